Source: an optimization exercise on an open RTL-to-GDS flow (aim: small area). Production flows keep margins and buffers that such runs may drop.
Function was checked by simulation only, so behaviour that the tests miss may differ from the original.
Order is by start time. A run may have started before the one above it ended, and the first run may already hold edits.
The series may have gaps, and a smaller design here may also do less where the tests do not look.
No run shown here takes its clock network from TritonCTS; it comes from the design's own scripts or RTL.
The flow treats the clock pin as an ideal source. Dropping or thinning the clock tree relies on that and would not hold on a real chip.
Power and IR drop assume default switching activity.

==> flow/config.mk <==
export PLATFORM = sky130hd
export DESIGN_NAME = checkers_top
export DESIGN_NICKNAME = checkers_top
export VERILOG_FILES = /design/flow/design.v
export SDC_FILE = /design/flow/constraint.sdc
export NUM_CORES = 4
export LEC_CHECK = 0
export CAP_MARGIN = 20
export CORE_MARGIN = 2
export CORE_UTILIZATION = 65
export SLEW_MARGIN = 20
==> flow/constraint.sdc <==
create_clock -name core_clock -period 8.0 [get_ports {clk}]
set_input_delay 1.6000 -clock core_clock [delete_from_list [all_inputs] [get_ports {clk}]]
set_output_delay 1.6000 -clock core_clock [all_outputs]
set_load 0.01 [all_outputs]
==> flow/design.v <==
`timescale 1ns/1ps
`default_nettype none
module checkers_top (
  input  logic         clk,
  input  logic         resetn,
  input  logic [7:0]   scan_code,
  input  logic         scan_valid,
  output logic [191:0] board,
  output logic         turn,
  output logic [2:0]   cursor_x,
  output logic [2:0]   cursor_y,
  output logic [2:0]   sel_x,
  output logic [2:0]   sel_y,
  output logic         show_highlight,
  output logic [6:0]   hex0,
  output logic [6:0]   hex1,
  output logic [6:0]   hex4,
  output logic [6:0]   hex5
);
  logic brk_seen;   
  logic go;         
  logic go_q;       
  always_ff @(posedge clk) begin
    if (!resetn) begin
      cursor_x <= '0;
      cursor_y <= '0;
      go       <= 1'b0;
      brk_seen <= 1'b0;
    end else begin
      go <= scan_valid && !brk_seen && scan_code == 8'h29;
      if (scan_valid) begin
        if (brk_seen) begin
          brk_seen <= 1'b0;
        end else begin
          case (scan_code)
            8'hF0: brk_seen <= 1'b1;
            8'h6B:  cursor_x <= 3'(cursor_x - 1'b1);
            8'h74: cursor_x <= 3'(cursor_x + 1'b1);
            8'h75:    cursor_y <= 3'(cursor_y - 1'b1);
            8'h72:  cursor_y <= 3'(cursor_y + 1'b1);
            default: ;
          endcase
        end
      end
    end
  end
  logic started;
  logic placing;
  logic latch_sel;
  logic apply_move;
  always_ff @(posedge clk) begin
    if (!resetn) begin
      go_q    <= 1'b0;
      started <= 1'b0;
      placing <= 1'b0;
    end else begin
      go_q <= go;
      if (go_q) begin
        started <= 1'b1;
        placing <= started && !placing;
      end
    end
  end
  assign latch_sel      = go_q && started && !placing;
  assign apply_move     = go_q && placing;
  assign show_highlight = placing;
  logic [2:0] sq    [32];    
  logic [1:0] edge0 [4];     
  logic [1:0] edge7 [4];     
  logic [2:0] mid   [32];    
  logic [7:0] cy_dec, sy_dec, my_dec;
  logic [3:0] ck_dec, sk_dec, mk_dec;
  logic [31:0] cur_dec, sel_dec, mid_dec;
  logic [3:0] sum_x, sum_y;
  logic [2:0] mid_x, mid_y;
  logic [2:0] dx, dy;
  logic [2:0] cur_pc, mid_pc;
  logic       own_q, king_q;    
  logic       opp_mid, fwd, step, jump, move_ok;
  logic       cur_dark;
  logic       m2, m1, m0;       
  assign sum_x = {1'b0, sel_x} + {1'b0, cursor_x};
  assign sum_y = {1'b0, sel_y} + {1'b0, cursor_y};
  assign mid_x = sum_x[3:1];
  assign mid_y = sum_y[3:1];
  always_comb begin
    for (int i = 0; i < 8; i++) begin
      cy_dec[i] = cursor_y == 3'(i);
      sy_dec[i] = sel_y == 3'(i);
      my_dec[i] = mid_y == 3'(i);
    end
    for (int i = 0; i < 4; i++) begin
      ck_dec[i] = cursor_x[2:1] == 2'(i);
      sk_dec[i] = sel_x[2:1] == 2'(i);
      mk_dec[i] = mid_x[2:1] == 2'(i);
    end
    for (int i = 0; i < 32; i++) begin
      cur_dec[i] = cy_dec[i/4] & ck_dec[i%4];
      sel_dec[i] = sy_dec[i/4] & sk_dec[i%4];
      mid_dec[i] = my_dec[i/4] & mk_dec[i%4];
    end
  end
  always_comb begin
    for (int k = 0; k < 4; k++) begin
      sq[k]      = {~edge0[k][1] & edge0[k][0], edge0[k][1], edge0[k][1] & edge0[k][0]};
      sq[28 + k] = {~edge7[k][1] & edge7[k][0], edge7[k][1] & edge7[k][0], edge7[k][1]};
    end
    for (int i = 4; i < 28; i++)
      sq[i] = mid[i];
  end
  always_comb begin
    cur_pc = '0;
    mid_pc = '0;
    for (int i = 0; i < 32; i++) begin
      cur_pc = cur_pc | ({3{cur_dec[i]}} & sq[i]);
      mid_pc = mid_pc | ({3{mid_dec[i]}} & sq[i]);
    end
  end
  assign cur_dark = cursor_x[0] == cursor_y[0];
  assign dx = (cursor_x > sel_x) ? 3'(cursor_x - sel_x) : 3'(sel_x - cursor_x);
  assign dy = (cursor_y > sel_y) ? 3'(cursor_y - sel_y) : 3'(sel_y - cursor_y);
  assign opp_mid = turn ? (mid_pc[2] | (mid_pc[1] & ~mid_pc[0])) : mid_pc[0];
  assign fwd     = turn ? (cursor_y < sel_y) : (cursor_y > sel_y);
  assign step    = (dx == 3'd1) && (dy == 3'd1);
  assign jump    = (dx == 3'd2) && (dy == 3'd2) && opp_mid;
  assign move_ok = apply_move && own_q && (cur_pc == 3'd0) && (king_q || fwd) && (step || jump);
  logic crown;
  assign crown = king_q || (turn ? (cursor_y == 3'd0) : (cursor_y == 3'd7));
  assign m2 = ~turn & crown;
  assign m1 = turn ? crown : ~crown;
  assign m0 = turn;
  logic [3:0] red_score, black_score;
  always_ff @(posedge clk) begin
    if (latch_sel) begin
      own_q  <= cur_dark && (turn ? cur_pc[0] : (cur_pc[2] | (cur_pc[1] & ~cur_pc[0])));
      king_q <= cur_pc[2] | (cur_pc[1] & cur_pc[0]);
    end
  end
  always_ff @(posedge clk) begin
    if (!resetn) begin
      for (int k = 0; k < 4; k++) begin
        edge0[k] <= 2'b10;   
        edge7[k] <= 2'b10;   
      end
      for (int i = 4; i < 28; i++)
        mid[i] <= (i < 12) ? 3'd2 : (i >= 20) ? 3'd1 : 3'd0;
      turn        <= 1'b0;
      sel_x       <= '0;
      sel_y       <= '0;
      red_score   <= '0;
      black_score <= '0;
    end else begin
      if (latch_sel) begin
        sel_x <= cursor_x;
        sel_y <= cursor_y;
      end
      if (move_ok) begin
        for (int i = 0; i < 32; i++) begin
          if (cur_dec[i]) begin
            if (i < 4)       edge0[i]      <= {turn, 1'b1};
            else if (i >= 28) edge7[i - 28] <= {turn, 1'b1};
            else             mid[i]        <= {m2, m1, m0};
          end else if (sel_dec[i] || (jump && mid_dec[i])) begin
            if (i < 4)       edge0[i]      <= 2'b00;
            else if (i >= 28) edge7[i - 28] <= 2'b00;
            else             mid[i]        <= 3'd0;
          end
        end
        turn <= !turn;
        if (jump && !turn)
          red_score <= 4'(red_score + 1'b1);
        if (jump && turn)
          black_score <= 4'(black_score + 1'b1);
      end
    end
  end
  always_comb begin
    for (int y = 0; y < 8; y++)
      for (int x = 0; x < 8; x++)
        board[3*(8*y+x) +: 3] = ((x + y) % 2 == 0) ? sq[y*4 + x/2] : 3'd0;
  end
  function automatic logic [6:0] digit_seg(input logic [3:0] d);
    case (d)
      4'd0:    digit_seg = 7'b100_0000;
      4'd1:    digit_seg = 7'b111_1001;
      4'd2:    digit_seg = 7'b010_0100;
      4'd3:    digit_seg = 7'b011_0000;
      4'd4:    digit_seg = 7'b001_1001;
      4'd5:    digit_seg = 7'b001_0010;
      4'd6:    digit_seg = 7'b000_0010;
      4'd7:    digit_seg = 7'b111_1000;
      4'd8:    digit_seg = 7'b000_0000;
      4'd9:    digit_seg = 7'b001_0000;
      default: digit_seg = 7'b111_1111;
    endcase
  endfunction
  function automatic logic [3:0] ones_of(input logic [3:0] s);
    ones_of = (s > 4'd9) ? 4'(s - 4'd10) : s;
  endfunction
  assign hex0 = digit_seg(ones_of(black_score));
  assign hex1 = digit_seg({3'd0, black_score > 4'd9});
  assign hex4 = digit_seg(ones_of(red_score));
  assign hex5 = digit_seg({3'd0, red_score > 4'd9});
endmodule
`default_nettype wire
==> flow/flow/run.sh <==
#!/bin/bash
# Own layout flow: the standard flow (standard.sh), with
#  - the standard flow's synthesis script, but ABC maps the logic with an area script (flow/area.abc)
#    instead of ORFS's delay script, and adders are left to ABC (no ADDER_MAP_FILE);
#    registers and their names come out exactly as in the standard synthesis
#  - port buffers of the smallest buffer cell (buf_1)
#  - a small clock tree built by flow/cts.tcl (root buffer, then leaf buffers each
#    driving one cluster of flip-flops) in place of ORFS's CTS step
# Logs: standard_place.log, cts.log, standard_finish.log in the work folder.
set -uo pipefail
W=$(pwd)
export MY_FLOW="$W/flow"
export MY_RESULTS="$W/orfs/results/$FLOW_PLATFORM/checkers_top/base"
export MYCTS_NBUF=${MYCTS_NBUF:-8}
export MYCTS_CELL=${MYCTS_CELL:-sky130_fd_sc_hd__clkbuf_8}
export MYCTS_ROOT=${MYCTS_ROOT:-sky130_fd_sc_hd__clkbuf_8}
{
  echo 'proc abc {args} {'
  echo '  set i [lsearch -exact $args -script]'
  echo "  if {\$i >= 0} { set args [lreplace \$args [expr {\$i + 1}] [expr {\$i + 1}] $W/flow/area.abc] }"
  echo '  yosys abc {*}$args'
  echo '}'
  cat "$W/synth_recipe.tcl"
} > "$W/flow_synth.tcl"
ARGS=(SYNTH_SCRIPT="$W/flow_synth.tcl" ADDER_MAP_FILE= BUFFER_PORTS_ARGS="-buffer_cell sky130_fd_sc_hd__buf_1")
bash "$W/standard.sh" "${ARGS[@]}" place > "$W/standard_place.log" 2>&1 || exit 1
openroad -no_init -exit "$W/flow/cts.tcl" > "$W/cts.log" 2>&1 || exit 1
bash "$W/standard.sh" "${ARGS[@]}" finish > "$W/standard_finish.log" 2>&1
==> flow/flow/area.abc <==
strash; &get -n; &deepsyn -T 60; &dch -f; &nf -R 1000; &put
==> flow/flow/cts.tcl <==
# Clock tree step in place of ORFS's CTS: reads 3_place, writes 4_1_cts.odb and 4_cts.sdc.
set R $::env(MY_RESULTS)
set P $::env(FLOW_HOME)/platforms/$::env(FLOW_PLATFORM)
read_lef $P/lef/sky130_fd_sc_hd.tlef
read_lef $P/lef/sky130_fd_sc_hd_merged.lef
read_liberty $P/lib/sky130_fd_sc_hd__tt_025C_1v80.lib
read_db $R/3_place.odb
read_sdc $R/3_place.sdc
source $P/setRC.tcl
source $::env(MY_FLOW)/ties.tcl
source $::env(MY_FLOW)/mycts.tcl
detailed_placement
check_placement -verbose
set_propagated_clock [all_clocks]
estimate_parasitics -placement
report_clock_skew
report_worst_slack -min
report_worst_slack -max
set worst 0
foreach pin [get_pins -hierarchical */CLK] {
  foreach e {rise fall} { set s [get_property $pin slew_max_$e]; if {$s > $worst} {set worst $s} }
}
puts "worst flip-flop clock slew (estimate) $worst"
write_db $R/4_1_cts.odb
write_sdc -no_timestamp $R/4_cts.sdc
==> flow/flow/mycts.tcl <==
# Manual clock tree: the clock port drives NBUF buffers directly, each buffer
# drives the flip-flops of one cluster (k-means on the placed flip-flops).
set nbuf [expr {[info exists ::env(MYCTS_NBUF)] ? $::env(MYCTS_NBUF) : 4}]
set bufcell [expr {[info exists ::env(MYCTS_CELL)] ? $::env(MYCTS_CELL) : "sky130_fd_sc_hd__clkbuf_8"}]
set db [ord::get_db]
set block [ord::get_db_block]
set clk [$block findNet clk]
set sinks {}
foreach it [$clk getITerms] {
  if {[$it isInputSignal] || [[$it getMTerm] getName] eq "CLK"} { lappend sinks $it }
}
puts "MYCTS sinks [llength $sinks]"
set xs {}; set ys {}
foreach it $sinks {
  set inst [$it getInst]
  set bb [$inst getBBox]
  lappend xs [expr {([$bb xMin] + [$bb xMax]) / 2.0}]
  lappend ys [expr {([$bb yMin] + [$bb yMax]) / 2.0}]
}
set n [llength $sinks]
# init centres: spread along sorted order of x+y
set order [lsort -real -indices [lmap x $xs y $ys {expr {$x + 3*$y}}]]
set cx {}; set cy {}
for {set k 0} {$k < $nbuf} {incr k} {
  set i [lindex $order [expr {int(($k + 0.5) * $n / $nbuf)}]]
  lappend cx [lindex $xs $i]; lappend cy [lindex $ys $i]
}
# balanced k-means: each cluster at most ceil(n/nbuf)
set cap [expr {int(ceil(double($n) / $nbuf))}]
for {set iter 0} {$iter < 30} {incr iter} {
  set pairs {}
  for {set i 0} {$i < $n} {incr i} {
    for {set k 0} {$k < $nbuf} {incr k} {
      set d [expr {abs([lindex $xs $i] - [lindex $cx $k]) + abs([lindex $ys $i] - [lindex $cy $k])}]
      lappend pairs [list $d $i $k]
    }
  }
  set pairs [lsort -real -index 0 $pairs]
  set assign [lrepeat $n -1]; set cnt [lrepeat $nbuf 0]
  foreach p $pairs {
    lassign $p d i k
    if {[lindex $assign $i] >= 0 || [lindex $cnt $k] >= $cap} continue
    lset assign $i $k; lset cnt $k [expr {[lindex $cnt $k] + 1}]
  }
  set sx [lrepeat $nbuf 0.0]; set sy [lrepeat $nbuf 0.0]
  for {set i 0} {$i < $n} {incr i} {
    set k [lindex $assign $i]
    lset sx $k [expr {[lindex $sx $k] + [lindex $xs $i]}]
    lset sy $k [expr {[lindex $sy $k] + [lindex $ys $i]}]
  }
  for {set k 0} {$k < $nbuf} {incr k} {
    if {[lindex $cnt $k] > 0} {
      lset cx $k [expr {[lindex $sx $k] / [lindex $cnt $k]}]
      lset cy $k [expr {[lindex $sy $k] / [lindex $cnt $k]}]
    }
  }
}
set master [$db findMaster $bufcell]
set leafdrv $clk
if {[info exists ::env(MYCTS_ROOT)] && $::env(MYCTS_ROOT) ne ""} {
  set rm [$db findMaster $::env(MYCTS_ROOT)]
  set rx 0.0; set ry 0.0
  for {set k 0} {$k < $nbuf} {incr k} { set rx [expr {$rx + [lindex $cx $k] / $nbuf}]; set ry [expr {$ry + [lindex $cy $k] / $nbuf}] }
  set rinst [odb::dbInst_create $block $rm "clkbuf_root"]
  $rinst setLocation [expr {int($rx - [$rm getWidth] / 2)}] [expr {int($ry - [$rm getHeight] / 2)}]
  $rinst setPlacementStatus PLACED
  set leafdrv [odb::dbNet_create $block "clknet_root"]
  $leafdrv setSigType CLOCK
  [$rinst findITerm A] connect $clk
  [$rinst findITerm X] connect $leafdrv
}
for {set k 0} {$k < $nbuf} {incr k} {
  set inst [odb::dbInst_create $block $master "clkbuf_leaf_$k"]
  set w [$master getWidth]; set h [$master getHeight]
  $inst setLocation [expr {int([lindex $cx $k] - $w / 2)}] [expr {int([lindex $cy $k] - $h / 2)}]
  $inst setPlacementStatus PLACED
  set net [odb::dbNet_create $block "clknet_leaf_$k"]
  $net setSigType CLOCK
  [$inst findITerm A] connect $leafdrv
  [$inst findITerm X] connect $net
  puts "MYCTS buffer $k at [lindex $cx $k] [lindex $cy $k] sinks [lindex $cnt $k]"
}
for {set i 0} {$i < $n} {incr i} {
  set it [lindex $sinks $i]
  $it disconnect
  $it connect [$block findNet "clknet_leaf_[lindex $assign $i]"]
}
$clk setSigType CLOCK
==> flow/flow/ties.tcl <==
# Constant output ports: ORFS gives each its own tie cell, whose other output
# pin is left unconnected. Here each such port gets a buf_1 port buffer instead,
# and the buffers of about TIE_GROUP neighbouring ports share one tie cell.
set tie_group [expr {[info exists ::env(TIE_GROUP)] ? $::env(TIE_GROUP) : 12}]
set db [ord::get_db]
set block [ord::get_db_block]
set bufm [$db findMaster sky130_fd_sc_hd__buf_1]
set tiem [$db findMaster sky130_fd_sc_hd__conb_1]
set die [$block getDieArea]
set mx [expr {([$die xMin] + [$die xMax]) / 2.0}]
set my [expr {([$die yMin] + [$die yMax]) / 2.0}]
set items {}
foreach inst [$block getInsts] {
  if {[[$inst getMaster] getName] ne "sky130_fd_sc_hd__conb_1"} continue
  set used {}
  foreach pin {HI LO} {
    set net [[$inst findITerm $pin] getNet]
    if {$net ne "NULL" && $net ne ""} { lappend used $pin $net }
  }
  if {[llength $used] != 2} continue
  lassign $used pin net
  # only ties that drive exactly one output port and nothing else
  if {[llength [$net getBTerms]] != 1 || [llength [$net getITerms]] != 1} continue
  set loc [$inst getLocation]
  set ang [expr {atan2([lindex $loc 1] - $my, [lindex $loc 0] - $mx)}]
  lappend items [list $ang $inst $pin $net]
}
set items [lsort -real -index 0 $items]
set n [llength $items]
puts "TIES constant ports $n"
set ngroups [expr {($n + $tie_group - 1) / $tie_group}]
for {set g 0} {$g < $ngroups} {incr g} {
  set members [lrange $items [expr {$g * $n / $ngroups}] [expr {($g + 1) * $n / $ngroups - 1}]]
  set first [lindex $members 0 1]
  set tie [odb::dbInst_create $block $tiem "const_tie_$g"]
  set loc [$first getLocation]
  $tie setLocation [lindex $loc 0] [lindex $loc 1]
  $tie setPlacementStatus PLACED
  set gnet(HI) ""; set gnet(LO) ""
  set i 0
  foreach m $members {
    lassign $m ang inst pin net
    if {$gnet($pin) eq ""} {
      set gnet($pin) [odb::dbNet_create $block "const_[string tolower $pin]_$g"]
      [$tie findITerm $pin] connect $gnet($pin)
    }
    set loc [$inst getLocation]
    odb::dbInst_destroy $inst
    set buf [odb::dbInst_create $block $bufm "const_buf_${g}_$i"]
    $buf setLocation [lindex $loc 0] [lindex $loc 1]
    $buf setPlacementStatus PLACED
    [$buf findITerm A] connect $gnet($pin)
    [$buf findITerm X] connect $net
    incr i
  }
  puts "TIES group $g: [llength $members] ports"
}
==> flow/standard.sh <==
#!/bin/bash
# synth_recipe.tcl (not shown) runs the flow's synth.tcl, then flattens the netlist and writes it again
# the make line also repeats each setting of config.mk as NAME=value (left out here)
make -C /OpenROAD-flow-scripts/flow DESIGN_CONFIG=/design/flow/config.mk WORK_HOME=/design/flow/orfs CLKGATE_MAP_FILE= SYNTH_SCRIPT=/design/flow/synth_recipe.tcl "${@:-finish}"
==> run notes, run 1 <==
- Peak supply drop: 0.146 mV
- PortBufs: 142
- Layout Cells excl Fill: approximately 1,100
- Post-DP HPWL: 19,300 microns
- Count of final hold-check violations: 0
- GPL Wtd Cong: 1.23
- Final ANT Viol Nets: 0
- Layout cell share with drive strength beyond 1: 0.0179
- Met3 Wirelength: 4260 microns
- Worst R2R Setup Slack: 1.65 ns
- Required @ worst endpoint: 8.29 ns
- Die Y: 106 microns
- Core area: 0.0102 sq mm
- Reg clk slew, reported paths: 0.09 ns
- Max-cap violations: 0
- First-pass GRT wire length: between 30,000 and 40,000 microns
- Hold Startpoint: go$_SDFF_PN0_
- Iteration-0 DRC Markers: 1,565
- Vias post-DR: 7,884
- Largest net degree at the start of global routing: 50
- WHS: 0.495 ns
- Main synth FF type: dfxtp_1
- Top Layer Used: met5
- Met2 routed WL: 11,100 microns
- Area of the multi-input gates: 0.00357 sq mm
- Clock latency (worst-skew pair): 0.42 ns
- Tot Pwr: 937 uW
- Initial Utilization: 0.664
- CP arrival: 6.65 ns
- DRT Wirelength: 26,500 microns
- CP max FO: 24
- Vias/cell: 6.92
- Hold EP: go_q$_SDFF_PN0_
- R2R Path Start: cursor_y[2]$_SDFFE_PN0P_
- Final net count: 1,018
- F_max: approximately 160 MHz
- Final Cycle Share: 0.794
- Synth cell types: 42
- Ant diodes: 0
- # placed instances: 1,121
- Rows: 37
- Fraction of registers with async set/reset: 0
- Slew Limit Fails: 0
- Mapped Avg Cell Area: between 7 and 8 sq um
- Reg2reg end: mid[8][2]$_SDFFE_PN0P_
- GR Overflow Total: 0
- R2R depth: 15
- Synth warnings: 5
- Die extent in x: 106 microns
- Post-Syn Area: 0.00680 sq mm
- Crit end category: register
- Vias in the first global route: roughly 6,900
- DR pass1 iterations: 11
- Area of the die: between 0.01 and 0.015 sq mm
- Register area share after synthesis: 0.345
- P&R area growth vs syn: 6.13%
- Slew headroom: 0.194
- RSZ-0062 raised after global routing: false
- FF+latch count, synth: 116
- Filler instances: 858
- DRC Markers: 0
- Clock Skew: about 0.018 ns
- Worst-margin pin slew: 1.21 ns
- M1 WL: 9480 microns
- Mapped Cells: 854
- Mean routed wirelength per cell: 23.3 microns
- Hold WC Path Type: reg -> reg
- WHS Path Cells: 1
- Initial antenna violation count: 0
- Crit path time final: 6.35 ns
- Outcome: no timing/DRC/antenna violations
- Pwr per Cell Area: approximately 130 mW/mm^2
- Number of flops mapped to enable cells by yosys: 2
- Register area: 0.00234 sq mm
- GRT Total Usage: 0.447
- Number of I/O pins: 245
- Worst Setup Start Kind: register
- Leakage power: 0.00237 uW
- Kind of critical path: reg -> reg
- Finish-stage setup viols: 0
- TNS Setup: 0 ns
## power by group
part / internal, uW / switching [uW] / leakage, uW / total (uW)
clock network: 102 / 190 / 0.0000647 / 292
logic: 17.8 / 48.3 / 0.00137 / 66.1
registers: 579 / 0.611 / 0.000937 / 579
## metrics by stage
step / utilization / setup WS, ns / cell area, sq um
2_1_floorplan: - / 3.28 / 7170
6_report: 0.705 / 1.65 / 7210
3_3_place_gp: 0.689 / 2.29 / 7050
5_1_grt: 0.705 / 1.42 / 7210
3_5_place_dp: 0.689 / 2.10 / 7050
## final cells by class
class                      count  share of cell area
timing repair buffer         147              0.0793
multi-input combinational    614               0.494
sequential                   116               0.325
buffer                       111              0.0703
tap                          136              0.0236
inverter                      15             0.00781
## cell usage in the layout, fill, tap and decap left out, drive strengths merged, types with 11 or more instances in the layout
cell / instances
a21oi: 39
a221o: 17
a221oi: 14
a222oi: 11
a22o: 29
a22oi: 57
and2: 15
buf: 248
clkinv: 15
dfxtp: 114
nand2: 95
nand2b: 13
nand3: 34
nand4: 13
nor2: 108
nor2b: 22
nor3: 17
o21ai: 35
o31ai: 24
xor2: 12
## flip-flops by register name, summed over array words and instances (netlist names)
signal,flops
go,1
cursor_x,3
red_score,4
edge7,8
king_q,1
mid,72
placing,1
cursor_y,3
go_q,1
sel_y,3
black_score,4
sel_x,3
own_q,1
edge0,8
turn,1
brk_seen,1
started,1
## synth_stat cells (2+ instances only)
library cell / number / area, sq um
nand3b_1: 2 / 15.0
a32o_1: 2 / 20.0
nand2_1: 95 / 357
a221oi_1: 14 / 123
a221o_1: 17 / 170
nand4b_1: 2 / 17.5
nand4_1: 13 / 81.3
o21a_1: 2 / 15.0
a21oi_1: 39 / 195
nor2b_1: 22 / 138
o211ai_1: 4 / 30.0
or2_0: 5 / 31.3
nor4_1: 3 / 18.8
o22ai_1: 3 / 18.8
conb_1: 2 / 7.51
nor3_1: 17 / 85.1
nand2b_1: 13 / 81.3
a31oi_1: 3 / 18.8
a22o_1: 29 / 254
or3_1: 5 / 31.3
dfxtp_1: 114 / 2280
and3_1: 4 / 25.0
nand3_1: 34 / 170
xor2_1: 12 / 105
nor2_1: 108 / 405
clkinv_1: 15 / 56.3
a222oi_1: 11 / 110
a22oi_1: 57 / 428
a32oi_1: 2 / 17.5
o21ai_0: 35 / 175
a21o_1: 2 / 15.0
edfxtp_1: 2 / 60.1
buf_4: 116 / 871
o31ai_1: 24 / 180
and2_0: 15 / 93.8
xnor2_1: 5 / 43.8
## cell families (layout without fill, tap and decap cells)
| logic type | after synthesis | count (layout) | synth area share |
|---|---|---|---|
| AND/OR/NAND/NOR | 340 | 340 | 0.230 |
| AO/OA/AOI/OAI | 247 | 247 | 0.264 |
| buffers and inverters | 131 | 273 | 0.136 |
| multiplexers | 1 | 1 | 0.00147 |
| other | 2 | 9 | 0.00110 |
| flip-flops | 116 | 116 | 0.345 |
| XOR/XNOR | 17 | 17 | 0.0219 |
## routing by layer
layer / vias to the layer above / GRT usage
li1: 3346 / -
met1: 3589 / 0.598
met2: 761 / 0.676
met3: 186 / 0.129
met4: 2 / 0.187
met5: - / 0
## worst max-delay path by stage
stage | start | end | slack [ns] | depth (start not counted)
2_1_floorplan | cursor_y[2]$_SDFFE_PN0P_ | mid[10][2]$_SDFFE_PN0P_ | 3.28 | 15
3_3_place_gp | cursor_y[2]$_SDFFE_PN0P_ | mid[9][2]$_SDFFE_PN0P_ | 2.29 | 15
3_5_place_dp | cursor_y[2]$_SDFFE_PN0P_ | mid[16][2]$_SDFFE_PN0P_ | 2.10 | 15
6_report | cursor_y[2]$_SDFFE_PN0P_ | mid[8][2]$_SDFFE_PN0P_ | 1.65 | 15
5_1_grt | cursor_y[2]$_SDFFE_PN0P_ | mid[19][2]$_SDFFE_PN0P_ | 1.42 | 15
## worst max-delay path, cell delays in order, from the launching register on
cell	delay, ns
dfxtp_1	0.60
or2_0	0.77
nor2_1	0.28
a22o_1	0.34
a221oi_1	0.36
nand3_1	0.16
nand4b_1	0.29
nor4_1	0.49
clkinv_1	0.21
nor2_1	0.14
buf_4	0.28
a21o_1	0.61
o21ai_0	0.15
nor2_1	0.14
nand3_1	0.83
o31ai_1	0.56
==> run 2: changes to the inputs <==
--- a/flow/design.v
+++ b/flow/design.v
@@ -73,7 +73,6 @@
   logic [31:0] cur_dec, sel_dec, mid_dec;
   logic [3:0] sum_x, sum_y;
   logic [2:0] mid_x, mid_y;
-  logic [2:0] dx, dy;
   logic [2:0] cur_pc, mid_pc;
   logic       own_q, king_q;    
   logic       opp_mid, fwd, step, jump, move_ok;
@@ -117,12 +116,18 @@
     end
   end
   assign cur_dark = cursor_x[0] == cursor_y[0];
-  assign dx = (cursor_x > sel_x) ? 3'(cursor_x - sel_x) : 3'(sel_x - cursor_x);
-  assign dy = (cursor_y > sel_y) ? 3'(cursor_y - sel_y) : 3'(sel_y - cursor_y);
+  logic [3:0] ex, ey;
+  logic       ax1, ax2, ay1, ay2;
+  assign ex  = {1'b0, cursor_x} - {1'b0, sel_x};
+  assign ey  = {1'b0, cursor_y} - {1'b0, sel_y};
+  assign ax1 = (ex == 4'd1) || (ex == 4'hf);
+  assign ax2 = (ex == 4'd2) || (ex == 4'he);
+  assign ay1 = (ey == 4'd1) || (ey == 4'hf);
+  assign ay2 = (ey == 4'd2) || (ey == 4'he);
   assign opp_mid = turn ? (mid_pc[2] | (mid_pc[1] & ~mid_pc[0])) : mid_pc[0];
-  assign fwd     = turn ? (cursor_y < sel_y) : (cursor_y > sel_y);
-  assign step    = (dx == 3'd1) && (dy == 3'd1);
-  assign jump    = (dx == 3'd2) && (dy == 3'd2) && opp_mid;
+  assign fwd     = turn == ey[3];   
+  assign step    = ax1 && ay1;
+  assign jump    = ax2 && ay2 && opp_mid;
   assign move_ok = apply_move && own_q && (cur_pc == 3'd0) && (king_q || fwd) && (step || jump);
   logic crown;
   assign crown = king_q || (turn ? (cursor_y == 3'd0) : (cursor_y == 3'd7));
@@ -179,27 +184,23 @@
       for (int x = 0; x < 8; x++)
         board[3*(8*y+x) +: 3] = ((x + y) % 2 == 0) ? sq[y*4 + x/2] : 3'd0;
   end
-  function automatic logic [6:0] digit_seg(input logic [3:0] d);
-    case (d)
-      4'd0:    digit_seg = 7'b100_0000;
-      4'd1:    digit_seg = 7'b111_1001;
-      4'd2:    digit_seg = 7'b010_0100;
-      4'd3:    digit_seg = 7'b011_0000;
-      4'd4:    digit_seg = 7'b001_1001;
-      4'd5:    digit_seg = 7'b001_0010;
-      4'd6:    digit_seg = 7'b000_0010;
-      4'd7:    digit_seg = 7'b111_1000;
-      4'd8:    digit_seg = 7'b000_0000;
-      4'd9:    digit_seg = 7'b001_0000;
-      default: digit_seg = 7'b111_1111;
-    endcase
+  function automatic logic [6:0] ones_seg(input logic [3:0] s);
+    ones_seg[0] = (s[0] & s[1] & s[3]) | (s[0] & ~s[1] & ~s[2] & ~s[3]) | (~s[0] & ~s[1] & s[2] & ~s[3]);
+    ones_seg[1] = (s[0] & ~s[1] & s[2]) | (~s[0] & s[1] & s[2]);
+    ones_seg[2] = (s[2] & s[3]) | (~s[0] & s[1] & ~s[2] & ~s[3]);
+    ones_seg[3] = (s[0] & s[1] & s[2]) | (s[0] & s[1] & s[3]) | (s[0] & ~s[1] & ~s[2] & ~s[3]) | (~s[0] & ~s[1] & s[2] & ~s[3]);
+    ones_seg[4] = s[0] | (~s[1] & s[2] & ~s[3]);
+    ones_seg[5] = (s[0] & s[1]) | (s[2] & s[3]) | (s[0] & ~s[2] & ~s[3]) | (s[1] & ~s[2] & ~s[3]);
+    ones_seg[6] = (s[0] & s[1] & s[2]) | (s[1] & s[3]) | (~s[1] & ~s[2] & ~s[3]);
   endfunction
-  function automatic logic [3:0] ones_of(input logic [3:0] s);
-    ones_of = (s > 4'd9) ? 4'(s - 4'd10) : s;
+  function automatic logic [6:0] tens_seg(input logic [3:0] s);
+    logic t;
+    t = s[3] & (s[2] | s[1]);
+    tens_seg = {1'b1, t, t, t, 1'b0, 1'b0, t};
   endfunction
-  assign hex0 = digit_seg(ones_of(black_score));
-  assign hex1 = digit_seg({3'd0, black_score > 4'd9});
-  assign hex4 = digit_seg(ones_of(red_score));
-  assign hex5 = digit_seg({3'd0, red_score > 4'd9});
+  assign hex0 = ones_seg(black_score);
+  assign hex1 = tens_seg(black_score);
+  assign hex4 = ones_seg(red_score);
+  assign hex5 = tens_seg(red_score);
 endmodule
 `default_nettype wire
==> flow/flow/run.sh (replaced) <==
#!/bin/bash
# Own layout flow: the standard flow (standard.sh), with
#  - synthesis: the standard flow's synthesis script unchanged, except that ABC maps the
#    logic with an area script (&deepsyn, then &nf) instead of ORFS's delay
#    script, and adders are left to ABC (no ADDER_MAP_FILE). Registers and their
#    names come out exactly as in the standard synthesis. It runs with
#    NSEEDS deepsyn seeds in parallel and keeps the smallest netlist.
#  - port buffers of the smallest buffer cell (buf_1)
#  - flow/cts.tcl after placement: constant output ports get buf_1 port buffers
#    fed by shared tie cells (flow/ties.tcl), and a small clock tree (a root
#    buffer, then leaf buffers each driving one cluster of flip-flops,
#    flow/mycts.tcl) is built in place of ORFS's CTS step; it uses the fewest
#    leaf buffers whose estimated flip-flop clock slew is under MYCTS_SLEW.
# Each tool's output goes to its own log in the work folder: synth_sN.log,
# synth_select.log, standard_place.log, cts.log, standard_finish.log.
set -uo pipefail
W=$(pwd)
export MY_FLOW="$W/flow"
export MY_RESULTS="$W/orfs/results/$FLOW_PLATFORM/checkers_top/base"
export MYCTS_NBUF=${MYCTS_NBUF:-6}
export MYCTS_CELL=${MYCTS_CELL:-sky130_fd_sc_hd__clkbuf_8}
export MYCTS_ROOT=${MYCTS_ROOT:-sky130_fd_sc_hd__clkbuf_8}
export MYCTS_CAPF=${MYCTS_CAPF:-1.3}
export MYCTS_SLEW=${MYCTS_SLEW:-0.100}
export TIE_GROUP=${TIE_GROUP:-26}
NSEEDS=${NSEEDS:-4}
ARGS=(ADDER_MAP_FILE= BUFFER_PORTS_ARGS="-buffer_cell sky130_fd_sc_hd__buf_1")

for S in $(seq 1 $NSEEDS); do
  echo "strash; &get -n; &deepsyn -S $S -T ${DEEPSYN_T:-60}; &dch -f; &nf -R 1000; &put" > "$W/area_s$S.abc"
  {
    echo 'proc abc {args} {'
    echo '  set i [lsearch -exact $args -script]'
    echo "  if {\$i >= 0} { set args [lreplace \$args [expr {\$i + 1}] [expr {\$i + 1}] $W/area_s$S.abc] }"
    echo '  yosys abc {*}$args'
    echo '}'
    cat "$W/synth_recipe.tcl"
  } > "$W/flow_synth_s$S.tcl"
  sed "s#WORK_HOME=$W/orfs #WORK_HOME=$W/orfs_s$S #" "$W/standard.sh" > "$W/standard_s$S.sh"
  bash "$W/standard_s$S.sh" SYNTH_SCRIPT="$W/flow_synth_s$S.tcl" "${ARGS[@]}" synth > "$W/synth_s$S.log" 2>&1 &
done
wait
best=""; best_area=""
for S in $(seq 1 $NSEEDS); do
  rpt="$W/orfs_s$S/reports/$FLOW_PLATFORM/checkers_top/base/synth_stat.txt"
  [[ -f "$W/orfs_s$S/results/$FLOW_PLATFORM/checkers_top/base/1_synth.odb" && -f "$rpt" ]] || continue
  a=$(awk '/Chip area for module/ {print $NF}' "$rpt")
  echo "seed $S: synthesis area $a" | tee -a "$W/synth_select.log"
  if [[ -z "$best" ]] || awk -v a="$a" -v b="$best_area" 'BEGIN {exit !(a < b)}'; then best=$S; best_area=$a; fi
done
[[ -n "$best" ]] || exit 1
echo "using seed $best" | tee -a "$W/synth_select.log"
cp -a "$W/orfs_s$best" "$W/orfs"
for S in $(seq 1 $NSEEDS); do [[ "$S" == "$best" ]] || rm -rf "$W/orfs_s$S"; done

bash "$W/standard.sh" SYNTH_SCRIPT="$W/flow_synth_s$best.tcl" "${ARGS[@]}" place > "$W/standard_place.log" 2>&1 || exit 1
openroad -no_init -exit "$W/flow/cts.tcl" > "$W/cts.log" 2>&1 || exit 1
bash "$W/standard.sh" SYNTH_SCRIPT="$W/flow_synth_s$best.tcl" "${ARGS[@]}" finish > "$W/standard_finish.log" 2>&1
--- a/flow/flow/mycts.tcl
+++ b/flow/flow/mycts.tcl
@@ -1,7 +1,7 @@
-# Manual clock tree: the clock port drives NBUF buffers directly, each buffer
+# Manual clock tree: the clock port drives a root buffer, which drives leaf buffers;
+# each leaf buffer
 # drives the flip-flops of one cluster (k-means on the placed flip-flops).
-set nbuf [expr {[info exists ::env(MYCTS_NBUF)] ? $::env(MYCTS_NBUF) : 4}]
-set bufcell [expr {[info exists ::env(MYCTS_CELL)] ? $::env(MYCTS_CELL) : "sky130_fd_sc_hd__clkbuf_8"}]
+proc build_tree {nbuf bufcell} {
 set db [ord::get_db]
 set block [ord::get_db_block]
 set clk [$block findNet clk]
@@ -26,7 +26,8 @@
   lappend cx [lindex $xs $i]; lappend cy [lindex $ys $i]
 }
 # balanced k-means: each cluster at most ceil(n/nbuf)
-set cap [expr {int(ceil(double($n) / $nbuf))}]
+set capf [expr {[info exists ::env(MYCTS_CAPF)] ? $::env(MYCTS_CAPF) : 1.0}]
+  set cap [expr {int(ceil($capf * double($n) / $nbuf))}]
 for {set iter 0} {$iter < 30} {incr iter} {
   set pairs {}
   for {set i 0} {$i < $n} {incr i} {
@@ -86,3 +87,45 @@
   $it connect [$block findNet "clknet_leaf_[lindex $assign $i]"]
 }
 $clk setSigType CLOCK
+}
+
+# Remove a tree built by build_tree: flip-flops back on the clock net
+proc remove_tree {} {
+  set block [ord::get_db_block]
+  set clk [$block findNet clk]
+  foreach net [$block getNets] {
+    if {![string match "clknet_leaf_*" [$net getName]]} continue
+    foreach it [$net getITerms] {
+      if {[[$it getInst] getName] ne "" && ![string match "clkbuf_*" [[$it getInst] getName]]} {
+        $it disconnect; $it connect $clk
+      }
+    }
+  }
+  foreach inst [$block getInsts] {
+    if {[string match "clkbuf_leaf_*" [$inst getName]] || [$inst getName] eq "clkbuf_root"} { odb::dbInst_destroy $inst }
+  }
+  foreach net [$block getNets] {
+    if {[string match "clknet_leaf_*" [$net getName]] || [$net getName] eq "clknet_root"} { odb::dbNet_destroy $net }
+  }
+}
+
+proc worst_clk_slew {} {
+  set_propagated_clock [all_clocks]
+  estimate_parasitics -placement
+  set worst 0
+  foreach pin [get_pins -hierarchical */CLK] {
+    foreach e {rise fall} { set s [get_property $pin slew_max_$e]; if {$s > $worst} {set worst $s} }
+  }
+  return $worst
+}
+
+# Fewest leaf buffers whose estimated worst flip-flop clock slew is under the target
+set target [expr {[info exists ::env(MYCTS_SLEW)] ? $::env(MYCTS_SLEW) : 0.100}]
+set bufcell [expr {[info exists ::env(MYCTS_CELL)] ? $::env(MYCTS_CELL) : "sky130_fd_sc_hd__clkbuf_8"}]
+for {set nb [expr {[info exists ::env(MYCTS_NBUF)] ? $::env(MYCTS_NBUF) : 6}]} {$nb <= 24} {incr nb} {
+  build_tree $nb $bufcell
+  set w [worst_clk_slew]
+  puts "MYCTS try $nb leaf buffers: worst clock slew estimate $w"
+  if {$w <= $target} break
+  remove_tree
+}
--- a/flow/config.mk
+++ b/flow/config.mk
@@ -7,5 +7,5 @@
 export LEC_CHECK = 0
 export CAP_MARGIN = 20
 export CORE_MARGIN = 2
-export CORE_UTILIZATION = 65
+export CORE_UTILIZATION = 40
 export SLEW_MARGIN = 20
removed: flow/flow/area.abc
==> run notes, run 2 <==
- Outcome: no timing/DRC/antenna violations
- Vias/cell: 6.24 (-9.8%)
- Initial Utilization: 0.411 (-0.253)
- GR Overflow Total: 0 (unchanged)
- Logic gate share of total power: 0.068 (-0.003)
- Area of the die: 0.0182 sq mm (+61%)
- Kind of critical path: reg -> reg
- Yosys top cell by area: dfxtp_1
- Die Y: 135 microns (+27%)
- Number of flops mapped to enable cells by yosys: 2 (unchanged)
- Mapped Avg Cell Area: 7.65 sq um (-3.9%)
- Synth cell types: 45 (+7.1%)
- Die extent in x: 135 microns (+27%)
- Layout cell share with drive strength beyond 1: 0.0144 (-0.00354)
- Met3 Wirelength: 3820 microns (-10%)
- Number of I/O pins: 245 (unchanged)
- GPL Wtd Cong: 1.05 (-15%)
- Finish-stage setup viols: 0 (unchanged)
- CP arrival: 7.25 ns (+0.60 ns)
- Crit path time final: 6.96 ns (+0.610 ns)
- Max-cap violations: 0 (unchanged)
- Synth cell count leaders: buf_4 (116), dfxtp_1 (114), nor2_1 (109)
- Synth warnings: 5 (unchanged)
- Initial antenna violation count: 0 (unchanged)
- Sw frac: 0.253 (-0.00239)
- Mapped Cells: 897 (+5.0%)
- P&R area growth vs syn: 7.24%
- F_max: 144 MHz (-8.8%)
- Tot Pwr: 947 uW (+1.0%)
- Top Registers: mid (72), edge0 (8), edge7 (8)
- Post-DP HPWL: 22,000 microns (+14%)
- Synth top area cells: dfxtp_1 (33%), buf_4 (13%), nor2_1 (6.0%)
- Max reg flops: 72 (unchanged)
- Reg clk slew, reported paths: 0.09 ns (about the same)
- Most frequent cells in the layout: buf_1 (243), dfxtp_1 (114), nor2_1 (109)
- Top-area cell type share of the netlist area: 0.333 (-0.00318)
- Met2 routed WL: 12,400 microns (+12%)
- Pwr per Cell Area: 129 mW/mm^2 (-0.98%)
- Register area share after synthesis: 0.341 (-0.00327)
- TNS Setup: 0 ns (unchanged)
- Post-Syn Area: 0.00686 sq mm (+0.96%)
- Worst-margin pin slew: 1.01 ns (-0.193 ns)
- Mean routed wirelength per cell: 23.7 microns (+1.5%)
- Clk pwr share: 0.321 (+0.010)
- Biggest register: mid
- Core area: 0.0167 sq mm (+63%)
- Vias post-DR: 7,874 (-0.13%)
- M1 WL: 12,100 microns (+27%)
- GRT Total Usage: 0.316 (-0.131)
- Fraction of registers with async set/reset: 0 (unchanged)
- Largest net degree at the start of global routing: 70 (+40%)
- DRC Markers: 0 (unchanged)
- Design area: 0.00736 sq mm (+2.0%)
- Final ANT Viol Nets: 0 (unchanged)
- Leakage power: 0.00240 uW (+1.3%)
- WHS: 0.443 ns (-0.0529 ns)
- DRT Wirelength: 29,800 microns (+12%)
- Count of final hold-check violations: 0 (unchanged)
- Crit end category: register
- Rows: 47 (+27%)
- DP Area: 0.00721 sq mm (+2.2%)
- Most common cell after layout, fill and taps aside: buf_1
- Slew Limit Fails: 0 (unchanged)
- FF+latch count, synth: 116 (unchanged)
- Final Cycle Share: 0.871 (+0.0763)
- PortBufs: 142 (unchanged)
- DR pass1 iterations: 7 (-4)
- Hold WC Path Type: reg -> reg
- Vias in the first global route: 6,976 (+1.1%)
- First-pass GRT wire length: 44,300 microns (+12%)
- Main synth FF type: dfxtp_1
- Iteration-0 DRC Markers: 1,383 (-12%)
- Sw Pwr: 239 uW (about the same)
- CP max FO: 17 (-29%)
- Final net count: 1,056 (+3.7%)
- Clock latency (worst-skew pair): 0.44 ns (+0.02 ns)
- Seq pwr share: 0.612 (-0.006)
- Clock Skew: 0.0231 ns (+0.00546 ns)
- Most frequent cell after synthesis: buf_4
- Internal cell power: 707 uW (+1.3%)
- Worst Setup Start Kind: register
- Top Layer Used: met4
- Slew headroom: 0.323 (+0.129)
- RSZ-0062 raised after global routing: false
- Peak supply drop: 0.106 mV (-27%)
- Required @ worst endpoint: 8.29 ns (about the same)
- Ant diodes: 0 (unchanged)
[run 2: changes by cell type after synthesis, moves of 4 or more]
cell	delta
a32o_1	+5
nor4b_1	+4
o21ai_0	+28
nand2_1	+13
nand3_1	+17
o211ai_1	+11
xor2_1	-6
a221o_1	-16
a21oi_1	+20
a22o_1	-8
nand4_1	-5
a22oi_1	-16
o31ai_1	-17
nand2b_1	-5
[run 2: cells by family (layout without fill, tap and decap cells)]
| family | Yosys count | after routing | synth area share |
|---|---|---|---|
| other | 2 | 4 | 0.00109 |
| buffers and inverters | 133 | 275 | 0.136 |
| AO/OA/AOI/OAI | 261 | 261 | 0.254 |
| XOR/XNOR | 9 | 9 | 0.0115 |
| AND/OR/NAND/NOR | 375 | 375 | 0.255 |
| multiplexers | 1 | 1 | 0.00164 |
| flip-flops | 116 | 116 | 0.341 |
[run 2: worst paths after layout]
| kind | cells past startpoint | endpoint | from | slack, ns |
|---|---|---|---|---|
| setup / recovery | 15 | mid[19][2]$_SDFFE_PN0P_ | cursor_y[2]$_SDFFE_PN0P_ | 1.04 |
| hold / removal | 1 | go_q$_SDFF_PN0_ | go$_SDFF_PN0_ | 0.44 |
| setup reg to reg | 15 | mid[19][2]$_SDFFE_PN0P_ | cursor_y[2]$_SDFFE_PN0P_ | 1.04 |
| hold reg to reg | 1 | go_q$_SDFF_PN0_ | go$_SDFF_PN0_ | 0.44 |
[run 2: layer usage]
| layer | vias to the layer above | GRT usage |
|---|---|---|
| li1 | 3449 | - |
| met1 | 3672 | 0.450 |
| met2 | 644 | 0.474 |
| met3 | 109 | 0.0533 |
| met4 | 0 | 0.128 |
| met5 | - | 0 |
[run 2: power groups by stage]
stage | clock network, uW | registers, uW | logic (uW)
floorplan | 0 | 592 | 68.2
global placement | 0 | 593 | 44.6
detailed placement | 0 | 593 | 44.9
global route | 328 | 579 | 71.3
finish | 304 | 579 | 64.1
[run 2: worst max-delay path, cell delays in order, from the launching register on]
cell and delay [ns]:
dfxtp_1 0.76, clkinv_1 0.52, nand3_1 0.49, nor2_1 0.21, a222oi_1 0.40, nand2_1 0.15
a2111oi_0 0.67, nand4_1 0.37, nor4_1 0.52, or3b_1 0.44, clkinv_1 0.23, a41oi_1 0.19
clkinv_1 0.51, nand3_1 0.55, o221ai_1 0.62, o22ai_1 0.17
[run 2: layout make-up]
class / instances / area, sq um
timing repair buffer: 146 / 564
tap: 220 / 275
fill: 1808 / 9340
inverter: 17 / 63.8
multi-input combinational: 650 / 3590
sequential: 116 / 2340
buffer: 112 / 520
[run 2: stage by stage]
stage / util / worst slack [ns] / cells
after global routing: 0.441 / 0.824 / 1261
after detailed placement: 0.431 / 1.39 / 1247
final: 0.441 / 1.04 / 1261
after floorplan: - / 3.42 / 997
after global placement: 0.431 / 1.39 / 1247
==> run 3: changes to the inputs <==
--- a/flow/design.v
+++ b/flow/design.v
@@ -67,7 +67,7 @@
   logic [2:0] sq    [32];    
   logic [1:0] edge0 [4];     
   logic [1:0] edge7 [4];     
-  logic [2:0] mid   [32];    
+  logic [2:0] inner [4:27];  
   logic [7:0] cy_dec, sy_dec, my_dec;
   logic [3:0] ck_dec, sk_dec, mk_dec;
   logic [31:0] cur_dec, sel_dec, mid_dec;
@@ -105,7 +105,7 @@
       sq[28 + k] = {~edge7[k][1] & edge7[k][0], edge7[k][1] & edge7[k][0], edge7[k][1]};
     end
     for (int i = 4; i < 28; i++)
-      sq[i] = mid[i];
+      sq[i] = inner[i];
   end
   always_comb begin
     cur_pc = '0;
@@ -148,7 +148,7 @@
         edge7[k] <= 2'b10;   
       end
       for (int i = 4; i < 28; i++)
-        mid[i] <= (i < 12) ? 3'd2 : (i >= 20) ? 3'd1 : 3'd0;
+        inner[i] <= (i < 12) ? 3'd2 : (i >= 20) ? 3'd1 : 3'd0;
       turn        <= 1'b0;
       sel_x       <= '0;
       sel_y       <= '0;
@@ -164,11 +164,11 @@
           if (cur_dec[i]) begin
             if (i < 4)       edge0[i]      <= {turn, 1'b1};
             else if (i >= 28) edge7[i - 28] <= {turn, 1'b1};
-            else             mid[i]        <= {m2, m1, m0};
+            else             inner[i]      <= {m2, m1, m0};
           end else if (sel_dec[i] || (jump && mid_dec[i])) begin
             if (i < 4)       edge0[i]      <= 2'b00;
             else if (i >= 28) edge7[i - 28] <= 2'b00;
-            else             mid[i]        <= 3'd0;
+            else             inner[i]      <= 3'd0;
           end
         end
         turn <= !turn;
--- a/flow/flow/run.sh
+++ b/flow/flow/run.sh
@@ -4,7 +4,7 @@
 #    logic with an area script (&deepsyn, then &nf) instead of ORFS's delay
 #    script, and adders are left to ABC (no ADDER_MAP_FILE). Registers and their
 #    names come out exactly as in the standard synthesis. It runs with
-#    NSEEDS deepsyn seeds in parallel and keeps the smallest netlist.
+#    NSEEDS deepsyn seeds, NUM_CORES at a time, and keeps the smallest netlist.
 #  - port buffers of the smallest buffer cell (buf_1)
 #  - flow/cts.tcl after placement: constant output ports get buf_1 port buffers
 #    fed by shared tie cells (flow/ties.tcl), and a small clock tree (a root
@@ -23,7 +23,7 @@
 export MYCTS_CAPF=${MYCTS_CAPF:-1.3}
 export MYCTS_SLEW=${MYCTS_SLEW:-0.100}
 export TIE_GROUP=${TIE_GROUP:-26}
-NSEEDS=${NSEEDS:-4}
+NSEEDS=${NSEEDS:-8}
 ARGS=(ADDER_MAP_FILE= BUFFER_PORTS_ARGS="-buffer_cell sky130_fd_sc_hd__buf_1")
 
 for S in $(seq 1 $NSEEDS); do
@@ -38,6 +38,8 @@
   } > "$W/flow_synth_s$S.tcl"
   sed "s#WORK_HOME=$W/orfs #WORK_HOME=$W/orfs_s$S #" "$W/standard.sh" > "$W/standard_s$S.sh"
   bash "$W/standard_s$S.sh" SYNTH_SCRIPT="$W/flow_synth_s$S.tcl" "${ARGS[@]}" synth > "$W/synth_s$S.log" 2>&1 &
+  # at most NUM_CORES synthesis runs at a time
+  (( S % ${NUM_CORES:-4} == 0 )) && wait
 done
 wait
 best=""; best_area=""
==> run notes, run 3 <==
- Final ANT Viol Nets: 0 (unchanged)
- GPL Wtd Cong: 1.02 (-3.1%)
- # placed instances: 1,247 (unchanged)
- Synth warnings: 5 (unchanged)
- Clk pwr share: 0.330 (+0.009)
- Final net count: 1,057 (+0.095%)
- Mean routed wirelength per cell: 24.9 microns (+5.2%)
- Slew Limit Fails: 0 (unchanged)
- Crit path time final: 6.93 ns (-0.0383 ns)
- TNS Setup: 0 ns (unchanged)
- P&R area growth vs syn: 7.48%
- Initial antenna violation count: 2 (+2)
- Core area: 0.0167 sq mm (unchanged)
- Most common cell on crit path: nand3_1
- Layout Cells excl Fill: 1,262 (+0.079%)
- Synth cell types: 45 (unchanged)
- Main synth FF type: dfxtp_1
- Count of final hold-check violations: 0 (unchanged)
- Place WS: 1.48 ns (+0.0963 ns)
- Top-area cell type share of the netlist area: 0.333 (unchanged)
- Clock latency (worst-skew pair): 0.47 ns (+0.03 ns)
- End point of the critical path: inner[13][2]$_SDFFE_PN0P_
- Sw Pwr: 243 uW (+1.5%)
- Required @ worst endpoint: 8.35 ns (+0.06 ns)
- Post-DP HPWL: 23,200 microns (+5.7%)
- DRT Wirelength: 31,400 microns (+5.2%)
- Biggest register: inner
- Outcome: no timing/DRC/antenna violations
- Yosys top cell by area: dfxtp_1
- CP max-delay cell: clkinv_1
- Worst Setup SP: cursor_x[2]$_SDFFE_PN0P_
- Fraction of registers with async set/reset: 0 (unchanged)
- Vias/cell: 6.20 (-0.70%)
- DR pass1 iterations: 7 (unchanged)
- CP arrival: 7.27 ns (+0.02 ns)
- CP max stage delay: 0.84 ns (+0.08 ns)
- Die extent in x: 135 microns (unchanged)
- Area of the die: 0.0182 sq mm (unchanged)
- Number of flops mapped to enable cells by yosys: 2 (unchanged)
- Mapped Avg Cell Area: 7.65 sq um (unchanged)
- Ant diodes: 0 (unchanged)
- Peak supply drop: 0.130 mV (+23%)
- Rows: 47 (unchanged)
- GRT Total Usage: 0.331 (+0.0149)
- Worst R2R Setup Slack: 1.07 ns (+0.04 ns)
- Post-Syn Area: 0.00686 sq mm (unchanged)
- Clock Skew: 0.0411 ns (+0.0180 ns)
- Reg2reg end: inner[13][2]$_SDFFE_PN0P_
- Layout cell share with drive strength beyond 1: 0.0163 (+0.00191)
- Final Cycle Share: 0.866 (-0.00478)
- Leakage power: 0.00241 uW (+0.33%)
- Number of I/O pins: 245 (unchanged)
- Logic gate share of total power: 0.068 (about the same)
- Worst Setup Start Kind: register
- Crit end category: register
- Pwr per Cell Area: 130 mW/mm^2 (+1.3%)
- Largest net degree at the start of global routing: 67 (-4.3%)
- Max reg flops: 72 (unchanged)
- Top Registers: inner (72), edge0 (8), edge7 (8)
- F_max: 144 MHz (+0.55%)
- Hold WC Path Type: reg -> reg
- Mapped Cells: 897 (unchanged)
- Most frequent cells in the layout: buf_1 (243), dfxtp_1 (114), nand2_1 (108), nor2_1 (108), o21ai_0 (63)
- CP bufs+invs: 2 (-1)
- DRC Markers: 0 (unchanged)
- Initial Utilization: 0.411 (unchanged)
- Vias in the first global route: 6,961 (-0.22%)
- Kind of critical path: reg -> reg
- WHS: 0.444 ns (+0.00145 ns)
- Crit-path leading delay family: compound AO/OA/AOI/OAI gates
- Slew headroom: 0.248 (-0.0753)
- FF+latch count, synth: 116 (unchanged)
- Register area: 0.00234 sq mm (unchanged)
- Worst-margin pin slew: 1.13 ns (+0.113 ns)
- Area of the multi-input gates: 0.00359 sq mm (about the same)
- GR Overflow Total: 0 (unchanged)
- Internal cell power: 718 uW (+1.5%)
- Iteration-0 DRC Markers: 1,069 (-23%)
- R2R depth: 18 (+3)
- Worst Setup Slack, final: 1.07 ns (+0.0383 ns)
- Register area share after synthesis: 0.341 (unchanged)
- RSZ-0062 raised after global routing: false
- Vias post-DR: 7,825 (-0.62%)
- Most common cell after layout, fill and taps aside: buf_1
- Filler instances: 1,812 (+0.22%)
- Most frequent cell after synthesis: buf_4
- Util after Layout: 0.442 (+0.000974)
- Reg clk slew, reported paths: 0.09 ns (about the same)
- Synth cell count leaders: buf_4 (116), dfxtp_1 (114), nor2_1 (109)
- Finish-stage setup viols: 0 (unchanged)
- Critical path cell sequence: xor2_1, nand2_1, nand3_1, nor2_1, a222oi_1, nand3_1, a221oi_1, nand3_1, a211oi_1, or3b_1, clkinv_1, a41oi_1, clkinv_1, nand3b_1, o21ai_0, a31oi_1, nand2_1, o31ai_1
- R2R Path Start: cursor_x[2]$_SDFFE_PN0P_
- CP max FO: 17 (unchanged)
- Seq pwr share: 0.603 (-0.009)
- Stages on worst setup path: 18 (+3)
- PortBufs: 142 (unchanged)
- First-pass GRT wire length: 45,700 microns (+3.3%)
- Die Y: 135 microns (unchanged)
- Max-cap violations: 0 (unchanged)
- Synth top area cells: dfxtp_1 (33%), buf_4 (13%), nor2_1 (6.0%)
- Sw frac: 0.253 (about the same)
run 3: cell counts after synthesis:
No cell type changed its count.
run 3: layout make-up:
class | instances | share of cell area
Multi-Input combinational cell | 650 | 0.487
Sequential cell | 116 | 0.318
Timing Repair Buffer | 146 | 0.0765
Buffer | 113 | 0.0724
Tap cell | 220 | 0.0373
Inverter | 17 | 0.00865
run 3: power groups by stage:
stage / registers (uW) / logic [uW] / clock network (uW)
after floorplan: 592 / 68.2 / 0
after global placement: 592 / 45.5 / 0
after detailed placement: 592 / 45.6 / 0
after global routing: 579 / 71.4 / 341
final: 579 / 65.0 / 317
run 3: through the flow:
step,total power [uW],cell area [sq um]
floorplan,661,7240
global placement,638,7210
detailed placement,638,7210
global route,991,7370
finish,961,7370
run 3: worst min-delay path by stage:
stage,from,to,slack [ns],cells past startpoint
after floorplan,go$_SDFF_PN0_,go_q$_SDFF_PN0_,0.41,1
after global placement,go$_SDFF_PN0_,go_q$_SDFF_PN0_,0.42,1
after detailed placement,go$_SDFF_PN0_,go_q$_SDFF_PN0_,0.42,1
after global routing,go$_SDFF_PN0_,go_q$_SDFF_PN0_,0.46,1
final,go$_SDFF_PN0_,go_q$_SDFF_PN0_,0.44,1
run 3: cells by family (layout without fill, tap and decap cells):
family                 Yosys count  count (layout)  share of synthesized area
AO/OA/AOI/OAI                  261             261                      0.254
buffers and inverters          133             276                      0.136
AND/OR/NAND/NOR                375             375                      0.255
multiplexers                     1               1                    0.00164
flip-flops                     116             116                      0.341
XOR/XNOR                         9               9                     0.0115
other                            2               4                    0.00109
run 3: routing by layer:
metal	GRT usage	wire length, microns	vias up
met1	0.471	13300	3729
met2	0.505	13600	560
met4	0.0995	1180	0
met3	0.0668	3330	92
li1	-	-	3444
met5	0	0	-
==> run 4: changes to the inputs <==
--- a/flow/flow/run.sh
+++ b/flow/flow/run.sh
@@ -3,8 +3,9 @@
 #  - synthesis: the standard flow's synthesis script unchanged, except that ABC maps the
 #    logic with an area script (&deepsyn, then &nf) instead of ORFS's delay
 #    script, and adders are left to ABC (no ADDER_MAP_FILE). Registers and their
-#    names come out exactly as in the standard synthesis. It runs with
-#    NSEEDS deepsyn seeds, NUM_CORES at a time, and keeps the smallest netlist.
+#    names come out exactly as in the standard synthesis. It runs NSEEDS
+#    such ABC scripts (different deepsyn seeds, one or two rounds), NUM_CORES
+#    at a time, and keeps the smallest netlist.
 #  - port buffers of the smallest buffer cell (buf_1)
 #  - flow/cts.tcl after placement: constant output ports get buf_1 port buffers
 #    fed by shared tie cells (flow/ties.tcl), and a small clock tree (a root
@@ -23,11 +24,17 @@
 export MYCTS_CAPF=${MYCTS_CAPF:-1.3}
 export MYCTS_SLEW=${MYCTS_SLEW:-0.100}
 export TIE_GROUP=${TIE_GROUP:-26}
-NSEEDS=${NSEEDS:-8}
+NSEEDS=${NSEEDS:-16}
 ARGS=(ADDER_MAP_FILE= BUFFER_PORTS_ARGS="-buffer_cell sky130_fd_sc_hd__buf_1")
 
 for S in $(seq 1 $NSEEDS); do
-  echo "strash; &get -n; &deepsyn -S $S -T ${DEEPSYN_T:-60}; &dch -f; &nf -R 1000; &put" > "$W/area_s$S.abc"
+  if (( S % 2 )); then
+    # one round: deep AIG synthesis, then area-recovering mapping
+    echo "strash; &get -n; &deepsyn -S $S -T 60; &dch -f; &nf -R 1000; &put" > "$W/area_s$S.abc"
+  else
+    # two rounds: map, restructure the mapped logic, map again
+    echo "strash; &get -n; &deepsyn -S $S -T 30; &dch -f; &nf -R 1000; &st; &deepsyn -S $((S + 100)) -T 30; &dch -f; &nf -R 1000; &put" > "$W/area_s$S.abc"
+  fi
   {
     echo 'proc abc {args} {'
     echo '  set i [lsearch -exact $args -script]'
==> run notes, run 4 <==
- Worst-margin pin slew: 1.13 ns (+0.00109 ns)
- Required @ worst endpoint: 8.33 ns (-0.02 ns)
- Largest net degree at the start of global routing: 39 (-42%)
- Synth top area cells: dfxtp_1 (33%), buf_4 (13%), a22oi_1 (6.8%)
- Synth warnings: 5 (unchanged)
- Reg clk slew, reported paths: 0.08 ns (about the same)
- Worst Setup Start Kind: register
- CP max FO: 24 (+7)
- Kind of critical path: reg -> reg
- Top Registers: inner (72), edge0 (8), edge7 (8)
- DRC Markers: 0 (unchanged)
- Crit path time final: 6.92 ns (-0.00374 ns)
- Final Cycle Share: 0.865 (about the same)
- Number of I/O pins: 245 (unchanged)
- Synth cell types: 43 (-4.4%)
- Core area: 0.0166 sq mm (-0.35%)
- DR pass1 iterations: 6 (-1)
- Rows: 47 (unchanged)
- Max-cap violations: 0 (unchanged)
- PortBufs: 142 (unchanged)
- Post-DP HPWL: 22,400 microns (-3.5%)
- Layout cell share with drive strength beyond 1: 0.0184 (+0.00213)
- Mapped Cells: 882 (-1.7%)
- GRT Total Usage: 0.316 (-0.0144)
- Vias in the first global route: 6,698 (-3.8%)
- Place WS: 1.30 ns (-0.185 ns)
- Leakage power: 0.00236 uW (-2.0%)
- Top-area cell type share of the netlist area: 0.334 (+0.00134)
- Final net count: 1,045 (-1.1%)
- Area of the die: 0.0181 sq mm (-0.39%)
- Clock Skew: 0.0245 ns (-0.0166 ns)
- Most common cell after layout, fill and taps aside: buf_1
- Mapped Avg Cell Area: 7.75 sq um (+1.3%)
- Count of final hold-check violations: 0 (unchanged)
- Area of the multi-input gates: 0.00358 sq mm (-0.52%)
- Biggest register: inner
- Iteration-0 DRC Markers: 958 (-10%)
- Most frequent cell after synthesis: buf_4
- DRT Wirelength: 30,200 microns (-3.7%)
- Post-Syn Area: 0.00683 sq mm (-0.40%)
- Main synth FF type: dfxtp_1
- Slew headroom: 0.247 (-0.00101)
- Clock latency (worst-skew pair): 0.46 ns (about the same)
- FF+latch count, synth: 116 (unchanged)
- Synth cell count leaders: buf_4 (116), dfxtp_1 (114), nand2_1 (110)
- CP max stage delay: 0.91 ns (+0.07 ns)
- Final ANT Viol Nets: 0 (unchanged)
- Register area: 0.00234 sq mm (unchanged)
- Outcome: no timing/DRC/antenna violations
- P&R area growth vs syn: 7.80%
- Critical path cell sequence: or2_0, nor2_1, a22o_1, a221o_1, a2111oi_0, nand4_1, or3_1, nor4_1, o211ai_1, nor2_1, buf_4, a41o_1, and2_0, nand3_1, o21ai_0
- Pwr per Cell Area: 131 mW/mm^2 (+0.40%)
- Die extent in x: 135 microns (-0.20%)
- Met3 Wirelength: 3270 microns (-2.0%)
- Worst Setup Slack, final: 1.08 ns (+0.00374 ns)
- Mean routed wirelength per cell: 24.2 microns (-2.8%)
- Most common cell on crit path: nor2_1
- Die Y: 135 microns (-0.20%)
- Yosys top cell by area: dfxtp_1
- CP arrival: 7.26 ns (about the same)
- Finish-stage setup viols: 0 (unchanged)
- Hold WC Path Type: reg -> reg
- Met2 routed WL: 13,200 microns (-3.3%)
- CP bufs+invs: 1 (-1)
- TNS Setup: 0 ns (unchanged)
- Initial antenna violation count: 0 (-2)
- GPL Wtd Cong: 1.08 (+6.6%)
- GR Overflow Total: 0 (unchanged)
- Ant diodes: 0 (unchanged)
- Initial Utilization: 0.411 (about the same)
- Filler instances: 1,778 (-1.9%)
- CP max-delay cell: nand3_1
- Crit-path leading delay family: simple AND/OR/NAND/NOR gates
- Number of flops mapped to enable cells by yosys: 2 (unchanged)
- Most frequent cells in the layout: buf_1 (243), dfxtp_1 (114), nand2_1 (110)
- Peak supply drop: 0.108 mV (-17%)
- Crit end category: register
- Vias/cell: 6.20 (about the same)
- Max reg flops: 72 (unchanged)
- RSZ-0062 raised after global routing: false
- Register area share after synthesis: 0.343 (+0.00137)
- M1 WL: 12,800 microns (-4.0%)
- Slew Limit Fails: 0 (unchanged)
- Fraction of registers with async set/reset: 0 (unchanged)
- First-pass GRT wire length: 43,800 microns (-4.2%)
- F_max: 144 MHz (about the same)
- Top Layer Used: met4
- Vias post-DR: 7,746 (-1.0%)
==> run 4: changes by cell type after synthesis, sizes merged, moves of 7 or more <==
cell / delta
a22oi: +21
and2: +8
nand3: -9
o21ai: +21
a21oi: -28
a221o: +16
nand4: +7
nor2: -7
o211ai: -8
a22o: -8
==> run 4: logic make-up after synthesis <==
group                  synth area share
AO/OA/AOI/OAI                     0.263
XOR/XNOR                        0.00641
buffers and inverters             0.135
flip-flops                        0.343
other                           0.00110
AND/OR/NAND/NOR                   0.251
==> run 4: layer usage <==
metal,vias up,GRT usage
met4,0,0.0947
met2,543,0.493
met5,-,0
li1,3447,-
met3,80,0.0514
met1,3676,0.449
==> run 4: cell type report <==
class / instances / area share
multi-input combinational: 638 / 0.485
sequential: 116 / 0.318
timing repair buffer: 149 / 0.0797
buffer: 113 / 0.0725
tap: 220 / 0.0374
inverter: 14 / 0.00713
==> run 4: power by group <==
| part | internal [uW] | total (uW) | switching (uW) |
|---|---|---|---|
| logic | 17.6 | 66.1 | 48.4 |
| clock network | 122 | 319 | 197 |
| registers | 578 | 579 | 0.560 |
==> run 4: path summary, 6_finish.rpt <==
path | startpoint | end | slack [ns] | cells after the start
max | cursor_y[0]$_SDFFE_PN0P_ | inner[26][2]$_SDFFE_PN0P_ | 1.08 | 15
min | go$_SDFF_PN0_ | go_q$_SDFF_PN0_ | 0.45 | 1
min reg2reg | go$_SDFF_PN0_ | go_q$_SDFF_PN0_ | 0.45 | 1
max reg2reg | cursor_y[0]$_SDFFE_PN0P_ | inner[26][2]$_SDFFE_PN0P_ | 1.08 | 15
==> run 4: per-stage QoR <==
| step | power [uW] | instances | instance area (sq um) | hold slack, ns | util |
|---|---|---|---|---|---|
| floorplan | 662 | 982 | 7210 | 0.413 | - |
| global placement | 639 | 1235 | 7200 | 0.417 | 0.433 |
| detailed placement | 639 | 1235 | 7200 | 0.444 | 0.433 |
| global route | 993 | 1250 | 7370 | 0.474 | 0.443 |
| finish | 964 | 1250 | 7370 | 0.454 | 0.443 |
==> run 4: worst register-to-register path, cell delays in order (launching register included) <==
cell and delay [ns]:
dfxtp_1 0.70, or2_0 0.65, nor2_1 0.21, a22o_1 0.31, a221o_1 0.29, a2111oi_0 0.45
nand4_1 0.12, or3_1 0.39, nor4_1 0.66, o211ai_1 0.22, nor2_1 0.13, buf_4 0.28
a41o_1 0.46, and2_0 0.55, nand3_1 0.91, o21ai_0 0.48
==> run 5: changes to the inputs <==
--- a/flow/flow/run.sh
+++ b/flow/flow/run.sh
@@ -2,7 +2,8 @@
 # Own layout flow: the standard flow (standard.sh), with
 #  - synthesis: the standard flow's synthesis script unchanged, except that ABC maps the
 #    logic with an area script (&deepsyn, then &nf) instead of ORFS's delay
-#    script, and adders are left to ABC (no ADDER_MAP_FILE). Registers and their
+#    script, and adders are left to ABC (no ADDER_MAP_FILE, no Kogge-Stone
+#    carry map). Registers and their
 #    names come out exactly as in the standard synthesis. It runs NSEEDS
 #    such ABC scripts (different deepsyn seeds, one or two rounds), NUM_CORES
 #    at a time, and keeps the smallest netlist.
@@ -25,7 +26,9 @@
 export MYCTS_SLEW=${MYCTS_SLEW:-0.100}
 export TIE_GROUP=${TIE_GROUP:-26}
 NSEEDS=${NSEEDS:-16}
-ARGS=(ADDER_MAP_FILE= BUFFER_PORTS_ARGS="-buffer_cell sky130_fd_sc_hd__buf_1")
+# SYNTH_OPERATIONS_ARGS: arithmetic is mapped without ORFS's Kogge-Stone
+# carry unit (the plain yosys mapping is a smaller start for ABC)
+ARGS=(ADDER_MAP_FILE= SYNTH_OPERATIONS_ARGS=-noshare BUFFER_PORTS_ARGS="-buffer_cell sky130_fd_sc_hd__buf_1")
 
 for S in $(seq 1 $NSEEDS); do
   if (( S % 2 )); then
==> run notes, run 5 <==
- Most frequent cells in the layout: buf_1 (243), dfxtp_1 (114), nand2_1 (104)
- Count of final hold-check violations: 0 (unchanged)
- Synth cell types: 45 (+4.7%)
- FF+latch count, synth: 116 (unchanged)
- Clk pwr share: 0.335 (+0.004)
- Finish-stage setup viols: 0 (unchanged)
- Mapped Cells: 859 (-2.6%)
- Post-Syn Area: 0.00681 sq mm (-0.35%)
- Area of the die: 0.0181 sq mm (-0.34%)
- GR Overflow Total: 0 (unchanged)
- Vias in the first global route: 6,364 (-5.0%)
- Crit end category: register
- Worst Setup Start Kind: register
- Synth warnings: 5 (unchanged)
- Required @ worst endpoint: 8.33 ns (about the same)
- RSZ-0062 raised after global routing: false
- Kind of critical path: reg -> reg
- Final net count: 1,022 (-2.2%)
- Worst-margin pin slew: 1.13 ns (+0.00619 ns)
- Tot Pwr: 968 uW (+0.46%)
- Number of I/O pins: 245 (unchanged)
- Seq pwr share: 0.598 (-0.003)
- Die extent in x: 134 microns (-0.17%)
- Max reg flops: 72 (unchanged)
- Slew Limit Fails: 0 (unchanged)
- TNS Setup: 0 ns (unchanged)
- Die Y: 134 microns (-0.17%)
- R2R Path Start: cursor_y[0]$_SDFFE_PN0P_
- Max-cap violations: 0 (unchanged)
- GPL Wtd Cong: 1.05 (-3.5%)
- F_max: 157 MHz (+8.6%)
- Top-area cell type share of the netlist area: 0.335 (+0.00117)
- Initial Utilization: 0.409 (-0.00143)
- Final ANT Viol Nets: 0 (unchanged)
- Number of flops mapped to enable cells by yosys: 2 (unchanged)
- PortBufs: 142 (unchanged)
- Slew headroom: 0.243 (-0.00358)
- DRC Markers: 0 (unchanged)
- Largest net degree at the start of global routing: 47 (+21%)
- Vias post-DR: 7,318 (-5.5%)
- Reg clk slew, reported paths: 0.08 ns (about the same)
- Vias/cell: 5.96 (-3.8%)
- Fraction of registers with async set/reset: 0 (unchanged)
- DRT Wirelength: 27,900 microns (-7.9%)
- Clock Skew: 0.0260 ns (+0.00147 ns)
- Internal cell power: 731 uW (+1.7%)
- Filler instances: 1,781 (+0.17%)
- Peak supply drop: 0.140 mV (+29%)
- Sw Pwr: 238 uW (-3.2%)
- Logic gate share of total power: 0.067 (-0.002)
- CP max FO: 25 (+4.2%)
- Outcome: no timing/DRC/antenna violations
- CP arrival: 6.70 ns (-0.56 ns)
- Yosys top cell by area: dfxtp_1
- Clock latency (worst-skew pair): 0.45 ns (about the same)
- Ant diodes: 0 (unchanged)
- Crit path time final: 6.37 ns (-0.550 ns)
- Register area share after synthesis: 0.344 (+0.00120)
- Leakage power: 0.00252 uW (+6.7%)
- Hold Startpoint: go$_SDFF_PN0_
- Initial antenna violation count: 0 (unchanged)
- Layout cell share with drive strength beyond 1: 0.0208 (+0.00239)
- GRT Total Usage: 0.294 (-0.0225)
- DR pass1 iterations: 6 (unchanged)
- Iteration-0 DRC Markers: 906 (-5.4%)
- Post-DP HPWL: 21,200 microns (-5.7%)
- P&R area growth vs syn: 8.08%
- Biggest register: inner
- Most frequent cell after synthesis: buf_4
- Most common cell after layout, fill and taps aside: buf_1
- Top Registers: inner (72), edge0 (8), edge7 (8)
- Pwr per Cell Area: 132 mW/mm^2 (+0.55%)
- Synth top area cells: dfxtp_1 (34%), buf_4 (13%), a22o_1 (6.3%)
- Final Cycle Share: 0.797 (-0.0687)
- Synth cell count leaders: buf_4 (116), dfxtp_1 (114), nand2_1 (104)
- Mean routed wirelength per cell: 22.7 microns (-6.2%)
- Hold WC Path Type: reg -> reg
- Mapped Avg Cell Area: 7.93 sq um (+2.3%)
- Worst Setup SP: cursor_y[0]$_SDFFE_PN0P_
- Sw frac: 0.245 (-0.00938)
- Rows: 47 (unchanged)
- First-pass GRT wire length: 41,200 microns (-6.0%)
- Main synth FF type: dfxtp_1
- Core area: 0.0166 sq mm (unchanged)
run 5: per-layer routing:
layer	global-route usage	wire length, microns
met1	0.429	12300
met2	0.453	12200
met3	0.0526	2780
met4	0.0637	648
met5	0	0
run 5: metrics by stage:
step | instances | setup WS (ns) | utilization | instance area, sq um | hold WS, ns
5_1_grt | 1228 | 1.27 | 0.442 | 7360 | 0.477
3_5_place_dp | 1212 | 1.87 | 0.431 | 7180 | 0.432
3_3_place_gp | 1212 | 1.94 | 0.431 | 7180 | 0.443
2_1_floorplan | 959 | 3.46 | - | 7190 | 0.413
6_report | 1228 | 1.63 | 0.442 | 7360 | 0.450
run 5: power groups by stage:
| stage | Sequential, uW | Clock, uW | Combinational [uW] |
|---|---|---|---|
| floorplan | 592 | 0 | 70.1 |
| global placement | 592 | 0 | 46.4 |
| detailed placement | 592 | 0 | 46.1 |
| global route | 579 | 356 | 71.6 |
| finish | 579 | 325 | 64.5 |
run 5: cell type report:
class                      instances  area (sq um)  area share
buffer                           114           548      0.0745
inverter                          13          48.8     0.00663
multi-input combinational        616          3560       0.484
sequential                       116          2340       0.318
tap                              220           275      0.0374
timing repair buffer             149           587      0.0797
run 5: logic make-up after synthesis:
group	count (synthesis)	share of synthesized area
other	2	0.00110
and+or+nand+nor	364	0.256
DFF	116	0.344
xor gates and xnor gates	4	0.00515
AOI/OAI and AO/OA	244	0.259
buffers and inverters	129	0.135
run 5: worst paths after layout:
check                              end  slack [ns]  depth (start not counted)
max          inner[26][2]$_SDFFE_PN0P_        1.63                         15
min                    go_q$_SDFF_PN0_        0.45                          1
max reg2reg  inner[26][2]$_SDFFE_PN0P_        1.63                         15
min reg2reg            go_q$_SDFF_PN0_        0.45                          1
run 5: worst max-delay path, cell delays in order, from the launching register on:
cell     delay [ns]
dfxtp_1        0.91
or3_1          0.31
nor2_1         0.20
a22oi_1        0.46
nand4_1        0.27
or3_1          0.52
nor2_1         0.18
nor4b_1        0.33
nand4_1        0.17
a21o_1         0.41
nand2_1        0.80
nand2_1        0.25
nor3b_1        0.73
a21oi_1        0.22
and2_0         0.25
a22o_1         0.22
==> run 6: changes to the inputs <==
--- a/flow/flow/run.sh
+++ b/flow/flow/run.sh
@@ -5,7 +5,7 @@
 #    script, and adders are left to ABC (no ADDER_MAP_FILE, no Kogge-Stone
 #    carry map). Registers and their
 #    names come out exactly as in the standard synthesis. It runs NSEEDS
-#    such ABC scripts (different deepsyn seeds, one or two rounds), NUM_CORES
+#    such ABC scripts (different deepsyn seeds and lengths, one or two rounds), NUM_CORES
 #    at a time, and keeps the smallest netlist.
 #  - port buffers of the smallest buffer cell (buf_1)
 #  - flow/cts.tcl after placement: constant output ports get buf_1 port buffers
@@ -23,15 +23,18 @@
 export MYCTS_CELL=${MYCTS_CELL:-sky130_fd_sc_hd__clkbuf_8}
 export MYCTS_ROOT=${MYCTS_ROOT:-sky130_fd_sc_hd__clkbuf_8}
 export MYCTS_CAPF=${MYCTS_CAPF:-1.3}
-export MYCTS_SLEW=${MYCTS_SLEW:-0.100}
+export MYCTS_SLEW=${MYCTS_SLEW:-0.110}
 export TIE_GROUP=${TIE_GROUP:-26}
-NSEEDS=${NSEEDS:-16}
+NSEEDS=${NSEEDS:-24}
 # SYNTH_OPERATIONS_ARGS: arithmetic is mapped without ORFS's Kogge-Stone
 # carry unit (the plain yosys mapping is a smaller start for ABC)
 ARGS=(ADDER_MAP_FILE= SYNTH_OPERATIONS_ARGS=-noshare BUFFER_PORTS_ARGS="-buffer_cell sky130_fd_sc_hd__buf_1")
 
 for S in $(seq 1 $NSEEDS); do
-  if (( S % 2 )); then
+  if (( S % 3 == 0 )); then
+    # one long round
+    echo "strash; &get -n; &deepsyn -S $S -T 120; &dch -f; &nf -R 1000; &put" > "$W/area_s$S.abc"
+  elif (( S % 3 == 1 )); then
     # one round: deep AIG synthesis, then area-recovering mapping
     echo "strash; &get -n; &deepsyn -S $S -T 60; &dch -f; &nf -R 1000; &put" > "$W/area_s$S.abc"
   else
==> run notes, run 6 <==
- Outcome: no timing/DRC/antenna violations
- Hold WC Path Type: reg -> reg
- WHS: 0.440 ns (-0.0100 ns)
- Die Y: 134 microns (-0.19%)
- Synth cell count leaders: nor2_1 (125), buf_4 (116), dfxtp_1 (114)
- Register area: 0.00234 sq mm (unchanged)
- Post-Syn Area: 0.00678 sq mm (-0.40%)
- Worst Setup SP: cursor_y[0]$_SDFFE_PN0P_
- Layout Cells excl Fill: 1,245 (+1.4%)
- Sw frac: 0.252 (+0.00618)
- Initial Utilization: 0.409 (about the same)
- Crit path time final: 6.42 ns (+0.0437 ns)
- Pwr per Cell Area: 130 mW/mm^2 (-1.5%)
- Crit end category: register
- P&R area growth vs syn: 7.56%
- Clock latency (worst-skew pair): 0.45 ns (about the same)
- Reg2reg end: inner[15][0]$_SDFFE_PN0P_
- GR Overflow Total: 0 (unchanged)
- Internal cell power: 708 uW (-3.1%)
- Worst Setup Start Kind: register
- Final ANT Viol Nets: 0 (unchanged)
- Top-area cell type share of the netlist area: 0.336 (+0.00136)
- Vias/cell: 5.93 (-0.48%)
- Finish-stage setup viols: 0 (unchanged)
- Kind of critical path: reg -> reg
- Synth warnings: 5 (unchanged)
- TNS Setup: 0 ns (unchanged)
- Hold Startpoint: go$_SDFF_PN0_
- R2R depth: 15 (unchanged)
- End point of the critical path: inner[15][0]$_SDFFE_PN0P_
- CP max stage delay: 0.87 ns (-0.04 ns)
- Synth top area cells: dfxtp_1 (34%), buf_4 (13%), nor2_1 (6.9%)
- Sw Pwr: 238 uW (+0.12%)
- Number of flops mapped to enable cells by yosys: 2 (unchanged)
- Worst R2R Setup Slack: 1.58 ns (-0.04 ns)
- Count of final hold-check violations: 0 (unchanged)
- Vias post-DR: 7,384 (+0.90%)
- Most frequent cell after synthesis: nor2_1
- Peak supply drop: 0.123 mV (-12%)
- Most frequent cells in the layout: buf_1 (243), nor2_1 (125), dfxtp_1 (114)
- Stages on worst setup path: 15 (unchanged)
- GRT Total Usage: 0.303 (+0.00907)
- Layout cell share with drive strength beyond 1: 0.0176 (-0.00327)
- Mapped Cells: 879 (+2.3%)
- CP max-delay cell: dfxtp_1
- Biggest register: inner
- Crit-path leading delay family: simple AND/OR/NAND/NOR gates
- Area of the die: 0.0180 sq mm (-0.39%)
- Slew headroom: 0.199 (-0.0444)
- DR pass1 iterations: 7 (+1)
- Ant diodes: 0 (unchanged)
- CP max FO: 23 (-8.0%)
- Final Cycle Share: 0.802 (+0.00546)
- Synth cell types: 49 (+8.9%)
- Clock Skew: 0.0355 ns (+0.00954 ns)
- R2R Path Start: cursor_y[0]$_SDFFE_PN0P_
- GPL Wtd Cong: 1.07 (+2.6%)
- Filler instances: 1,792 (+0.62%)
- Rows: 47 (unchanged)
- Mapped Avg Cell Area: 7.72 sq um (-2.7%)
- Initial antenna violation count: 0 (unchanged)
- Worst-margin pin slew: 1.19 ns (+0.0580 ns)
- Mean routed wirelength per cell: 23.0 microns (+1.3%)
- DRC Markers: 0 (unchanged)
- Leakage power: 0.00242 uW (-3.9%)
- Required @ worst endpoint: 8.35 ns (+0.02 ns)
- FF+latch count, synth: 116 (unchanged)
- Max reg flops: 72 (unchanged)
- Area of the multi-input gates: 0.00352 sq mm (-1.2%)
- # placed instances: 1,231 (+1.6%)
- Register area share after synthesis: 0.345 (+0.00140)
- Fraction of registers with async set/reset: 0 (unchanged)
- Max-cap violations: 0 (unchanged)
- Final net count: 1,040 (+1.8%)
- Vias in the first global route: 6,613 (+3.9%)
- Most common cell after layout, fill and taps aside: buf_1
- Yosys top cell by area: dfxtp_1
- Largest net degree at the start of global routing: 92 (+96%)
- First-pass GRT wire length: 42,100 microns (+2.3%)
- RSZ-0062 raised after global routing: false
- Seq pwr share: 0.612 (+0.014)
- Core area: 0.0166 sq mm (-0.35%)
- PortBufs: 142 (unchanged)
- Top Registers: inner (72), edge0 (8), edge7 (8)
- CP arrival: 6.77 ns (+0.07 ns)
- Critical path cell sequence: or2_0, nor2_1, a22o_1, a221oi_1, nand4_1, or3_1, nor4_1, nor4b_1, o2111a_1, a41o_1, buf_4, and2_0, buf_4, a21oi_1, nor2_1
- Iteration-0 DRC Markers: 820 (-9.5%)
- Number of I/O pins: 245 (unchanged)
- Post-DP HPWL: 21,200 microns (about the same)
- Logic gate share of total power: 0.064 (-0.003)
- Main synth FF type: dfxtp_1
- F_max: 156 MHz (-0.68%)
- Slew Limit Fails: 0 (unchanged)
- Die extent in x: 134 microns (-0.19%)
- CP bufs+invs: 2 (+2)
- DRT Wirelength: 28,600 microns (+2.7%)
- Clk pwr share: 0.323 (-0.012)
- Reg clk slew, reported paths: 0.07 ns (about the same)
==> run 6: power by group through the flow <==
stage,clock [uW],combinational (uW),sequential (uW)
finish,306,60.9,579
global route,329,68.0,579
detailed placement,0,42.5,592
global placement,0,42.8,592
floorplan,0,66.7,592
==> run 6: layer usage <==
layer,share of wire,global-route usage
met5,0,0
met4,0.035,0.0930
met3,0.10,0.0480
met2,0.44,0.472
met1,0.43,0.430
==> run 6: worst min-delay path by stage <==
stage / end / slack [ns] / cells past startpoint
2_1_floorplan: go_q$_SDFF_PN0_ / 0.41 / 1
3_3_place_gp: go_q$_SDFF_PN0_ / 0.41 / 1
3_5_place_dp: go_q$_SDFF_PN0_ / 0.43 / 1
5_1_grt: go_q$_SDFF_PN0_ / 0.48 / 1
6_report: go_q$_SDFF_PN0_ / 0.44 / 1
==> run 6: area by class of cell <==
cell class	count	share of cell area
Timing Repair Buffer	148	0.0794
Inverter	16	0.00823
Tap cell	220	0.0377
Buffer	112	0.0713
Sequential cell	116	0.321
Multi-Input combinational cell	633	0.482
==> run 6: kinds of logic after synthesis <==
logic type      count (synthesis)  share of synthesized area
simple gates                  378                      0.258
other cells                     2                    0.00111
compound gates                243                      0.248
buf+inv                       132                      0.137
xor+xnor                        8                     0.0103
flops                         116                      0.345
==> run 6: stage by stage <==
stage / instance area, sq um / total power, uW / worst slack [ns] / util
after floorplan: 7160 / 659 / 3.02 / -
after global placement: 7140 / 635 / 1.99 / 0.431
after detailed placement: 7140 / 635 / 1.89 / 0.431
after global routing: 7300 / 976 / 1.26 / 0.440
final: 7300 / 946 / 1.58 / 0.440
==> run 7: changes to the inputs <==
--- a/flow/flow/run.sh
+++ b/flow/flow/run.sh
@@ -12,7 +12,8 @@
 #    fed by shared tie cells (flow/ties.tcl), and a small clock tree (a root
 #    buffer, then leaf buffers each driving one cluster of flip-flops,
 #    flow/mycts.tcl) is built in place of ORFS's CTS step; it uses the fewest
-#    leaf buffers whose estimated flip-flop clock slew is under MYCTS_SLEW.
+#    leaf buffers (over a few k-means starts) whose estimated flip-flop clock
+#    slew is under MYCTS_SLEW.
 # Each tool's output goes to its own log in the work folder: synth_sN.log,
 # synth_select.log, standard_place.log, cts.log, standard_finish.log.
 set -uo pipefail
@@ -25,7 +26,7 @@
 export MYCTS_CAPF=${MYCTS_CAPF:-1.3}
 export MYCTS_SLEW=${MYCTS_SLEW:-0.110}
 export TIE_GROUP=${TIE_GROUP:-26}
-NSEEDS=${NSEEDS:-24}
+NSEEDS=${NSEEDS:-16}
 # SYNTH_OPERATIONS_ARGS: arithmetic is mapped without ORFS's Kogge-Stone
 # carry unit (the plain yosys mapping is a smaller start for ABC)
 ARGS=(ADDER_MAP_FILE= SYNTH_OPERATIONS_ARGS=-noshare BUFFER_PORTS_ARGS="-buffer_cell sky130_fd_sc_hd__buf_1")
--- a/flow/flow/mycts.tcl
+++ b/flow/flow/mycts.tcl
@@ -1,7 +1,7 @@
 # Manual clock tree: the clock port drives a root buffer, which drives leaf buffers;
 # each leaf buffer
 # drives the flip-flops of one cluster (k-means on the placed flip-flops).
-proc build_tree {nbuf bufcell} {
+proc build_tree {nbuf bufcell capf wx wy} {
 set db [ord::get_db]
 set block [ord::get_db_block]
 set clk [$block findNet clk]
@@ -19,14 +19,13 @@
 }
 set n [llength $sinks]
 # init centres: spread along sorted order of x+y
-set order [lsort -real -indices [lmap x $xs y $ys {expr {$x + 3*$y}}]]
+set order [lsort -real -indices [lmap x $xs y $ys {expr {$wx * $x + $wy * $y}}]]
 set cx {}; set cy {}
 for {set k 0} {$k < $nbuf} {incr k} {
   set i [lindex $order [expr {int(($k + 0.5) * $n / $nbuf)}]]
   lappend cx [lindex $xs $i]; lappend cy [lindex $ys $i]
 }
 # balanced k-means: each cluster at most ceil(n/nbuf)
-set capf [expr {[info exists ::env(MYCTS_CAPF)] ? $::env(MYCTS_CAPF) : 1.0}]
   set cap [expr {int(ceil($capf * double($n) / $nbuf))}]
 for {set iter 0} {$iter < 30} {incr iter} {
   set pairs {}
@@ -79,7 +78,7 @@
   $net setSigType CLOCK
   [$inst findITerm A] connect $leafdrv
   [$inst findITerm X] connect $net
-  puts "MYCTS buffer $k at [lindex $cx $k] [lindex $cy $k] sinks [lindex $cnt $k]"
+  #puts "MYCTS buffer $k at [lindex $cx $k] [lindex $cy $k] sinks [lindex $cnt $k]"
 }
 for {set i 0} {$i < $n} {incr i} {
   set it [lindex $sinks $i]
@@ -119,13 +118,26 @@
   return $worst
 }
 
-# Fewest leaf buffers whose estimated worst flip-flop clock slew is under the target
+# Fewest leaf buffers whose estimated worst flip-flop clock slew is under the
+# target; for each count, a few k-means starts and cluster size limits are tried
 set target [expr {[info exists ::env(MYCTS_SLEW)] ? $::env(MYCTS_SLEW) : 0.100}]
 set bufcell [expr {[info exists ::env(MYCTS_CELL)] ? $::env(MYCTS_CELL) : "sky130_fd_sc_hd__clkbuf_8"}]
-for {set nb [expr {[info exists ::env(MYCTS_NBUF)] ? $::env(MYCTS_NBUF) : 6}]} {$nb <= 24} {incr nb} {
-  build_tree $nb $bufcell
-  set w [worst_clk_slew]
-  puts "MYCTS try $nb leaf buffers: worst clock slew estimate $w"
-  if {$w <= $target} break
-  remove_tree
+set done 0
+for {set nb [expr {[info exists ::env(MYCTS_NBUF)] ? $::env(MYCTS_NBUF) : 6}]} {$nb <= 24 && !$done} {incr nb} {
+  set best {}
+  foreach capf {1.0 1.15 1.3 1.5} {
+    foreach {wx wy} {1 3 3 1 1 1 1 -1} {
+      build_tree $nb $bufcell $capf $wx $wy
+      set w [worst_clk_slew]
+      remove_tree
+      if {$best eq "" || $w < [lindex $best 0]} { set best [list $w $capf $wx $wy] }
+    }
+  }
+  puts "MYCTS $nb leaf buffers: best worst clock slew estimate [lindex $best 0] (cap factor [lindex $best 1], start order [lindex $best 2] [lindex $best 3])"
+  if {[lindex $best 0] <= $target || $nb == 24} {
+    lassign $best w capf wx wy
+    build_tree $nb $bufcell $capf $wx $wy
+    puts "MYCTS using $nb leaf buffers: worst clock slew estimate [worst_clk_slew]"
+    set done 1
+  }
 }
==> run notes, run 7 <==
- Crit end category: register
- Core area: 0.0166 sq mm (unchanged)
- Top Registers: inner (72), edge0 (8), edge7 (8)
- Slew Limit Fails: 0 (unchanged)
- P&R area growth vs syn: 7.36%
- Yosys top cell by area: dfxtp_1
- Biggest register: inner
- Synth cell types: 49 (unchanged)
- GPL Wtd Cong: 1.07 (unchanged)
- Initial Utilization: 0.409 (unchanged)
- GR Overflow Total: 0 (unchanged)
- Slew headroom: 0.176 (-0.0230)
- Mean routed wirelength per cell: 22.9 microns (-0.30%)
- CP max-delay cell: dfxtp_1
- Mapped Cells: 879 (unchanged)
- Leakage power: 0.00242 uW (-0.30%)
- Vias post-DR: 7,455 (+0.96%)
- Number of I/O pins: 245 (unchanged)
- F_max: 156 MHz (about the same)
- Layout Cells excl Fill: 1,244 (-0.080%)
- Most frequent cells in the layout: buf_1 (243), nor2_1 (125), dfxtp_1 (114)
- CP max FO: 23 (unchanged)
- Final ANT Viol Nets: 0 (unchanged)
- Number of flops mapped to enable cells by yosys: 2 (unchanged)
- Ant diodes: 0 (unchanged)
- Design area: 0.00728 sq mm (-0.19%)
- Top-area cell type share of the netlist area: 0.336 (unchanged)
- Reg clk slew, reported paths: 0.10 ns (+0.03 ns)
- FF+latch count, synth: 116 (unchanged)
- WHS: 0.446 ns (+0.00610 ns)
- Worst Setup Start Kind: register
- GRT Total Usage: 0.303 (about the same)
- Peak supply drop: 0.119 mV (-3.3%)
- Final net count: 1,039 (-0.096%)
- Main synth FF type: dfxtp_1
- Synth cell count leaders: nor2_1 (125), buf_4 (116), dfxtp_1 (114)
- Adder-Cell Fraction of Synth Area: 0 (unchanged)
- Kind of critical path: reg -> reg
- Pwr per Cell Area: 128 mW/mm^2 (-1.5%)
- Finish-stage setup viols: 0 (unchanged)
- Compound-Gate Fraction of Synth Area: 0.248 (unchanged)
- TNS Setup: 0 ns (unchanged)
- Filler instances: 1,793 (+0.056%)
- Crit path time final: 6.42 ns (+0.00258 ns)
- DR pass1 iterations: 7 (unchanged)
- Required @ worst endpoint: 8.37 ns (+0.02 ns)
- Clock Skew: 0.0214 ns (-0.0141 ns)
- Xor/xnor share of the synthesized area: 0.0103 (unchanged)
- Clock latency (worst-skew pair): 0.43 ns (-0.02 ns)
- Post-DP HPWL: 21,200 microns (unchanged)
- Post-synthesis simple-gate area fraction: 0.258 (unchanged)
- First-pass GRT wire length: 42,100 microns (about the same)
- Post-Syn Area: 0.00678 sq mm (unchanged)
- Initial antenna violation count: 0 (unchanged)
- Most frequent cell after synthesis: nor2_1
- DP Area: 0.00714 sq mm (unchanged)
- Rows: 47 (unchanged)
- CP max stage delay: 0.86 ns (about the same)
- Mapped Avg Cell Area: 7.72 sq um (unchanged)
- Register area share after synthesis: 0.345 (unchanged)
- Most common cell after layout, fill and taps aside: buf_1
- Critical path cell sequence: or2_0, nor2_1, a22o_1, a221oi_1, nand4_1, or3_1, nor4_1, nor4b_1, o2111a_1, a41o_1, buf_4, and2_0, buf_4, a21oi_1, nor2_1
- Synth warnings: 5 (unchanged)
- Largest family of logic cells by synthesized area: simple AND/OR/NAND/NOR gates
- DRT Wirelength: 28,500 microns (-0.38%)
- Layout cell share with drive strength beyond 1: 0.0166 (-0.000959)
- DRC Markers: 0 (unchanged)
- Vias in the first global route: 6,585 (-0.42%)
- Synth top area cells: dfxtp_1 (34%), buf_4 (13%), nor2_1 (6.9%)
- Max-cap violations: 0 (unchanged)
- RSZ-0062 raised after global routing: false
- Count of final hold-check violations: 0 (unchanged)
- Post-synthesis mux area share: 0 (unchanged)
- Fraction of registers with async set/reset: 0 (unchanged)
- Largest net degree at the start of global routing: 92 (unchanged)
- Die Y: 134 microns (unchanged)
- Iteration-0 DRC Markers: 898 (+9.5%)
- Outcome: no timing/DRC/antenna violations
- # placed instances: 1,231 (unchanged)
- Crit-path leading delay family: simple AND/OR/NAND/NOR gates
- PortBufs: 142 (unchanged)
- Max reg flops: 72 (unchanged)
- Worst-margin pin slew: 1.23 ns (+0.0342 ns)
- Final Cycle Share: 0.802 (about the same)
- Die extent in x: 134 microns (unchanged)
- Vias/cell: 5.99 (+1.0%)
- CP arrival: 6.79 ns (+0.02 ns)
- CP bufs+invs: 2 (unchanged)
- Hold WC Path Type: reg -> reg
- Area of the die: 0.0180 sq mm (unchanged)
==> run 7: cell counts after synthesis <==
No cell type changed its count.
==> run 7: report_power, final <==
| group | switching [uW] | internal (uW) |
|---|---|---|
| Clock | 189 | 101 |
| Combinational | 43.5 | 17.4 |
| Sequential | 0.488 | 578 |
==> run 7: final cells by class <==
class / count / area (sq um) / area share
plain buffers: 111 / 507 / 0.0696
repair buffers: 148 / 579 / 0.0796
inverters: 16 / 60.1 / 0.00825
well taps: 220 / 275 / 0.0378
flip-flops and latches: 116 / 2340 / 0.322
multi-input cells: 633 / 3520 / 0.483
==> run 7: path summary, 6_finish.rpt <==
| path | start | to | slack, ns | cells after the start |
|---|---|---|---|---|
| max | cursor_y[0]$_SDFFE_PN0P_ | inner[11][0]$_SDFFE_PN0P_ | 1.58 | 15 |
| min | go$_SDFF_PN0_ | go_q$_SDFF_PN0_ | 0.45 | 1 |
| max reg2reg | cursor_y[0]$_SDFFE_PN0P_ | inner[11][0]$_SDFFE_PN0P_ | 1.58 | 15 |
| min reg2reg | go$_SDFF_PN0_ | go_q$_SDFF_PN0_ | 0.45 | 1 |
==> run 7: per-layer routing <==
metal / routed length (microns) / track usage / part of all wire / up-vias
met5: 0 / 0 / 0 / -
li1: - / - / - / 3381
met2: 12400 / 0.469 / 0.43 / 500
met1: 11900 / 0.424 / 0.42 / 3496
met4: 1120 / 0.0959 / 0.039 / 0
met3: 3160 / 0.0590 / 0.11 / 78
==> run 7: kinds of logic (layout without fill, tap and decap cells) <==
kind of cell,Yosys count,in the layout
buf+inv,132,275
simple gates,378,378
other cells,2,4
xor+xnor,8,8
flops,116,116
compound gates,243,243
==> run 7: per-stage QoR <==
step	util	total power, uW	setup slack (ns)
after detailed placement	0.431	635	1.89
after global routing	0.439	963	1.22
after floorplan	-	659	3.02
final	0.439	930	1.58
after global placement	0.431	635	1.99
==> run 7: worst register-to-register path: stages (launching register included) <==
cell and delay, ns:
dfxtp_1 0.86, or2_0 0.65, nor2_1 0.29, a22o_1 0.26, a221oi_1 0.48, nand4_1 0.16
or3_1 0.40, nor4_1 0.51, nor4b_1 0.40, o2111a_1 0.28, a41o_1 0.34, buf_4 0.26
and2_0 0.86, buf_4 0.40, a21oi_1 0.10, nor2_1 0.12
==> run 8: changes to the inputs <==
--- a/flow/flow/run.sh
+++ b/flow/flow/run.sh
@@ -4,7 +4,7 @@
 #    logic with an area script (&deepsyn, then &nf) instead of ORFS's delay
 #    script, and adders are left to ABC (no ADDER_MAP_FILE, no Kogge-Stone
 #    carry map). Registers and their
-#    names come out exactly as in the standard synthesis. It runs NSEEDS
+#    names come out exactly as in the standard synthesis. It runs one for each of SEEDS
 #    such ABC scripts (different deepsyn seeds and lengths, one or two rounds), NUM_CORES
 #    at a time, and keeps the smallest netlist.
 #  - port buffers of the smallest buffer cell (buf_1)
@@ -26,12 +26,13 @@
 export MYCTS_CAPF=${MYCTS_CAPF:-1.3}
 export MYCTS_SLEW=${MYCTS_SLEW:-0.110}
 export TIE_GROUP=${TIE_GROUP:-26}
-NSEEDS=${NSEEDS:-16}
+SEEDS=${SEEDS:-"9 $(seq -s " " 17 39)"}
 # SYNTH_OPERATIONS_ARGS: arithmetic is mapped without ORFS's Kogge-Stone
 # carry unit (the plain yosys mapping is a smaller start for ABC)
 ARGS=(ADDER_MAP_FILE= SYNTH_OPERATIONS_ARGS=-noshare BUFFER_PORTS_ARGS="-buffer_cell sky130_fd_sc_hd__buf_1")
 
-for S in $(seq 1 $NSEEDS); do
+N=0
+for S in $SEEDS; do
   if (( S % 3 == 0 )); then
     # one long round
     echo "strash; &get -n; &deepsyn -S $S -T 120; &dch -f; &nf -R 1000; &put" > "$W/area_s$S.abc"
@@ -53,11 +54,12 @@
   sed "s#WORK_HOME=$W/orfs #WORK_HOME=$W/orfs_s$S #" "$W/standard.sh" > "$W/standard_s$S.sh"
   bash "$W/standard_s$S.sh" SYNTH_SCRIPT="$W/flow_synth_s$S.tcl" "${ARGS[@]}" synth > "$W/synth_s$S.log" 2>&1 &
   # at most NUM_CORES synthesis runs at a time
-  (( S % ${NUM_CORES:-4} == 0 )) && wait
+  N=$((N + 1))
+  (( N % ${NUM_CORES:-4} == 0 )) && wait
 done
 wait
 best=""; best_area=""
-for S in $(seq 1 $NSEEDS); do
+for S in $SEEDS; do
   rpt="$W/orfs_s$S/reports/$FLOW_PLATFORM/checkers_top/base/synth_stat.txt"
   [[ -f "$W/orfs_s$S/results/$FLOW_PLATFORM/checkers_top/base/1_synth.odb" && -f "$rpt" ]] || continue
   a=$(awk '/Chip area for module/ {print $NF}' "$rpt")
@@ -67,7 +69,7 @@
 [[ -n "$best" ]] || exit 1
 echo "using seed $best" | tee -a "$W/synth_select.log"
 cp -a "$W/orfs_s$best" "$W/orfs"
-for S in $(seq 1 $NSEEDS); do [[ "$S" == "$best" ]] || rm -rf "$W/orfs_s$S"; done
+for S in $SEEDS; do [[ "$S" == "$best" ]] || rm -rf "$W/orfs_s$S"; done
 
 bash "$W/standard.sh" SYNTH_SCRIPT="$W/flow_synth_s$best.tcl" "${ARGS[@]}" place > "$W/standard_place.log" 2>&1 || exit 1
 openroad -no_init -exit "$W/flow/cts.tcl" > "$W/cts.log" 2>&1 || exit 1
==> run notes, run 8 <==
- Outcome: no timing/DRC/antenna violations
- Worst-margin pin slew: 1.23 ns (unchanged)
- Leakage power: 0.00242 uW (unchanged)
- PortBufs: 142 (unchanged)
- Most frequent cells in the layout: buf_1 (243), nor2_1 (125), dfxtp_1 (114)
- Synth top area cells: dfxtp_1 (34%), buf_4 (13%), nor2_1 (6.9%)
- F_max: 156 MHz (unchanged)
- Register area share after synthesis: 0.345 (unchanged)
- Max reg flops: 72 (unchanged)
- Worst R2R Setup Slack: 1.58 ns (about the same)
- Largest net degree at the start of global routing: 92 (unchanged)
- FF+latch count, synth: 116 (unchanged)
- Kind of critical path: reg -> reg
- CP max stage delay: 0.86 ns (about the same)
- R2R Path Start: cursor_y[0]$_SDFFE_PN0P_
- Crit-path leading delay family: simple AND/OR/NAND/NOR gates
- Number of I/O pins: 245 (unchanged)
- Synth cell types: 49 (unchanged)
- Count of final hold-check violations: 0 (unchanged)
- Vias post-DR: 7,455 (unchanged)
- Most frequent cell after synthesis: nor2_1
- Hold Startpoint: go$_SDFF_PN0_
- Hold WC Path Type: reg -> reg
- Adder-Cell Fraction of Synth Area: 0 (unchanged)
- Compound-Gate Fraction of Synth Area: 0.248 (unchanged)
- CP max-delay cell: dfxtp_1
- Top-area cell type share of the netlist area: 0.336 (unchanged)
- Post-synthesis mux area share: 0 (unchanged)
- Mapped Avg Cell Area: 7.72 sq um (unchanged)
- Largest family of logic cells by synthesized area: simple AND/OR/NAND/NOR gates
- Clock Skew: 0.0214 ns (unchanged)
- GR Overflow Total: 0 (unchanged)
- Crit end category: register
- P&R area growth vs syn: 7.36% (unchanged)
- Main synth FF type: dfxtp_1
- GRT Total Usage: 0.303 (unchanged)
- Die Y: 134 microns (unchanged)
- Slew Limit Fails: 0 (unchanged)
- Critical path cell sequence: or2_0, nor2_1, a22o_1, a221oi_1, nand4_1, or3_1, nor4_1, nor4b_1, o2111a_1, a41o_1, buf_4, and2_0, buf_4, a21oi_1, nor2_1
- CP bufs+invs: 2 (unchanged)
- Reg2reg end: inner[11][0]$_SDFFE_PN0P_
- CP arrival: 6.79 ns (about the same)
- Finish-stage setup viols: 0 (unchanged)
- Die extent in x: 134 microns (unchanged)
- WHS Path Cells: 1 (unchanged)
- Max-cap violations: 0 (unchanged)
- Ant diodes: 0 (unchanged)
- Final Cycle Share: 0.802 (unchanged)
- Util after Layout: 0.439 (unchanged)
- Peak supply drop: 0.119 mV (unchanged)
- DRT Wirelength: 28,500 microns (unchanged)
- Final ANT Viol Nets: 0 (unchanged)
- Iteration-0 DRC Markers: 898 (unchanged)
- R2R depth: 15 (unchanged)
- GPL Wtd Cong: 1.07 (unchanged)
- Hold EP: go_q$_SDFF_PN0_
- DRC Markers: 0 (unchanged)
- Fraction of registers with async set/reset: 0 (unchanged)
- Yosys top cell by area: dfxtp_1
- # placed instances: 1,231 (unchanged)
- DR pass1 iterations: 7 (unchanged)
- CP max FO: 23 (unchanged)
- Worst Setup Start Kind: register
- TNS Setup: 0 ns (unchanged)
- Number of flops mapped to enable cells by yosys: 2 (unchanged)
- Most common cell after layout, fill and taps aside: buf_1
- Initial Utilization: 0.409 (unchanged)
- Layout cell share with drive strength beyond 1: 0.0166 (unchanged)
- Area of the die: 0.0180 sq mm (unchanged)
- Xor/xnor share of the synthesized area: 0.0103 (unchanged)
- Slew headroom: 0.176 (unchanged)
- Synth cell count leaders: nor2_1 (125), buf_4 (116), dfxtp_1 (114)
- Biggest register: inner
- RSZ-0062 raised after global routing: false
- Required @ worst endpoint: 8.37 ns (about the same)
- Pwr per Cell Area: 128 mW/mm^2 (unchanged)
- Initial antenna violation count: 0 (unchanged)
- Reg clk slew, reported paths: 0.10 ns (about the same)
- Post-Syn Area: 0.00678 sq mm (unchanged)
- Top Registers: inner (72), edge0 (8), edge7 (8)
- Post-DP HPWL: 21,200 microns (unchanged)
- Vias/cell: 5.99 (unchanged)
- Mapped Cells: 879 (unchanged)
- Crit path time final: 6.42 ns (unchanged)
- Mean routed wirelength per cell: 22.9 microns (unchanged)
- Post-synthesis simple-gate area fraction: 0.258 (unchanged)
- Vias in the first global route: 6,585 (unchanged)
- Core area: 0.0166 sq mm (unchanged)
- Layout Cells excl Fill: 1,244 (unchanged)
- Final net count: 1,039 (unchanged)
- Clock latency (worst-skew pair): 0.43 ns (about the same)
- Synth warnings: 5 (unchanged)
- First-pass GRT wire length: 42,100 microns (unchanged)
- Rows: 47 (unchanged)
==> run 8: cell counts after synthesis <==
No cell type changed its count.
==> run 8: report_power, final <==
part           leakage, uW  switching (uW)  internal [uW]
registers         0.000937           0.488            578
logic              0.00141            43.5           17.4
clock network    0.0000647             189            101
==> run 8: cell families after synthesis <==
logic type | count (synthesis)
AOI/OAI and AO/OA | 243
xor gates and xnor gates | 8
buffers and inverters | 132
DFF | 116
other | 2
and+or+nand+nor | 378
==> run 8: through the flow <==
| step | hold WS, ns | worst slack [ns] | area [sq um] | total power (uW) |
|---|---|---|---|---|
| after global placement | 0.413 | 1.99 | 7140 | 635 |
| after floorplan | 0.413 | 3.02 | 7160 | 659 |
| after detailed placement | 0.426 | 1.89 | 7140 | 635 |
| after global routing | 0.489 | 1.22 | 7280 | 963 |
| final | 0.446 | 1.58 | 7280 | 930 |
==> run 8: final cells by class <==
class,instances,area [sq um]
Buffer,111,507
Fill cell,1793,9300
Sequential cell,116,2340
Multi-Input combinational cell,633,3520
Inverter,16,60.1
Timing Repair Buffer,148,579
Tap cell,220,275
==> run 8: worst max path at each step <==
| stage | depth (start not counted) | slack [ns] | to | startpoint |
|---|---|---|---|---|
| detailed placement | 15 | 1.89 | inner[16][0]$_SDFFE_PN0P_ | cursor_y[0]$_SDFFE_PN0P_ |
| floorplan | 13 | 3.02 | inner[10][0]$_SDFFE_PN0P_ | cursor_y[0]$_SDFFE_PN0P_ |
| finish | 15 | 1.58 | inner[11][0]$_SDFFE_PN0P_ | cursor_y[0]$_SDFFE_PN0P_ |
| global route | 15 | 1.22 | inner[18][0]$_SDFFE_PN0P_ | cursor_y[0]$_SDFFE_PN0P_ |
| global placement | 15 | 1.99 | inner[12][0]$_SDFFE_PN0P_ | cursor_y[0]$_SDFFE_PN0P_ |
==> run 8: routing by layer <==
layer / up-vias / wire length [microns] / GRT usage
met5: - / 0 / 0
met4: 0 / 1120 / 0.0959
met3: 78 / 3160 / 0.0590
met2: 500 / 12400 / 0.469
met1: 3496 / 11900 / 0.424
li1: 3381 / - / -
==> run 9: changes to the inputs <==
--- a/flow/flow/run.sh
+++ b/flow/flow/run.sh
@@ -26,7 +26,7 @@
 export MYCTS_CAPF=${MYCTS_CAPF:-1.3}
 export MYCTS_SLEW=${MYCTS_SLEW:-0.110}
 export TIE_GROUP=${TIE_GROUP:-26}
-SEEDS=${SEEDS:-"9 $(seq -s " " 17 39)"}
+SEEDS=${SEEDS:-"9 $(seq -s " " 40 62)"}
 # SYNTH_OPERATIONS_ARGS: arithmetic is mapped without ORFS's Kogge-Stone
 # carry unit (the plain yosys mapping is a smaller start for ABC)
 ARGS=(ADDER_MAP_FILE= SYNTH_OPERATIONS_ARGS=-noshare BUFFER_PORTS_ARGS="-buffer_cell sky130_fd_sc_hd__buf_1")
==> run notes, run 9 <==
- Outcome: no timing/DRC/antenna violations
- Finish-stage setup viols: 0 (unchanged)
- Register area share after synthesis: 0.350 (+0.00465)
- Util after Layout: 0.438 (-0.00120)
- Top-area cell type share of the netlist area: 0.341 (+0.00453)
- Synth top area cells: dfxtp_1 (34%), buf_4 (13%), a22oi_1 (7.2%)
- Main synth FF type: dfxtp_1
- Fraction of registers with async set/reset: 0 (unchanged)
- Final Cycle Share: 0.812 (+0.0100)
- DRC Markers: 0 (unchanged)
- Design area: 0.00721 sq mm (-0.98%)
- Pwr per Cell Area: 129 mW/mm^2 (+0.91%)
- Synth warnings: 5 (unchanged)
- FF+latch count, synth: 116 (unchanged)
- DR pass1 iterations: 6 (-1)
- F_max: 154 MHz (-1.2%)
- Peak supply drop: 0.0949 mV (-20%)
- Hold EP: go_q$_SDFF_PN0_
- Vias in the first global route: 6,402 (-2.8%)
- Initial Utilization: 0.406 (-0.00255)
- Synth cell count leaders: buf_4 (116), dfxtp_1 (114), nor2_1 (112)
- # placed instances: 1,166 (-5.3%)
- Area of the die: 0.0178 sq mm (-1.3%)
- Filler instances: 1,796 (+0.17%)
- Leakage power: 0.00240 uW (-0.64%)
- Reg2reg end: inner[4][1]$_SDFFE_PN1P_
- Max-cap violations: 0 (unchanged)
- R2R depth: 16 (+1)
- CP arrival: 6.80 ns (about the same)
- Ant diodes: 0 (unchanged)
- GPL Wtd Cong: 1.06 (-1.3%)
- Clock latency (worst-skew pair): 0.43 ns (about the same)
- Area of the multi-input gates: 0.00347 sq mm (-1.5%)
- Worst Setup Start Kind: register
- Rows: 47 (unchanged)
- CP max stage delay: 0.84 ns (-0.02 ns)
- CP bufs+invs: 1 (-1)
- Critical path cell sequence: or3b_1, nor2_1, a22o_1, a221oi_1, nand3_1, or4_1, a21oi_1, nor4b_1, o2111ai_2, nand2_1, buf_4, and2_0, nor2b_1, a21oi_1, a21oi_1, o31ai_1
- GRT Total Usage: 0.297 (-0.00525)
- Max reg flops: 72 (unchanged)
- Worst-margin pin slew: 1.15 ns (-0.0761 ns)
- Mean routed wirelength per cell: 23.9 microns (+4.2%)
- Post-DP HPWL: 20,500 microns (-3.3%)
- Mapped Avg Cell Area: 8.23 sq um (+6.7%)
- Largest net degree at the start of global routing: 51 (-45%)
- Crit path time final: 6.50 ns (+0.0801 ns)
- Count of final hold-check violations: 0 (unchanged)
- Crit-path leading delay family: simple AND/OR/NAND/NOR gates
- GR Overflow Total: 0 (unchanged)
- Slew headroom: 0.231 (+0.0555)
- Yosys top cell by area: dfxtp_1
- Crit end category: register
- Die Y: 133 microns (-0.65%)
- Most common cell on crit path: a21oi_1
- Final ANT Viol Nets: 0 (unchanged)
- CP max FO: 22 (-4.3%)
- Most common cell after layout, fill and taps aside: buf_1
- Slew Limit Fails: 0 (unchanged)
- Top Registers: inner (72), edge0 (8), edge7 (8)
- Synth cell types: 41 (-16%)
- Layout cell share with drive strength beyond 1: 0.0209 (+0.00425)
- Layout Cells excl Fill: 1,179 (-5.2%)
- Die extent in x: 133 microns (-0.65%)
- Worst R2R Setup Slack: 1.50 ns (-0.08 ns)
- Most frequent cell after synthesis: buf_4
- Biggest register: inner
- Vias post-DR: 7,306 (-2.0%)
- DRT Wirelength: 28,100 microns (-1.2%)
- Iteration-0 DRC Markers: 1,136 (+27%)
- R2R Path Start: cursor_y[0]$_SDFFE_PN0P_
- Core area: 0.0165 sq mm (-0.71%)
- Hold WC Path Type: reg -> reg
- Required @ worst endpoint: 8.30 ns (-0.07 ns)
- Reg clk slew, reported paths: 0.10 ns (about the same)
- CP max-delay cell: nor2b_1
- Mapped Cells: 813 (-7.5%)
- Clock Skew: 0.0179 ns (-0.00350 ns)
- Post-Syn Area: 0.00669 sq mm (-1.3%)
- PortBufs: 142 (unchanged)
- Register area: 0.00234 sq mm (unchanged)
- Vias/cell: 6.20 (+3.4%)
- Hold Startpoint: go$_SDFF_PN0_
- RSZ-0062 raised after global routing: false
- Most frequent cells in the layout: buf_1 (243), dfxtp_1 (114), nor2_1 (111)
- WHS Path Cells: 1 (unchanged)
- Tot Pwr: 929 uW (about the same)
- Number of flops mapped to enable cells by yosys: 2 (unchanged)
- Number of I/O pins: 245 (unchanged)
- First-pass GRT wire length: 40,700 microns (-3.4%)
- P&R area growth vs syn: 7.74%
- TNS Setup: 0 ns (unchanged)
- Initial antenna violation count: 0 (unchanged)
- Kind of critical path: reg -> reg
- Final net count: 974 (-6.3%)
- DP Area: 0.00707 sq mm (-1.1%)
-- run 9: changes by cell type in the layout (fill, tap and decap cells not counted), moves of 13 or more --
cell,before,now
o21ai_0,40,15
a22oi_1,37,64
a21oi_1,65,51
a22o_1,21,34
a221o_1,1,16
nand2_1,112,66
nor2_1,125,111
-- run 9: kinds of logic after synthesis --
family,after synthesis,share of synthesized area
other,2,0.00112
muxes,1,0.00150
DFF,116,0.350
buffers and inverters,125,0.135
and+or+nand+nor,312,0.222
xor gates and xnor gates,12,0.0157
AOI/OAI and AO/OA,245,0.275
-- run 9: layout make-up --
| class | instances | area share |
|---|---|---|
| flip-flops and latches | 116 | 0.325 |
| plain buffers | 111 | 0.0703 |
| well taps | 220 | 0.0382 |
| multi-input cells | 574 | 0.481 |
| repair buffers | 149 | 0.0814 |
| inverters | 9 | 0.00469 |
-- run 9: worst max path at each step --
stage	from	end	slack [ns]	cells past startpoint
6_report	cursor_y[0]$_SDFFE_PN0P_	inner[4][1]$_SDFFE_PN1P_	1.50	16
5_1_grt	cursor_y[0]$_SDFFE_PN0P_	inner[7][1]$_SDFFE_PN1P_	1.10	16
3_5_place_dp	cursor_y[0]$_SDFFE_PN0P_	inner[7][2]$_SDFFE_PN0P_	1.55	15
3_3_place_gp	cursor_y[0]$_SDFFE_PN0P_	inner[7][2]$_SDFFE_PN0P_	1.74	15
2_1_floorplan	cursor_x[2]$_SDFFE_PN0P_	inner[16][2]$_SDFFE_PN0P_	3.25	13
-- run 9: layer usage --
layer / track usage / vias up / wire, microns
met5: 0 / - / 0
met4: 0.106 / 0 / 1230
met3: 0.0731 / 99 / 3400
met2: 0.449 / 574 / 11800
met1: 0.413 / 3386 / 11700
li1: - / 3247 / -
-- run 9: stage by stage --
step                      hold WS, ns  setup slack (ns)
after floorplan                 0.413              3.25
after global placement          0.450              1.74
after detailed placement        0.450              1.55
after global routing            0.515              1.10
final                           0.461              1.50
-- run 9: power by group --
part / internal, uW / switching, uW / leakage (uW) / total, uW
clock network: 101 / 185 / 0.0000647 / 287
registers: 578 / 0.417 / 0.000936 / 579
logic: 17.5 / 46.0 / 0.00140 / 63.5

[what the ideal ports hide]
How much do the figures lean on ideal ports? The routed layouts below were timed once more, with nothing changed but the port constraints. Step 1, drivers: a clkbuf_16 drives clk and a buf_2 each remaining input, both assumed. Step 2, shift: input delay + t, output delay - t, t = (earliest + latest rising clock arrival at the registers) / 2. This alone moves slack from input paths to output paths. Three values: ideal ports, drivers, drivers and shift; two values: the first two.
run	t (ns)	setup WS [ns]	worst register clock-pin slew, ns	worst slew at a driven data input, ns	cell pins on the clock port's net
run 1	0.452	1.646 / 1.646 / 1.646	0.11 / 0.11	0.03	1
run 2	0.474	1.036 / 1.036 / 1.036	0.10 / 0.10	0.03	1
run 3	0.487	1.074 / 1.074 / 1.074	0.10 / 0.10	0.03	1
run 4	0.488	1.078 / 1.078 / 1.078	0.10 / 0.10	0.03	1
run 5	0.474	1.627 / 1.627 / 1.627	0.08 / 0.08	0.03	1
run 6	0.472	1.584 / 1.584 / 1.584	0.11 / 0.11	0.03	1
run 7	0.462	1.581 / 1.581 / 1.581	0.10 / 0.10	0.03	1
run 8	0.462	1.581 / 1.581 / 1.581	0.10 / 0.10	0.03	1
run 9	0.466	1.501 / 1.501 / 1.501	0.10 / 0.10	0.03	1
After both steps every run listed still meets setup and hold.
